From an optimization exercise on the open Yosys and OpenROAD flow, aimed at small area and a short achievable clock period; shortcuts taken in it are not production practice. Only simulation tests tie the RTL to the original design; equivalence was not proved. Runs are listed by start time; runs that overlapped did not see each other's results, and the first one shown may already differ from the original design. Not every run is shown, and edits may drop behaviour that the tests do not exercise.

File: flow/run.sh
#!/bin/bash
# synth_recipe.tcl (not shown) runs the flow's synth.tcl, then flattens the netlist and writes it again
# the make line also repeats each setting of config.mk as NAME=value (left out here)
make -C /OpenROAD-flow-scripts/flow DESIGN_CONFIG=/design/flow/config.mk WORK_HOME=/design/flow/orfs CLKGATE_MAP_FILE= SYNTH_SCRIPT=/design/flow/synth_recipe.tcl finish
File: flow/config.mk
export PLATFORM = sky130hd
export DESIGN_NAME = mesh_router_node
export DESIGN_NICKNAME = mesh_router_node
export VERILOG_FILES = /design/flow/design.v
export SDC_FILE = /design/flow/constraint.sdc
export NUM_CORES = 4
export LEC_CHECK = 0
export CAP_MARGIN = 20
export CORE_MARGIN = 2
export CORE_UTILIZATION = 30
export SLEW_MARGIN = 20
File: flow/constraint.sdc
create_clock -name core_clock -period 7.0 [get_ports {clk}]
set_input_delay 1.4000 -clock core_clock [delete_from_list [all_inputs] [get_ports {clk}]]
set_output_delay 1.4000 -clock core_clock [all_outputs]
set_load 0.01 [all_outputs]
File: flow/design.v
module mesh_router_node (
    input  logic         clk,
    input  logic         rst,
    input  logic [159:0] data_in_bus,
    input  logic [4:0]   valid_in_bus,
    output logic [4:0]   ready_in_bus,
    output logic [159:0] data_out_bus,
    output logic [4:0]   valid_out_bus,
    input  logic [4:0]   ready_out_bus,
    output logic [7:0]   drop_count
);
    mesh_xy_router #(
        .ROWS(4), .COLS(4), .X(1), .Y(1),
        .DATA_WIDTH(32), .TYPE_WIDTH(2), .FIFO_DEPTH(16), .DEST_WIDTH(5)
    ) u_router (
        .clk(clk), .rst(rst),
        .data_in_bus(data_in_bus), .valid_in_bus(valid_in_bus), .ready_in_bus(ready_in_bus),
        .data_out_bus(data_out_bus), .valid_out_bus(valid_out_bus), .ready_out_bus(ready_out_bus),
        .drop_count(drop_count)
    );
endmodule

module mesh_xy_router #(
    parameter int ROWS       = 2,
    parameter int COLS       = 2,
    parameter int X          = 0,
    parameter int Y          = 0,
    parameter int DATA_WIDTH = 32,
    parameter int TYPE_WIDTH = 2,
    parameter int FIFO_DEPTH = 16,
    parameter int DEST_WIDTH = (ROWS * COLS > 1) ? $clog2(ROWS * COLS) : 1
) (
    input  logic                    clk,
    input  logic                    rst,
    input  logic [5*DATA_WIDTH-1:0] data_in_bus,
    input  logic [4:0]              valid_in_bus,
    output logic [4:0]              ready_in_bus,
    output logic [5*DATA_WIDTH-1:0] data_out_bus,
    output logic [4:0]              valid_out_bus,
    input  logic [4:0]              ready_out_bus,
    output logic [7:0]              drop_count
);
    localparam int NP    = 5;
    localparam int AW    = $clog2(FIFO_DEPTH);
    localparam int NODES = ROWS * COLS;
    localparam logic [TYPE_WIDTH-1:0] T_SINGLE = TYPE_WIDTH'(0);
    localparam logic [TYPE_WIDTH-1:0] T_HEAD   = TYPE_WIDTH'(1);
    localparam logic [TYPE_WIDTH-1:0] T_TAIL   = TYPE_WIDTH'(3);
    localparam logic [AW:0]           PTR_ONE  = (AW+1)'(1);
    localparam logic [AW:0]           DEPTH_V  = (AW+1)'(FIFO_DEPTH);
    logic [DATA_WIDTH-1:0] mem [NP][FIFO_DEPTH];
    logic [AW:0]           wr_ptr [NP];
    logic [AW:0]           rd_ptr [NP];
    logic [AW:0]           count  [NP];
    logic [NP-1:0]         wr_en;
    logic [DATA_WIDTH-1:0] front [NP];
    logic [TYPE_WIDTH-1:0] ftype [NP];
    logic [2:0]            route [NP];
    logic [NP-1:0]         nonempty, is_head, route_ok;
    logic [NP-1:0]         dropping;
    logic [NP-1:0]         locked;
    logic [NP-1:0]         hold;       
    logic [2:0]            owner  [NP];
    logic [2:0]            rr_ptr [NP];
    logic [DATA_WIDTH-1:0] out_data [NP];
    logic [NP-1:0]         out_valid;
    logic [NP-1:0]         can_accept, gnt_valid, owner_any;
    logic [2:0]            gnt_idx [NP];
    logic [NP-1:0]         out_pop, discard, drop_head, pop;
    logic [3:0]            drops_now;
    logic [8:0]            drop_sum;
    always_comb begin
        for (int i = 0; i < NP; i++) begin
            count[i]        = wr_ptr[i] - rd_ptr[i];
            ready_in_bus[i] = !rst && (count[i] < DEPTH_V);
            wr_en[i]        = valid_in_bus[i] && ready_in_bus[i];
        end
    end
    always_ff @(posedge clk) begin
        for (int i = 0; i < NP; i++) begin
            if (wr_en[i]) begin
                mem[i][wr_ptr[i][AW-1:0]] <= data_in_bus[i*DATA_WIDTH +: DATA_WIDTH];
            end
        end
    end
    always_comb begin
        int dest, dx, dy;
        dest = 0;
        dx   = 0;
        dy   = 0;
        for (int i = 0; i < NP; i++) begin
            front[i]    = mem[i][rd_ptr[i][AW-1:0]];
            ftype[i]    = front[i][DATA_WIDTH-1 -: TYPE_WIDTH];
            nonempty[i] = (wr_ptr[i] != rd_ptr[i]);
            is_head[i]  = (ftype[i] == T_SINGLE) || (ftype[i] == T_HEAD);
            dest        = int'(front[i][DEST_WIDTH-1:0]);
            dx          = dest % COLS;
            dy          = dest / COLS;
            route_ok[i] = (dest < NODES);
            if (dx > X)      route[i] = 3'd1;
            else if (dx < X) route[i] = 3'd2;
            else if (dy > Y) route[i] = 3'd3;
            else if (dy < Y) route[i] = 3'd4;
            else             route[i] = 3'd0;
        end
    end
    always_comb begin
        int   idx;
        logic found;
        idx       = 0;
        found     = 1'b0;
        owner_any = '0;
        gnt_valid = '0;
        out_pop   = '0;
        for (int o = 0; o < NP; o++) begin
            gnt_idx[o]    = 3'd0;
            can_accept[o] = !out_valid[o] || ready_out_bus[o];
            if (locked[o]) owner_any[owner[o]] = 1'b1;
        end
        for (int o = 0; o < NP; o++) begin
            found = 1'b0;
            if (can_accept[o]) begin
                if (locked[o]) begin
                    if (nonempty[owner[o]]) begin
                        gnt_valid[o] = 1'b1;
                        gnt_idx[o]   = owner[o];
                    end
                end else if (!hold[o]) begin
                    for (int k = 0; k < NP; k++) begin
                        idx = (int'(rr_ptr[o]) + k) % NP;
                        if (!found && nonempty[idx] && !dropping[idx] && !owner_any[idx] &&
                            is_head[idx] && route_ok[idx] && (route[idx] == 3'(o))) begin
                            found        = 1'b1;
                            gnt_valid[o] = 1'b1;
                            gnt_idx[o]   = 3'(idx);
                        end
                    end
                end
            end
            if (gnt_valid[o]) out_pop[gnt_idx[o]] = 1'b1;
        end
        drops_now = '0;
        for (int i = 0; i < NP; i++) begin
            discard[i]   = nonempty[i] && !owner_any[i] &&
                           (dropping[i] || !is_head[i] || !route_ok[i]);
            drop_head[i] = nonempty[i] && !owner_any[i] && !dropping[i] &&
                           is_head[i] && !route_ok[i];
            pop[i]       = out_pop[i] || discard[i];
            drops_now    = drops_now + 4'(drop_head[i]);
        end
        drop_sum = {1'b0, drop_count} + 9'(drops_now);
    end
    always_ff @(posedge clk) begin
        if (rst) begin
            for (int i = 0; i < NP; i++) begin
                wr_ptr[i]   <= '0;
                rd_ptr[i]   <= '0;
                owner[i]    <= '0;
                rr_ptr[i]   <= '0;
                out_data[i] <= '0;
            end
            dropping   <= '0;
            locked     <= '0;
            hold       <= '0;
            out_valid  <= '0;
            drop_count <= '0;
        end else begin
            for (int i = 0; i < NP; i++) begin
                if (wr_en[i]) wr_ptr[i] <= wr_ptr[i] + PTR_ONE;
                if (pop[i])   rd_ptr[i] <= rd_ptr[i] + PTR_ONE;
                if (drop_head[i] && (ftype[i] == T_HEAD)) begin
                    dropping[i] <= 1'b1;
                end else if (dropping[i] && pop[i] && (ftype[i] == T_TAIL)) begin
                    dropping[i] <= 1'b0;
                end
            end
            for (int o = 0; o < NP; o++) begin
                hold[o] <= 1'b0;
                if (gnt_valid[o]) begin
                    out_data[o]  <= front[gnt_idx[o]];
                    out_valid[o] <= 1'b1;
                    if (locked[o]) begin
                        if (ftype[gnt_idx[o]] == T_TAIL) begin
                            locked[o] <= 1'b0;
                            hold[o]   <= 1'b1;
                        end
                    end else begin
                        rr_ptr[o] <= (gnt_idx[o] == 3'd4) ? 3'd0 : gnt_idx[o] + 3'd1;
                        if (ftype[gnt_idx[o]] == T_HEAD) begin
                            locked[o] <= 1'b1;
                            owner[o]  <= gnt_idx[o];
                        end
                    end
                end else if (ready_out_bus[o]) begin
                    out_valid[o] <= 1'b0;
                end
            end
            drop_count <= drop_sum[8] ? 8'hFF : drop_sum[7:0];
        end
    end
    always_comb begin
        for (int o = 0; o < NP; o++) begin
            data_out_bus[o*DATA_WIDTH +: DATA_WIDTH] = out_data[o];
        end
    end
    assign valid_out_bus = out_valid;
endmodule
==> results of run 1 <==
[logic make-up after synthesis]
kind of cell	after synthesis	synth area share [%]
xor gates and xnor gates	97	0.658
muxes	937	14.5
AOI/OAI and AO/OA	1838	10.3
and+or+nand+nor	1745	6.54
buffers and inverters	718	2.18
adders and majority gates	202	1.98
DFF	2832	63.8
[cell usage in the layout, fill, tap and decap left out, drive strengths merged, types with 33 or more instances in the layout]
cell,n
xnor2,68
a21o,51
mux2i,126
o21a,38
nor2,413
a211o,33
a21oi,389
nor3,156
ha,197
a22oi,104
a22o,120
and2,40
a222oi,135
nor4,49
bufinv,34
nor2b,56
dfxtp,272
mux2,72
edfxtp,2560
inv,190
buf,830
nand3,177
clkdlybuf4s50,348
o21ai,262
o31ai,36
o221ai,36
nand4,61
o22ai,47
clkinv,124
nand2,505
o211ai,127
a31oi,61
clkbuf,353
nand2b,72
or3,51
mux4,739
a211oi,68
and3,41
[worst register-to-register path: cells and delay by family (launching register included)]
family / cells / cell delay [ns]
buffers and inverters: 10 / 1.15
XOR/XNOR: 1 / 0.16
AND/OR/NAND/NOR: 5 / 1.57
AO/OA/AOI/OAI: 10 / 1.75
multiplexers: 2 / 0.56
flip-flops: 1 / 0.36
adder cells (fa/ha/maj): 6 / 1.23
[metal layers]
layer	wire length [microns]	up-vias	global-route usage [%]	share of wire, %
met5	196	-	0	0.040
met4	37500	30	13.5	7.6
met3	38000	1176	3.98	7.7
met2	228000	4646	34.9	46
met1	189000	45400	27.3	38
li1	-	36100	-	-
[worst min-delay path by stage]
stage          slack [ns]                     start                  endpoint
2_1_floorplan        0.47                 flip-flop          u_router.hold[2]
3_3_place_gp         0.45  u_router.out_data[3][12]  u_router.out_data[3][12]
3_5_place_dp         0.45  u_router.out_data[3][13]  u_router.out_data[3][13]
4_1_cts              0.46  u_router.out_data[3][13]  u_router.out_data[3][13]
5_1_grt              0.50  u_router.out_data[2][25]  u_router.out_data[2][25]
6_report             0.47  u_router.out_data[2][25]  u_router.out_data[2][25]
[sequential cells by signal (all words and copies together) (netlist names), named ones only]
name,flops
u_router.mem,2560
u_router.out_data,160
u_router.rd_ptr,25
u_router.wr_ptr,25
u_router.owner,15
u_router.rr_ptr,15
u_router.drop_count,8
u_router.dropping,5
u_router.hold,5
u_router.out_valid,5
[per-stage QoR]
step                instance area, sq um  TNS [ns]  hold slack [ns]  util [%]
floorplan                         129000         0            0.470         -
global placement                  145000    -0.555            0.454      33.8
detailed placement                145000     -1.28            0.455      33.8
CTS                               154000         0            0.465      36.1
global route                      155000     -2.72            0.495      36.3
finish                            155000         0            0.471      36.3
[cell type report]
type | instances | area share (%)
Antenna cell | 26 | 0.0419
Clock buffer | 351 | 4.95
Clock inverter | 173 | 1.23
Inverter | 190 | 0.465
Multi-Input combinational cell | 4819 | 29.1
Sequential cell | 2832 | 53.0
Tap cell | 5687 | 4.58
Timing Repair Buffer | 1180 | 6.61
[what timing repair did]
item / in CTS / in global routing
pin swaps: 3 / 31
setup buffers: 4 / 25
cloned: 0 / 3
resized for setup: 7 / 129
setup endpoints to repair: 37 / 204
==> impl_metrics.json, run 1 <==
{
  "clock-root-buffer": "clkbuf_16",
  "hold_class": "reg -> reg",
  "drt_iter0_markers": 10900,
  "yosysTopAreaCell": "edfxtp_1",
  "hpwlAfterDp_microns": 342000,
  "synth_nets": 8742,
  "outcome": "complete, no violations",
  "drtPass1Iterations": 13,
  "cp-end-kind": "flip-flop",
  "coreArea_sq_um": 428000,
  "postCtsHoldBufs": 0,
  "synth_edf_count": 2560,
  "cts-buffers-inserted": 292,
  "syn_inst": 8369,
  "grt_max_degree": 98,
  "path_depth": 34,
  "ys_seq_elements": 2832,
  "grt_pass1_wl_microns": 674000,
  "path_class": "reg -> reg",
  "avgSynthCellArea_sq_um": 15.4,
  "cp.arrival_ns": 7.66,
  "fp.dieW_microns": 660,
  "synth_top_area_share_pct": 59.6,
  "max_cap_violations": 0,
  "initial_core_util_pct": 30.2,
  "relSlewSlack_pct": 27.3,
  "routed-via-count": 87400,
  "cts_tree": "built",
  "slew_viol_final": 0,
  "seqCellArea_sq_um": 82400,
  "nets": 9688,
  "syn_area_sq_um": 129000,
  "regToRegSetupSlack_ns": 0.12,
  "dp_cells": 14700,
  "skew_ns": 0.0902,
  "rr_startpoint": "u_router.rr_ptr[3][0]",
  "synth_warnings": 11,
  "startpoint": "u_router.rr_ptr[3][0]",
  "setup_ws_ns": 0.121,
  "crit_family": "compound AO/OA/AOI/OAI gates",
  "cpMostUsedCell": "ha_4",
  "wirelength_microns": 492000,
  "ff2ff_path_depth": 34,
  "final.min_clock_period_ns": 6.88,
  "track_usage_pct": 21.8,
  "drive_gt1_share_pct": 25.3,
  "ctsHtreeMaxLevel": 5,
  "slowest_delay_ns": 0.57,
  "fp-row-count": 240,
  "multiInputGateArea_sq_um": 45200,
  "setup_viol": 0,
  "path_clk_slew_ns": 0.06,
  "die-area_sq_um": 435000,
  "clock-sinks": 2832,
  "max_freq_mhz": 145,
  "yosysSeqAreaShare_pct": 63.8,
  "synth_top_cells_by_area": "edfxtp_1 60%, mux4_2 13%, dfxtp_1 4.2%",
  "yosysUniqueCellTypes": 118,
  "worst_path_max_delay_cell": "or4_4",
  "fin_crit_sh_pct": 98.3,
  "clock_latency_ns": 0.91,
  "hold_depth": 2,
  "layoutNonFillerInstCount": 15300,
  "yosysMostFrequentCell": "edfxtp_1",
  "tightest_slew_ns": 1.07,
  "fillerInstances": 40000,
  "boundaryPins": 350,
  "dominantRegCellSynth": "edfxtp_1",
  "antenna_found_initial": 75,
  "wl_per_cell_microns": 32.3,
  "cp_max_fo": 5,
  "grt_overflow_total": 0,
  "synthArstFlopShare_pct": 0,
  "pre_cts_slack_ns": -0.232,
  "route.detailed.drc": 0,
  "via_per_inst": 5.73,
  "hold_viol": 0,
  "io_buffers": 349,
  "worst-path-buf-inv": 10,
  "synth_common_cells": "2560 x edfxtp_1, 735 x mux4_2, 505 x nand2_1, 412 x nor2_1, 384 x a21oi_1",
  "gp_congestion": 1.01,
  "die_h_microns": 660,
  "cp-start-kind": "flip-flop",
  "cts_buffer_depth": 4,
  "worstPathRequired_ns": 7.78,
  "grt_pass1_vias": 84000,
  "synthToLayoutAreaGrowth_pct": 20.4,
  "ant_nets": 0
}
Power of run 1 is not shown: the default activity estimate is doubtful for this run.
==> run 2, diff against run 1 <==
==> flow/design.v (replaced) <==
module mesh_router_node (
    input  logic         clk,
    input  logic         rst,
    input  logic [159:0] data_in_bus,
    input  logic [4:0]   valid_in_bus,
    output logic [4:0]   ready_in_bus,
    output logic [159:0] data_out_bus,
    output logic [4:0]   valid_out_bus,
    input  logic [4:0]   ready_out_bus,
    output logic [7:0]   drop_count
);
    mesh_xy_router #(
        .ROWS(4), .COLS(4), .X(1), .Y(1),
        .DATA_WIDTH(32), .TYPE_WIDTH(2), .FIFO_DEPTH(16), .DEST_WIDTH(5)
    ) u_router (
        .clk(clk), .rst(rst),
        .data_in_bus(data_in_bus), .valid_in_bus(valid_in_bus), .ready_in_bus(ready_in_bus),
        .data_out_bus(data_out_bus), .valid_out_bus(valid_out_bus), .ready_out_bus(ready_out_bus),
        .drop_count(drop_count)
    );
endmodule

module mesh_xy_router #(
    parameter int ROWS       = 2,
    parameter int COLS       = 2,
    parameter int X          = 0,
    parameter int Y          = 0,
    parameter int DATA_WIDTH = 32,
    parameter int TYPE_WIDTH = 2,
    parameter int FIFO_DEPTH = 16,
    parameter int DEST_WIDTH = (ROWS * COLS > 1) ? $clog2(ROWS * COLS) : 1
) (
    input  logic                    clk,
    input  logic                    rst,
    input  logic [5*DATA_WIDTH-1:0] data_in_bus,
    input  logic [4:0]              valid_in_bus,
    output logic [4:0]              ready_in_bus,
    output logic [5*DATA_WIDTH-1:0] data_out_bus,
    output logic [4:0]              valid_out_bus,
    input  logic [4:0]              ready_out_bus,
    output logic [7:0]              drop_count
);
    localparam int NP    = 5;
    localparam int DW    = DATA_WIDTH;
    localparam int AW    = $clog2(FIFO_DEPTH);
    localparam int NODES = ROWS * COLS;
    localparam logic [TYPE_WIDTH-1:0] T_SINGLE = TYPE_WIDTH'(0);
    localparam logic [TYPE_WIDTH-1:0] T_HEAD   = TYPE_WIDTH'(1);
    localparam logic [TYPE_WIDTH-1:0] T_TAIL   = TYPE_WIDTH'(3);
    logic [DW-1:0] mem [NP][FIFO_DEPTH];
    logic [AW-1:0] wp  [NP];
    logic [AW-1:0] rp  [NP];
    logic [AW:0]   cnt [NP];
    logic [NP-1:0] full, ne, wr_en;
    always_comb begin
        for (int i = 0; i < NP; i++) begin
            full[i]         = cnt[i][AW];
            ne[i]           = (cnt[i] != '0);
            ready_in_bus[i] = !rst && !full[i];
            wr_en[i]        = valid_in_bus[i] && ready_in_bus[i];
        end
    end
    always_ff @(posedge clk) begin
        for (int i = 0; i < NP; i++) begin
            for (int k = 0; k < FIFO_DEPTH; k++) begin
                if (valid_in_bus[i] && !full[i] && (wp[i] == AW'(k)))
                    mem[i][k] <= data_in_bus[i*DW +: DW];
            end
        end
    end
    logic [DW-1:0] front [NP];
    logic [NP-1:0] is_head, is_hd, is_tail, bad;
    logic [NP-1:0] req [NP];    
    always_comb begin
        int dest, dx, dy;
        logic [TYPE_WIDTH-1:0] t;
        logic ok;
        logic [2:0] r;
        for (int i = 0; i < NP; i++) begin
            front[i] = mem[i][rp[i]];
            t          = front[i][DW-1 -: TYPE_WIDTH];
            is_head[i] = (t == T_SINGLE) || (t == T_HEAD);
            is_hd[i]   = (t == T_HEAD);
            is_tail[i] = (t == T_TAIL);
            dest = int'(front[i][DEST_WIDTH-1:0]);
            dx   = dest % COLS;
            dy   = dest / COLS;
            ok   = (dest < NODES);
            if (dx > X)      r = 3'd1;
            else if (dx < X) r = 3'd2;
            else if (dy > Y) r = 3'd3;
            else if (dy < Y) r = 3'd4;
            else             r = 3'd0;
            bad[i] = is_head[i] && !ok;
            for (int o = 0; o < NP; o++)
                req[o][i] = is_head[i] && ok && (r == 3'(o));
        end
    end
    logic [NP-1:0] own  [NP];   
    logic [NP-1:0] rr   [NP];   
    logic [NP-1:0] hold, out_valid;
    logic [DW-1:0] out_data [NP];
    logic [NP-1:0] dropping;
    logic [NP-1:0] owned, locked, can_accept, gany, lock_tail;
    logic [NP-1:0] gsel [NP];   
    logic [NP-1:0] pick [NP];
    logic [NP-1:0] out_pop, discard, drop_head, pop;
    logic [DW-1:0] odata_nxt [NP];
    always_comb begin
        owned = '0;
        for (int o = 0; o < NP; o++) begin
            owned     = owned | own[o];
            locked[o] = |own[o];
        end
        for (int i = 0; i < NP; i++) begin
            discard[i]   = ne[i] && !owned[i] && (dropping[i] || !is_head[i] || bad[i]);
            drop_head[i] = ne[i] && !owned[i] && !dropping[i] && bad[i];
        end
        out_pop = '0;
        for (int o = 0; o < NP; o++) begin
            logic [NP-1:0] r;
            r = req[o] & ne & ~owned & ~dropping;
            for (int i = 0; i < NP; i++) begin
                logic any;
                any = 1'b0;
                for (int s = 0; s < NP; s++) begin
                    logic clear;
                    clear = 1'b1;
                    for (int d = 0; d < ((i - s + NP) % NP); d++)
                        clear = clear && !r[(s + d) % NP];
                    any = any || (rr[o][s] && clear);
                end
                pick[o][i] = r[i] && any;
            end
            if (locked[o]) gsel[o] = own[o] & ne;
            else if (hold[o]) gsel[o] = '0;
            else gsel[o] = pick[o];
            can_accept[o] = !out_valid[o] || ready_out_bus[o];
            gany[o]       = can_accept[o] && (|gsel[o]);
            lock_tail[o]  = |(own[o] & is_tail);
            out_pop       = out_pop | (can_accept[o] ? gsel[o] : '0);
            odata_nxt[o]  = '0;
            for (int i = 0; i < NP; i++)
                if (gsel[o][i]) odata_nxt[o] = odata_nxt[o] | front[i];
        end
        pop = out_pop | discard;
    end
    logic [3:0] drops_now;
    logic [8:0] drop_sum;
    always_comb begin
        drops_now = '0;
        for (int i = 0; i < NP; i++) drops_now = drops_now + 4'(drop_head[i]);
        drop_sum = {1'b0, drop_count} + 9'(drops_now);
    end
    always_ff @(posedge clk) begin
        for (int o = 0; o < NP; o++)
            if (can_accept[o]) out_data[o] <= odata_nxt[o];
    end
    always_ff @(posedge clk) begin
        if (rst) begin
            for (int i = 0; i < NP; i++) begin
                wp[i]  <= '0;
                rp[i]  <= '0;
                cnt[i] <= '0;
                own[i] <= '0;
                rr[i]  <= NP'(1);
            end
            dropping   <= '0;
            hold       <= '0;
            out_valid  <= '0;
            drop_count <= '0;
        end else begin
            for (int i = 0; i < NP; i++) begin
                if (wr_en[i]) wp[i] <= wp[i] + 1'b1;
                if (pop[i])   rp[i] <= rp[i] + 1'b1;
                cnt[i] <= cnt[i] + (AW+1)'(wr_en[i]) - (AW+1)'(pop[i]);
                if (drop_head[i] && is_hd[i])
                    dropping[i] <= 1'b1;
                else if (dropping[i] && pop[i] && is_tail[i])
                    dropping[i] <= 1'b0;
            end
            for (int o = 0; o < NP; o++) begin
                hold[o]      <= gany[o] && locked[o] && lock_tail[o];
                out_valid[o] <= gany[o] || (out_valid[o] && !ready_out_bus[o]);
                if (gany[o]) begin
                    if (locked[o]) begin
                        if (lock_tail[o]) own[o] <= '0;
                    end else begin
                        rr[o] <= {pick[o][NP-2:0], pick[o][NP-1]};
                        if (|(pick[o] & is_hd)) own[o] <= pick[o];
                    end
                end
            end
            drop_count <= drop_sum[8] ? 8'hFF : drop_sum[7:0];
        end
    end
    always_comb begin
        for (int o = 0; o < NP; o++)
            data_out_bus[o*DW +: DW] = out_data[o];
    end
    assign valid_out_bus = out_valid;
endmodule
==> run 2 against run 1 <==
  * Still clean
  * Non-clock buffer count is 507 lower
  * First-iteration DRC count is 6.1% higher
  * Sequential cell count is 26 higher
  * Final cell count is 15% lower
  * Cell area shrank 14%
  * Routed wire length fell by 13%
  * Clock skew fell by 0.0026 ns
  * Area after synthesis down 13%
  * Core utilization decreased by 0.57 points
  * Fmax up 5.8%
  * Critical path depth is 12 lower
  * Register-to-register slack better by 0.38 ns
==> impl_metrics.json, run 2 <==
{
  "outcome": "complete, no violations",
  "tightest_slew_ns": 1.25,
  "coreArea_sq_um": 372000,
  "yosysUniqueCellTypes": 115,
  "slew_viol_final": 0,
  "final.min_clock_period_ns": 6.50,
  "hold_ws_ns": 0.528,
  "cp_max_fo": 23,
  "ys_seq_elements": 2858,
  "hpwlAfterDp_microns": 265000,
  "cts_tree": "built",
  "final_common_cell": "edfxtp_1",
  "path_clk_slew_ns": 0.06,
  "slowest_delay_ns": 0.73,
  "tns_ns": 0,
  "setup_viol": 0,
  "regToRegSetupSlack_ns": 0.50,
  "clock-sinks": 2858,
  "grt_pass1_wl_microns": 581000,
  "cts-buffers-inserted": 302,
  "yosysMostFrequentCell": "edfxtp_1",
  "yosysSeqAreaShare_pct": 75.3,
  "wirelength_microns": 427000,
  "wl_per_cell_microns": 33.0,
  "synth_top_cells_by_area": "edfxtp_1 73%, a22oi_1 4.9%, dfxtp_1 2.5%",
  "cp-start-kind": "flip-flop",
  "cp.arrival_ns": 7.34,
  "max_freq_mhz": 154,
  "final_util_pct": 35.7,
  "fin_crit_sh_pct": 92.8,
  "synthArstFlopShare_pct": 0,
  "ctsHtreeMaxLevel": 5,
  "layoutNonFillerInstCount": 12900,
  "routed-via-count": 74200,
  "clock-root-buffer": "clkbuf_16",
  "rsz0062_at_grt": "false",
  "fp.dieW_microns": 616,
  "final_cell_mix": "2720 x edfxtp_1, 733 x a22oi_1, 409 x nor2_1",
  "syn_inst": 7137,
  "largest_register_ffs": 2560,
  "cp-end-kind": "flip-flop",
  "die_h_microns": 616,
  "gp_congestion": 0.984,
  "rr_endpoint": "u_router.cnt[4][4]",
  "drive_gt1_share_pct": 12.9,
  "synth_nets": 7389,
  "startpoint": "u_router.rp[3][1]",
  "hold_class": "reg -> reg",
  "avgSynthCellArea_sq_um": 15.7,
  "synthToLayoutAreaGrowth_pct": 18.6,
  "dominantRegCellSynth": "edfxtp_1",
  "synth_top_area_share_pct": 72.8,
  "grt_overflow_total": 0,
  "cts_setup_buffers": 0,
  "via_per_inst": 5.74,
  "io_buffers": 349,
  "skew_ns": 0.0876,
  "cts-resized-gates": 0,
  "initial_core_util_pct": 30.1,
  "die-area_sq_um": 379000,
  "hold_depth": 2,
  "ff2ff_path_depth": 22,
  "worst_path_max_delay_cell": "ha_1",
  "path_cells": "inv_1, ha_1, a222oi_1, a311oi_1, or4_1, and4_1, nand4_2, and2b_1, a311oi_1, o31a_1, o221ai_1, nor2_1, buf_4, inv_1, ha_1, inv_1, ha_1, fa_1, a21oi_1, nor2_1, or3_1, a21oi_1",
  "grt_pass1_vias": 70800,
  "dp_cells": 12300,
  "cts_buffer_depth": 4,
  "boundaryPins": 350,
  "fp-row-count": 224,
  "clock_latency_ns": 0.96,
  "rr_startpoint": "u_router.rp[3][1]",
  "track_usage_pct": 21.7,
  "route.detailed.drc": 0,
  "drtPass1Iterations": 14,
  "relSlewSlack_pct": 15.8,
  "synth_edf_count": 2720,
  "max_cap_violations": 0,
  "postCtsHoldBufs": 0,
  "drt_iter0_markers": 11500,
  "grt_max_degree": 60,
  "syn_area_sq_um": 112000,
  "ant_nets": 0,
  "antenna_found_initial": 91,
  "hold_viol": 0,
  "cp-endpoint": "u_router.cnt[4][4]",
  "synth_warnings": 13,
  "yosysTopAreaCell": "edfxtp_1",
  "nets": 7926,
  "worstPathRequired_ns": 7.84,
  "synth_common_cells": "2720 x edfxtp_1, 735 x a22oi_1, 468 x nor2_1, 318 x clkbuf_1, 246 x nand2_1",
  "path_class": "reg -> reg"
}
[run 2: worst min-delay path by stage]
stage / startpoint / end / slack [ns]
floorplan: u_router.rr[3][3] / u_router.rr[3][3] / 0.46
global placement: u_router.wp[0][1] / u_router.wp[0][1] / 0.50
detailed placement: u_router.rr[2][0] / u_router.rr[2][0] / 0.52
CTS: u_router.rr[2][0] / u_router.rr[2][0] / 0.53
global route: u_router.rr[2][0] / u_router.rr[2][0] / 0.56
finish: u_router.wp[3][1] / u_router.wp[3][1] / 0.53
[run 2: layout make-up]
| class | count | area, sq um |
|---|---|---|
| timing repair buffer | 673 | 5960 |
| clock inverter | 193 | 1940 |
| sequential | 2858 | 84400 |
| inverter | 115 | 432 |
| clock buffer | 350 | 7790 |
| fill | 34900 | 239000 |
| tap | 4972 | 6220 |
| antenna | 45 | 113 |
| multi-input combinational | 3724 | 26100 |
[run 2: layer usage]
layer	track usage [%]	up-vias	wire length [microns]
met2	34.1	4924	196000
met1	26.7	37800	157000
met5	0	-	272
li1	-	30300	-
met3	5.46	1124	44600
met4	13.4	40	29400
[run 2: kinds of logic after synthesis]
family	Yosys count	share of synthesized area (%)
AOI/OAI and AO/OA	2051	14.0
xor gates and xnor gates	44	0.343
adders and majority gates	80	0.946
buffers and inverters	555	2.01
DFF	2858	75.3
muxes	74	0.752
and+or+nand+nor	1475	6.67
[run 2: worst max-delay path: cells and delay by family (launching register included)]
kind | cells | cell delay, ns
flops | 1 | 0.35
buf+inv | 4 | 0.34
compound gates | 7 | 2.11
simple gates | 7 | 1.97
fa+ha+maj | 4 | 1.64
[run 2: metrics by stage]
stage	area [sq um]	setup slack [ns]
6_report	133000	0.501
5_1_grt	133000	0.0596
4_1_cts	133000	0.558
3_5_place_dp	123000	0.601
3_3_place_gp	123000	0.549
2_1_floorplan	112000	1.64
Power of run 2 is not shown: the default activity estimate is doubtful for this run.
==> run 3, diff against run 2 <==
==> flow/design.v (replaced) <==
module mesh_router_node (
    input  logic         clk,
    input  logic         rst,
    input  logic [159:0] data_in_bus,
    input  logic [4:0]   valid_in_bus,
    output logic [4:0]   ready_in_bus,
    output logic [159:0] data_out_bus,
    output logic [4:0]   valid_out_bus,
    input  logic [4:0]   ready_out_bus,
    output logic [7:0]   drop_count
);
    mesh_xy_router #(
        .ROWS(4), .COLS(4), .X(1), .Y(1),
        .DATA_WIDTH(32), .TYPE_WIDTH(2), .FIFO_DEPTH(16), .DEST_WIDTH(5)
    ) u_router (
        .clk(clk), .rst(rst),
        .data_in_bus(data_in_bus), .valid_in_bus(valid_in_bus), .ready_in_bus(ready_in_bus),
        .data_out_bus(data_out_bus), .valid_out_bus(valid_out_bus), .ready_out_bus(ready_out_bus),
        .drop_count(drop_count)
    );
endmodule

module mesh_xy_router #(
    parameter int ROWS       = 2,
    parameter int COLS       = 2,
    parameter int X          = 0,
    parameter int Y          = 0,
    parameter int DATA_WIDTH = 32,
    parameter int TYPE_WIDTH = 2,
    parameter int FIFO_DEPTH = 16,
    parameter int DEST_WIDTH = (ROWS * COLS > 1) ? $clog2(ROWS * COLS) : 1
) (
    input  logic                    clk,
    input  logic                    rst,
    input  logic [5*DATA_WIDTH-1:0] data_in_bus,
    input  logic [4:0]              valid_in_bus,
    output logic [4:0]              ready_in_bus,
    output logic [5*DATA_WIDTH-1:0] data_out_bus,
    output logic [4:0]              valid_out_bus,
    input  logic [4:0]              ready_out_bus,
    output logic [7:0]              drop_count
);
    localparam int NP    = 5;
    localparam int DW    = DATA_WIDTH;
    localparam int RD    = FIFO_DEPTH - 1;            
    localparam int AW    = (RD > 1) ? $clog2(RD) : 1;
    localparam int NODES = ROWS * COLS;
    localparam logic [TYPE_WIDTH-1:0] T_SINGLE = TYPE_WIDTH'(0);
    localparam logic [TYPE_WIDTH-1:0] T_HEAD   = TYPE_WIDTH'(1);
    localparam logic [TYPE_WIDTH-1:0] T_TAIL   = TYPE_WIDTH'(3);
    localparam int FD = NP + 4;
    function automatic logic [FD-1:0] decode(input logic [DW-1:0] f);
        logic [TYPE_WIDTH-1:0] t;
        int dest, dx, dy;
        logic ok, hd;
        logic [2:0] r;
        t    = f[DW-1 -: TYPE_WIDTH];
        dest = int'(f[DEST_WIDTH-1:0]);
        dx   = dest % COLS;
        dy   = dest / COLS;
        ok   = (dest < NODES);
        hd   = (t == T_SINGLE) || (t == T_HEAD);
        if (dx > X)      r = 3'd1;
        else if (dx < X) r = 3'd2;
        else if (dy > Y) r = 3'd3;
        else if (dy < Y) r = 3'd4;
        else             r = 3'd0;
        for (int o = 0; o < NP; o++) decode[o] = hd && ok && (r == 3'(o));
        decode[NP]     = hd && !ok;
        decode[NP + 1] = hd;
        decode[NP + 2] = (t == T_HEAD);
        decode[NP + 3] = (t == T_TAIL);
    endfunction
    function automatic logic [AW-1:0] inc(input logic [AW-1:0] p);
        inc = (p == AW'(RD - 1)) ? '0 : p + 1'b1;
    endfunction
    logic [DW-1:0] mem [NP][RD];
    logic [AW-1:0] wp   [NP];
    logic [AW-1:0] rp   [NP];
    logic [DW-1:0] fr   [NP];     
    logic [FD-1:0] fd   [NP];     
    logic [NP-1:0] fv, full, wr_en, ram_ne;
    logic [DW-1:0] din  [NP];
    logic [DW-1:0] nfl  [NP];     
    logic [FD-1:0] nfd  [NP];
    logic [AW-1:0] rp_inc [NP], wp_inc [NP];
    logic [NP-1:0] ram_one, ram_last;    
    always_comb begin
        for (int i = 0; i < NP; i++) begin
            din[i]          = data_in_bus[i*DW +: DW];
            ready_in_bus[i] = !rst && !full[i];
            wr_en[i]        = valid_in_bus[i] && ready_in_bus[i];
            rp_inc[i]       = inc(rp[i]);
            wp_inc[i]       = inc(wp[i]);
            ram_one[i]      = (wp[i] == rp_inc[i]);
            ram_last[i]     = (wp_inc[i] == rp[i]);
            nfl[i]          = (fv[i] && ram_ne[i]) ? '0 : din[i];
            for (int k = 0; k < RD; k++)
                if (fv[i] && ram_ne[i] && rp[i] == AW'(k)) nfl[i] = nfl[i] | mem[i][k];
            nfd[i]          = decode(nfl[i]);
        end
    end
    always_ff @(posedge clk) begin
        for (int i = 0; i < NP; i++) begin
            for (int k = 0; k < RD; k++) begin
                if (valid_in_bus[i] && !full[i] && fv[i] && (wp[i] == AW'(k)))
                    mem[i][k] <= din[i];
            end
        end
    end
    logic [NP-1:0] own  [NP];   
    logic [NP-1:0] rr   [NP];   
    logic [NP-1:0] arb_en, out_valid;
    logic [DW-1:0] out_data [NP];
    logic [NP-1:0] dropping, owned;
    logic [NP-1:0] locked, can_accept, gany, lock_tail;
    logic [NP-1:0] is_head, is_hd, is_tail, bad;
    logic [NP-1:0] gsel [NP];   
    logic [NP-1:0] pick [NP];
    logic [NP-1:0] out_pop, discard, drop_head, pop;
    logic [DW-1:0] odata_nxt [NP];
    always_comb begin
        for (int i = 0; i < NP; i++) begin
            bad[i]       = fd[i][NP];
            is_head[i]   = fd[i][NP + 1];
            is_hd[i]     = fd[i][NP + 2];
            is_tail[i]   = fd[i][NP + 3];
            discard[i]   = fv[i] && !owned[i] && (dropping[i] || !is_head[i] || bad[i]);
            drop_head[i] = fv[i] && !owned[i] && !dropping[i] && bad[i];
        end
        out_pop = '0;
        for (int o = 0; o < NP; o++) begin
            logic [NP-1:0] r;
            locked[o] = |own[o];
            for (int i = 0; i < NP; i++)
                r[i] = fd[i][o] && fv[i] && !owned[i] && !dropping[i];
            for (int i = 0; i < NP; i++) begin
                logic any;
                any = 1'b0;
                for (int s = 0; s < NP; s++) begin
                    logic clear;
                    clear = 1'b1;
                    for (int d = 0; d < ((i - s + NP) % NP); d++)
                        clear = clear && !r[(s + d) % NP];
                    any = any || (rr[o][s] && clear);
                end
                pick[o][i] = r[i] && any;
            end
            gsel[o]       = (own[o] & fv) | (arb_en[o] ? pick[o] : '0);
            can_accept[o] = !out_valid[o] || ready_out_bus[o];
            gany[o]       = can_accept[o] && (|gsel[o]);
            lock_tail[o]  = |(own[o] & is_tail);
            out_pop       = out_pop | (can_accept[o] ? gsel[o] : '0);
            odata_nxt[o]  = '0;
            for (int i = 0; i < NP; i++)
                if (gsel[o][i]) odata_nxt[o] = odata_nxt[o] | fr[i];
        end
        pop = out_pop | discard;
    end
    logic [3:0] drops_now;
    logic [8:0] drop_sum;
    always_comb begin
        drops_now = '0;
        for (int i = 0; i < NP; i++) drops_now = drops_now + 4'(drop_head[i]);
        drop_sum = {1'b0, drop_count} + 9'(drops_now);
    end
    always_ff @(posedge clk) begin
        for (int o = 0; o < NP; o++)
            if (can_accept[o]) out_data[o] <= odata_nxt[o];
        for (int i = 0; i < NP; i++) begin
            if (!fv[i] || pop[i]) begin
                fr[i] <= nfl[i];
                fd[i] <= nfd[i];
            end
        end
    end
    always_ff @(posedge clk) begin
        if (rst) begin
            for (int i = 0; i < NP; i++) begin
                wp[i]   <= '0;
                rp[i]   <= '0;
                own[i]  <= '0;
                rr[i]   <= NP'(1);
            end
            fv         <= '0;
            ram_ne     <= '0;
            full       <= '0;
            owned      <= '0;
            dropping   <= '0;
            arb_en     <= '1;
            out_valid  <= '0;
            drop_count <= '0;
        end else begin
            for (int i = 0; i < NP; i++) begin
                rp[i]   <= (pop[i] && ram_ne[i]) ? rp_inc[i] : rp[i];
                wp[i]   <= (pop[i] ? (ram_ne[i] && wr_en[i]) : (fv[i] && wr_en[i])) ? wp_inc[i] : wp[i];
                ram_ne[i] <= pop[i] ? (ram_ne[i] && (wr_en[i] || !ram_one[i]))
                                    : (ram_ne[i] || (fv[i] && wr_en[i]));
                fv[i]   <= fv[i] ? (!pop[i] || ram_ne[i] || wr_en[i]) : wr_en[i];
                full[i] <= !pop[i] && (full[i] || (wr_en[i] && fv[i] && ram_last[i]));
                if (out_pop[i])
                    owned[i] <= owned[i] ? !is_tail[i] : is_hd[i];
                if (drop_head[i] && is_hd[i])
                    dropping[i] <= 1'b1;
                else if (dropping[i] && discard[i] && is_tail[i])
                    dropping[i] <= 1'b0;
            end
            for (int o = 0; o < NP; o++) begin
                out_valid[o] <= gany[o] || (out_valid[o] && !ready_out_bus[o]);
                arb_en[o]    <= !locked[o] && !(gany[o] && (|(pick[o] & is_hd)));
                if (gany[o]) begin
                    if (locked[o]) begin
                        if (lock_tail[o]) own[o] <= '0;
                    end else begin
                        rr[o] <= {pick[o][NP-2:0], pick[o][NP-1]};
                        if (|(pick[o] & is_hd)) own[o] <= pick[o];
                    end
                end
            end
            drop_count <= drop_sum[8] ? 8'hFF : drop_sum[7:0];
        end
    end
    always_comb begin
        for (int o = 0; o < NP; o++)
            data_out_bus[o*DW +: DW] = out_data[o];
    end
    assign valid_out_bus = out_valid;
endmodule
--- a/flow/config.mk
+++ b/flow/config.mk
@@ -7,5 +7,8 @@
 export LEC_CHECK = 0
 export CAP_MARGIN = 20
 export CORE_MARGIN = 2
-export CORE_UTILIZATION = 30
+export CORE_UTILIZATION = 60
+export CTS_CLUSTER_DIAMETER = 100
+export CTS_CLUSTER_SIZE = 24
+export SETUP_SLACK_MARGIN = 3.6
 export SLEW_MARGIN = 20
==> run 3 against run 2 <==
  * Synthesized cell count is 3.2% lower
  * Cell area is 6.0% lower
  * Still clean on timing, DRC and antenna
  * Final cell count is 24% lower
  * Core utilization is 32 points higher
  * Clock skew is 0.049 ns lower
  * Largest cell class unchanged
  * Die area is 50% lower
  * Count of clock-buffer cells in the layout is 162 lower
  * Critical path depth is 4 lower
  * Sequential cell count is 40 higher
  * Fmax is 82% higher
==> impl_metrics.json, run 3 <==
{
  "routed-via-count": 71200,
  "final_common_cell": "edfxtp_1",
  "avgSynthCellArea_sq_um": 16.2,
  "clock-sinks": 2898,
  "max_freq_mhz": 280,
  "synth_top_area_share_pct": 74.2,
  "worst-path-buf-inv": 5,
  "yosysUniqueCellTypes": 94,
  "tightest_slew_ns": 1.12,
  "final_cell_mix": "2765 x edfxtp_1, 634 x a22oi_1, 380 x a221oi_1",
  "track_usage_pct": 36.5,
  "yosysMostFrequentCell": "edfxtp_1",
  "yosysTopAreaCell": "edfxtp_1",
  "slowest_delay_ns": 0.48,
  "outcome": "complete, no violations",
  "coreArea_sq_um": 185000,
  "worst_path_max_delay_cell": "fa_2",
  "cp-end-kind": "flip-flop",
  "setup_viol": 0,
  "via_per_inst": 7.28,
  "fp-row-count": 158,
  "grt_pass1_vias": 65700,
  "clock-root-buffer": "clkbuf_16",
  "cpMostUsedCell": "inv_2",
  "worstPathRequired_ns": 7.70,
  "hold_depth": 2,
  "synth_top_cells_by_area": "edfxtp_1 74%, a22oi_1 4.3%, a221oi_1 3.0%",
  "largest_register_ffs": 2400,
  "syn_area_sq_um": 112000,
  "fin_crit_sh_pct": 51.0,
  "initial_core_util_pct": 60.4,
  "hold_class": "reg -> reg",
  "skew_ns": 0.0382,
  "cp.arrival_ns": 4.28,
  "io_buffers": 349,
  "final.min_clock_period_ns": 3.57,
  "die-area_sq_um": 190000,
  "boundaryPins": 350,
  "route.detailed.drc": 0,
  "path_class": "reg -> reg",
  "postCtsHoldBufs": 0,
  "cts_buffer_depth": 3,
  "die_h_microns": 436,
  "ant_nets": 0,
  "dominantRegCellSynth": "edfxtp_1",
  "pre_cts_slack_ns": 2.03,
  "grt_pass1_wl_microns": 495000,
  "hold_viol": 0,
  "grt_max_degree": 46,
  "antenna_found_initial": 42,
  "cp-start-kind": "flip-flop",
  "synth_nets": 7091,
  "fp.dieW_microns": 436,
  "ctsHtreeMaxLevel": 4,
  "hold_ws_ns": 0.539,
  "drt_iter0_markers": 12100,
  "cts-buffers-inserted": 140,
  "crit_family": "adder cells",
  "hpwlAfterDp_microns": 210000,
  "path_depth": 18,
  "relSlewSlack_pct": 25.4,
  "yosysSeqAreaShare_pct": 76.6,
  "slew_viol_final": 0,
  "ys_seq_elements": 2898,
  "synth_common_cells": "2765 x edfxtp_1, 634 x a22oi_1, 400 x clkbuf_1, 381 x a221oi_1, 378 x a22o_1",
  "gp_congestion": 0.996,
  "synth_edf_count": 2765,
  "rsz0062_at_grt": "true",
  "cp_max_fo": 6,
  "path_cells": "clkinvlp_4, nor2_2, nand2_1, nor2_2, ha_1, inv_2, fa_2, inv_2, ha_4, inv_2, fa_1, inv_2, fa_2, a21oi_2, nor2b_2, and2_4, nand4_1, a21oi_1",
  "drive_gt1_share_pct": 11.2,
  "wirelength_microns": 356000,
  "path_clk_slew_ns": 0.10,
  "max_cap_violations": 0,
  "synthArstFlopShare_pct": 0,
  "synth_warnings": 17,
  "nets": 7407,
  "clock_latency_ns": 0.84,
  "synthToLayoutAreaGrowth_pct": 11.9,
  "ff2ff_path_depth": 18,
  "tns_ns": 0,
  "drtPass1Iterations": 15,
  "wl_per_cell_microns": 36.4,
  "grt_overflow_total": 0,
  "syn_inst": 6911,
  "setup_ws_ns": 3.43,
  "cts_tree": "built"
}
==> run 3: path summary, 6_finish.rpt <==
| check | start | slack, ns | to |
|---|---|---|---|
| max reg2reg | u_router.fv[0] | 3.43 | u_router.drop_count[3] |
| min reg2reg | u_router.full[2] | 0.54 | u_router.full[2] |
| max | u_router.fv[0] | 3.43 | u_router.drop_count[3] |
| min | u_router.full[2] | 0.54 | u_router.full[2] |
==> run 3: per-layer routing <==
layer / GRT usage [%] / vias to the layer above / part of all wire [%]
met1: 50.0 / 36400 / 37
met4: 19.0 / 30 / 6.5
met3: 6.59 / 836 / 10
met5: 0 / - / 0.055
li1: - / 29400 / -
met2: 56.7 / 4604 / 46
==> run 3: area by class of cell <==
class / instances / area (sq um)
Clock inverter: 12 / 180
Multi-Input combinational cell: 3456 / 26000
Inverter: 90 / 369
Antenna cell: 17 / 42.5
Sequential cell: 2898 / 85800
Timing Repair Buffer: 641 / 5870
Fill cell: 12600 / 60100
Tap cell: 2480 / 3100
Clock buffer: 188 / 3840
==> run 3: cells by family after synthesis <==
group | after synthesis | share of synthesized area, %
flops | 2898 | 76.6
compound gates | 1956 | 14.3
simple gates | 1426 | 6.53
buf+inv | 565 | 1.93
mux | 38 | 0.346
xor+xnor | 20 | 0.157
fa+ha+maj | 8 | 0.110
==> run 3: timing repair <==
action / in CTS / in global routing
pin swaps: 32 / 41
cloned: 3 / 6
gates resized for setup: 168 / 95
setup buffers: 48 / 44
endpoints found under the setup margin: 910 / 521
==> run 3: stage by stage <==
| step | instances | instance area, sq um | utilization, % |
|---|---|---|---|
| detailed placement | 9464 | 119000 | 64.3 |
| global placement | 9464 | 119000 | 64.3 |
| floorplan | 6911 | 112000 | - |
| finish | 9782 | 125000 | 67.5 |
| global route | 9778 | 125000 | 67.5 |
| CTS | 9715 | 124000 | 67.1 |
==> run 3: tightest hold or removal path, delay by kind of cell, from the launching register on <==
family           cells  cell delay, ns
AND/OR/NAND/NOR      1            0.08
flip-flops           1            0.36
AO/OA/AOI/OAI        1            0.06
Power of run 3 is not shown: the default activity estimate is doubtful for this run.
==> run 4, diff against run 3 <==
--- a/flow/design.v
+++ b/flow/design.v
@@ -75,29 +75,52 @@
         inc = (p == AW'(RD - 1)) ? '0 : p + 1'b1;
     endfunction
     logic [DW-1:0] mem [NP][RD];
-    logic [AW-1:0] wp   [NP];
-    logic [AW-1:0] rp   [NP];
-    logic [DW-1:0] fr   [NP];     
-    logic [FD-1:0] fd   [NP];     
-    logic [NP-1:0] fv, full, wr_en, ram_ne;
-    logic [DW-1:0] din  [NP];
-    logic [DW-1:0] nfl  [NP];     
-    logic [FD-1:0] nfd  [NP];
-    logic [AW-1:0] rp_inc [NP], wp_inc [NP];
-    logic [NP-1:0] ram_one, ram_last;    
+    logic [AW-1:0] wp  [NP];
+    logic [AW-1:0] rp  [NP];
+    logic [RD-1:0] rsel [NP];       
+    logic [NP-1:0] ram_ne;          
+    logic [NP-1:0] fv;              
+    logic [NP-1:0] full;            
+    logic [DW-1:0] fr  [NP];        
+    logic [FD-1:0] fd  [NP];        
+    logic [NP-1:0] dropping;        
+    logic [NP-1:0] owned;           
+    logic [NP-1:0] req [NP];        
+    logic [NP-1:0] own [NP];        
+    logic [NP-1:0] rr  [NP];        
+    logic [NP-1:0] arb_en;          
+    logic [NP-1:0] out_valid;
+    logic [DW-1:0] out_data [NP];
+    logic [DW-1:0] din     [NP];
+    logic [DW-1:0] ram_out [NP];
+    logic [DW-1:0] nfl     [NP];    
+    logic [FD-1:0] nfd     [NP];
+    logic [AW-1:0] rp_inc  [NP], wp_inc [NP];
+    logic [NP-1:0] wr_en, wr_ram, use_ram, ram_one, ram_last;
+    logic [NP-1:0] is_head, is_hd, is_tail, bad, discard, drop_head;
     always_comb begin
         for (int i = 0; i < NP; i++) begin
             din[i]          = data_in_bus[i*DW +: DW];
             ready_in_bus[i] = !rst && !full[i];
             wr_en[i]        = valid_in_bus[i] && ready_in_bus[i];
+            wr_ram[i]       = wr_en[i] && fv[i];
             rp_inc[i]       = inc(rp[i]);
             wp_inc[i]       = inc(wp[i]);
             ram_one[i]      = (wp[i] == rp_inc[i]);
             ram_last[i]     = (wp_inc[i] == rp[i]);
-            nfl[i]          = (fv[i] && ram_ne[i]) ? '0 : din[i];
+            use_ram[i]      = fv[i] && ram_ne[i];
+            ram_out[i]      = '0;
             for (int k = 0; k < RD; k++)
-                if (fv[i] && ram_ne[i] && rp[i] == AW'(k)) nfl[i] = nfl[i] | mem[i][k];
-            nfd[i]          = decode(nfl[i]);
+                if (rsel[i][k]) ram_out[i] = ram_out[i] | mem[i][k];
+            nfl[i]          = use_ram[i] ? ram_out[i] : din[i];
+            nfd[i]          = use_ram[i] ? decode(ram_out[i]) : decode(din[i]);
+            fd[i]           = decode(fr[i]);
+            bad[i]          = fd[i][NP];
+            is_head[i]      = fd[i][NP + 1];
+            is_hd[i]        = fd[i][NP + 2];
+            is_tail[i]      = fd[i][NP + 3];
+            discard[i]      = fv[i] && !owned[i] && (dropping[i] || !is_head[i] || bad[i]);
+            drop_head[i]    = fv[i] && !owned[i] && !dropping[i] && bad[i];
         end
     end
     always_ff @(posedge clk) begin
@@ -108,32 +131,14 @@
             end
         end
     end
-    logic [NP-1:0] own  [NP];   
-    logic [NP-1:0] rr   [NP];   
-    logic [NP-1:0] arb_en, out_valid;
-    logic [DW-1:0] out_data [NP];
-    logic [NP-1:0] dropping, owned;
-    logic [NP-1:0] locked, can_accept, gany, lock_tail;
-    logic [NP-1:0] is_head, is_hd, is_tail, bad;
-    logic [NP-1:0] gsel [NP];   
     logic [NP-1:0] pick [NP];
-    logic [NP-1:0] out_pop, discard, drop_head, pop;
+    logic [NP-1:0] gsel [NP];       
+    logic [NP-1:0] locked, can_accept, gany, lock_tail, pick_hd;
+    logic [NP-1:0] out_pop, pop;
     logic [DW-1:0] odata_nxt [NP];
     always_comb begin
-        for (int i = 0; i < NP; i++) begin
-            bad[i]       = fd[i][NP];
-            is_head[i]   = fd[i][NP + 1];
-            is_hd[i]     = fd[i][NP + 2];
-            is_tail[i]   = fd[i][NP + 3];
-            discard[i]   = fv[i] && !owned[i] && (dropping[i] || !is_head[i] || bad[i]);
-            drop_head[i] = fv[i] && !owned[i] && !dropping[i] && bad[i];
-        end
         out_pop = '0;
         for (int o = 0; o < NP; o++) begin
-            logic [NP-1:0] r;
-            locked[o] = |own[o];
-            for (int i = 0; i < NP; i++)
-                r[i] = fd[i][o] && fv[i] && !owned[i] && !dropping[i];
             for (int i = 0; i < NP; i++) begin
                 logic any;
                 any = 1'b0;
@@ -141,15 +146,17 @@
                     logic clear;
                     clear = 1'b1;
                     for (int d = 0; d < ((i - s + NP) % NP); d++)
-                        clear = clear && !r[(s + d) % NP];
+                        clear = clear && !req[o][(s + d) % NP];
                     any = any || (rr[o][s] && clear);
                 end
-                pick[o][i] = r[i] && any;
-            end
-            gsel[o]       = (own[o] & fv) | (arb_en[o] ? pick[o] : '0);
+                pick[o][i] = req[o][i] && any;
+            end
+            locked[o]     = |own[o];
+            gsel[o]       = (own[o] & fv) | pick[o];
             can_accept[o] = !out_valid[o] || ready_out_bus[o];
             gany[o]       = can_accept[o] && (|gsel[o]);
             lock_tail[o]  = |(own[o] & is_tail);
+            pick_hd[o]    = |(pick[o] & is_hd);
             out_pop       = out_pop | (can_accept[o] ? gsel[o] : '0);
             odata_nxt[o]  = '0;
             for (int i = 0; i < NP; i++)
@@ -157,12 +164,83 @@
         end
         pop = out_pop | discard;
     end
-    logic [3:0] drops_now;
-    logic [8:0] drop_sum;
-    always_comb begin
+    logic [NP-1:0] req_nxt [NP];    
+    logic [NP-1:0] arb_en_nxt;
+    always_comb begin
+        for (int i = 0; i < NP; i++) begin
+            logic [NP-1:0] rq_keep, rq_disc, rq_gnt;
+            logic el_keep, el_disc, el_gnt;
+            el_keep = (fv[i] || wr_en[i]) && !owned[i] && !dropping[i];
+            rq_keep = (fv[i] ? fd[i][NP-1:0] : nfd[i][NP-1:0]) & {NP{el_keep}};
+            el_disc = (ram_ne[i] || wr_en[i]) &&
+                      !((drop_head[i] && is_hd[i]) || (dropping[i] && !is_tail[i]));
+            rq_disc = nfd[i][NP-1:0] & {NP{el_disc}};
+            el_gnt  = (ram_ne[i] || wr_en[i]) && (owned[i] ? is_tail[i] : !is_hd[i]);
+            rq_gnt  = nfd[i][NP-1:0] & {NP{el_gnt}};
+            req_nxt[i] = out_pop[i] ? rq_gnt : (discard[i] ? rq_disc : rq_keep);
+        end
+        for (int o = 0; o < NP; o++)
+            arb_en_nxt[o] = !locked[o] && !(gany[o] && pick_hd[o]);
+    end
+    logic [2:0] drops_now;
+    logic [3:0] dc_lo;
+    logic [4:0] dc_hi_inc;
+    logic [7:0] dc_nxt;
+    always_comb begin
+        logic [2:0] a, b, c;
+        logic [4:0] h;
         drops_now = '0;
-        for (int i = 0; i < NP; i++) drops_now = drops_now + 4'(drop_head[i]);
-        drop_sum = {1'b0, drop_count} + 9'(drops_now);
+        case (drop_head)
+            5'd0: drops_now = 3'd0;
+            5'd1: drops_now = 3'd1;
+            5'd2: drops_now = 3'd1;
+            5'd3: drops_now = 3'd2;
+            5'd4: drops_now = 3'd1;
+            5'd5: drops_now = 3'd2;
+            5'd6: drops_now = 3'd2;
+            5'd7: drops_now = 3'd3;
+            5'd8: drops_now = 3'd1;
+            5'd9: drops_now = 3'd2;
+            5'd10: drops_now = 3'd2;
+            5'd11: drops_now = 3'd3;
+            5'd12: drops_now = 3'd2;
+            5'd13: drops_now = 3'd3;
+            5'd14: drops_now = 3'd3;
+            5'd15: drops_now = 3'd4;
+            5'd16: drops_now = 3'd1;
+            5'd17: drops_now = 3'd2;
+            5'd18: drops_now = 3'd2;
+            5'd19: drops_now = 3'd3;
+            5'd20: drops_now = 3'd2;
+            5'd21: drops_now = 3'd3;
+            5'd22: drops_now = 3'd3;
+            5'd23: drops_now = 3'd4;
+            5'd24: drops_now = 3'd2;
+            5'd25: drops_now = 3'd3;
+            5'd26: drops_now = 3'd3;
+            5'd27: drops_now = 3'd4;
+            5'd28: drops_now = 3'd3;
+            5'd29: drops_now = 3'd4;
+            5'd30: drops_now = 3'd4;
+            5'd31: drops_now = 3'd5;
+            default: drops_now = '0;
+        endcase
+        a = drop_count[2:0];
+        b = drops_now;
+        c[0] = 1'b0;
+        c[1] = a[0] & b[0];
+        c[2] = (a[1] & b[1]) | ((a[1] ^ b[1]) & c[1]);
+        dc_lo[2:0] = a ^ b ^ c;
+        dc_lo[3]   = (a[2] & b[2]) | ((a[2] ^ b[2]) & c[2]);
+        h = drop_count[7:3];
+        dc_hi_inc[0] = !h[0];
+        dc_hi_inc[1] = h[1] ^ h[0];
+        dc_hi_inc[2] = h[2] ^ (&h[1:0]);
+        dc_hi_inc[3] = h[3] ^ (&h[2:0]);
+        dc_hi_inc[4] = h[4] ^ (&h[3:0]);
+        if (!dc_lo[3])                  dc_nxt = {drop_count[7:3], dc_lo[2:0]};
+        else if (&drop_count[7:3])      dc_nxt = 8'hFF;
+        else                            dc_nxt = {dc_hi_inc, dc_lo[2:0]};
     end
     always_ff @(posedge clk) begin
         for (int o = 0; o < NP; o++)
@@ -170,17 +248,18 @@
         for (int i = 0; i < NP; i++) begin
             if (!fv[i] || pop[i]) begin
                 fr[i] <= nfl[i];
-                fd[i] <= nfd[i];
             end
         end
     end
     always_ff @(posedge clk) begin
         if (rst) begin
             for (int i = 0; i < NP; i++) begin
-                wp[i]   <= '0;
-                rp[i]   <= '0;
-                own[i]  <= '0;
-                rr[i]   <= NP'(1);
+                wp[i]  <= '0;
+                rp[i]  <= '0;
+                rsel[i] <= RD'(1);
+                own[i] <= '0;
+                rr[i]  <= NP'(1);
+                req[i] <= '0;
             end
             fv         <= '0;
             ram_ne     <= '0;
@@ -192,12 +271,15 @@
             drop_count <= '0;
         end else begin
             for (int i = 0; i < NP; i++) begin
-                rp[i]   <= (pop[i] && ram_ne[i]) ? rp_inc[i] : rp[i];
-                wp[i]   <= (pop[i] ? (ram_ne[i] && wr_en[i]) : (fv[i] && wr_en[i])) ? wp_inc[i] : wp[i];
+                if (wr_ram[i]) wp[i] <= wp_inc[i];
+                if (pop[i] && (ram_ne[i] || wr_en[i])) begin
+                    rp[i]   <= rp_inc[i];
+                    rsel[i] <= {rsel[i][RD-2:0], rsel[i][RD-1]};
+                end
                 ram_ne[i] <= pop[i] ? (ram_ne[i] && (wr_en[i] || !ram_one[i]))
-                                    : (ram_ne[i] || (fv[i] && wr_en[i]));
-                fv[i]   <= fv[i] ? (!pop[i] || ram_ne[i] || wr_en[i]) : wr_en[i];
-                full[i] <= !pop[i] && (full[i] || (wr_en[i] && fv[i] && ram_last[i]));
+                                    : (ram_ne[i] || wr_ram[i]);
+                fv[i]     <= fv[i] ? (!pop[i] || ram_ne[i] || wr_en[i]) : wr_en[i];
+                full[i]   <= !pop[i] && (full[i] || (wr_ram[i] && ram_last[i]));
                 if (out_pop[i])
                     owned[i] <= owned[i] ? !is_tail[i] : is_hd[i];
                 if (drop_head[i] && is_hd[i])
@@ -206,18 +288,20 @@
                     dropping[i] <= 1'b0;
             end
             for (int o = 0; o < NP; o++) begin
+                for (int i = 0; i < NP; i++)
+                    req[o][i] <= req_nxt[i][o] && arb_en_nxt[o];
+                arb_en[o]    <= arb_en_nxt[o];
                 out_valid[o] <= gany[o] || (out_valid[o] && !ready_out_bus[o]);
-                arb_en[o]    <= !locked[o] && !(gany[o] && (|(pick[o] & is_hd)));
                 if (gany[o]) begin
                     if (locked[o]) begin
                         if (lock_tail[o]) own[o] <= '0;
                     end else begin
                         rr[o] <= {pick[o][NP-2:0], pick[o][NP-1]};
-                        if (|(pick[o] & is_hd)) own[o] <= pick[o];
+                        if (pick_hd[o]) own[o] <= pick[o];
                     end
                 end
             end
-            drop_count <= drop_sum[8] ? 8'hFF : drop_sum[7:0];
+            drop_count <= dc_nxt;
         end
     end
     always_comb begin
==> flow/flow/run.sh (new file) <==
#!/bin/bash
# Own layout flow: the standard ORFS flow (standard.sh: unchanged synthesis,
# floorplan, power grid, placement, CTS and routing) with two changes to how
# the ports are laid out:
#  - the buffers ORFS puts on every input and output port are
#    sky130_fd_sc_hd__buf_2 cells instead of the delay-type buffer
#    buffer_ports picks by default (repair may still resize them);
#  - io.tcl groups the rst pin with the ready_in_bus pins, whose only
#    combinational path runs from rst.
# ORFS's full output goes to standard_flow.log in this folder.
set -euo pipefail
cd "$(dirname "$0")/.."
export BUFFER_PORTS_ARGS="-buffer_cell sky130_fd_sc_hd__buf_2"
export PRE_IO_PLACEMENT_TCL="$PWD/flow/io.tcl"
bash standard.sh finish > standard_flow.log 2>&1
test -s out/final.def
==> flow/flow/io.tcl (new file) <==
# keep the reset input next to the ready outputs it gates
set_io_pin_constraint -group -order -pin_names {ready_in_bus[0] ready_in_bus[1] ready_in_bus[2] rst ready_in_bus[3] ready_in_bus[4]}
==> flow/standard.sh (new file) <==
#!/bin/bash
# synth_recipe.tcl (not shown) runs the flow's synth.tcl, then flattens the netlist and writes it again
# the make line also repeats each setting of config.mk as NAME=value (left out here)
make -C /OpenROAD-flow-scripts/flow DESIGN_CONFIG=/design/flow/config.mk WORK_HOME=/design/flow/orfs CLKGATE_MAP_FILE= SYNTH_SCRIPT=/design/flow/synth_recipe.tcl "${@:-finish}"
--- a/flow/config.mk
+++ b/flow/config.mk
@@ -7,8 +7,8 @@
 export LEC_CHECK = 0
 export CAP_MARGIN = 20
 export CORE_MARGIN = 2
-export CORE_UTILIZATION = 60
+export CORE_UTILIZATION = 70
 export CTS_CLUSTER_DIAMETER = 100
 export CTS_CLUSTER_SIZE = 24
-export SETUP_SLACK_MARGIN = 3.6
+export SETUP_SLACK_MARGIN = 3.9
 export SLEW_MARGIN = 20
removed: flow/run.sh
==> run 4 against run 3 <==
  * Hold slack got worse by 0.035 ns
  * Register-to-register slack improved by 0.40 ns
  * Clock skew increased by 0.0016 ns
  * Largest cell class unchanged
  * Highest routed layer unchanged
==> impl_metrics.json, run 4 <==
{
  "io_buffers": 349,
  "avgSynthCellArea_sq_um": 15.8,
  "stdcell_area_sq_um": 124000,
  "synth_edf_count": 2720,
  "path_class": "reg -> reg",
  "tns_ns": 0,
  "yosysUniqueCellTypes": 92,
  "antenna_found_initial": 50,
  "final.min_clock_period_ns": 3.18,
  "hold_viol": 0,
  "drtPass1Iterations": 15,
  "wirelength_microns": 359000,
  "die-area_sq_um": 165000,
  "ant_nets": 0,
  "clock-sinks": 2948,
  "syn_area_sq_um": 113000,
  "yosysSeqAreaShare_pct": 76.1,
  "routed-via-count": 75000,
  "worst_path_max_delay_cell": "dfxtp_1",
  "clock-root-buffer": "clkbuf_16",
  "worst-path-buf-inv": 1,
  "cp-start-kind": "flip-flop",
  "track_usage_pct": 42.8,
  "nets": 7593,
  "dominantRegCellSynth": "edfxtp_1",
  "skew_ns": 0.0397,
  "cts_buffer_depth": 3,
  "hold_ws_ns": 0.504,
  "synth_top_cells_by_area": "edfxtp_1 72%, a22oi_1 4.3%, dfxtp_1 4.0%",
  "path_clk_slew_ns": 0.11,
  "largest_register_ffs": 2400,
  "synth_simple_gate_area_share_pct": 5.76,
  "coreArea_sq_um": 161000,
  "slew_viol_final": 0,
  "crit_family": "simple AND/OR/NAND/NOR gates",
  "boundaryPins": 350,
  "syn_inst": 7168,
  "initial_core_util_pct": 70.5,
  "wl_per_cell_microns": 37.1,
  "place_area_sq_um": 119000,
  "synthArstFlopShare_pct": 0,
  "fin_crit_sh_pct": 45.4,
  "fp.dieW_microns": 406,
  "grt_max_degree": 67,
  "final_common_cell": "edfxtp_1",
  "fp-row-count": 147,
  "postCtsHoldBufs": 0,
  "route.detailed.drc": 0,
  "hold_class": "reg -> reg",
  "ys_seq_elements": 2948,
  "synth-xor-area-share_pct": 0.193,
  "worstPathRequired_ns": 7.50,
  "rsz0062_at_grt": "true",
  "yosysMostFrequentCell": "edfxtp_1",
  "synth_compound_area_share_pct": 14.9,
  "ctsHtreeMaxLevel": 4,
  "gp_congestion": 0.980,
  "drive_gt1_share_pct": 14.4,
  "die_h_microns": 406,
  "cp_max_fo": 17,
  "grt_pass1_wl_microns": 499000,
  "max_freq_mhz": 315,
  "grt_pass1_vias": 69200,
  "synthAdderAreaFrac_pct": 0.113,
  "synth_top_area_share_pct": 72.0,
  "synth.area.mux_share_pct": 0.947,
  "path_cells": "nor4b_1, or3_1, o311ai_2, nand2_2, buf_4, a22oi_1, nand2_1",
  "cts-buffers-inserted": 141,
  "cts_tree": "built",
  "clock_latency_ns": 0.82,
  "cp-end-kind": "flip-flop",
  "yosysTopAreaCell": "edfxtp_1",
  "relSlewSlack_pct": 32.7,
  "slowest_delay_ns": 0.61,
  "tightest_slew_ns": 0.984,
  "cp.arrival_ns": 3.68,
  "max_cap_violations": 0,
  "via_per_inst": 7.76,
  "grt_overflow_total": 0,
  "final_cell_mix": "2720 x edfxtp_1, 654 x a22oi_1, 385 x nor2_1",
  "synthToLayoutAreaGrowth_pct": 9.42,
  "synth_nets": 7349,
  "hpwlAfterDp_microns": 206000,
  "synth_warnings": 21,
  "outcome": "complete, no violations",
  "synth_comb_area_leader": "compound AO/OA/AOI/OAI gates",
  "drt_iter0_markers": 15800,
  "synth_common_cells": "2720 x edfxtp_1, 657 x a22oi_1, 450 x clkbuf_1, 444 x nor2_1, 360 x nand2_1",
  "setup_viol": 0
}
-- run 4: cell count changes after synthesis, moves of 108 or more --
| cell | previous run | this run |
|---|---|---|
| a222oi_1 | 165 | 285 |
| a22o_1 | 378 | 270 |
| a41oi_1 | 0 | 133 |
| nor2_1 | 275 | 444 |
| and3_1 | 18 | 143 |
| nand3_1 | 252 | 96 |
| nand4_1 | 148 | 28 |
-- run 4: tightest hold or removal path: stages (launching register included) --
cell     delay (ns)
dfxtp_1        0.34
nand2_1        0.06
o32ai_1        0.06
-- run 4: final timing paths --
path	depth (start not counted)	endpoint	slack [ns]	from
setup / recovery	7	u_router.out_data[4][2]	3.82	u_router.req[4][2]
hold / removal	2	u_router.ram_ne[3]	0.50	u_router.ram_ne[3]
setup reg to reg	7	u_router.out_data[4][2]	3.82	u_router.req[4][2]
hold reg to reg	2	u_router.ram_ne[3]	0.50	u_router.ram_ne[3]
-- run 4: cell type report --
class	instances	area, sq um
tap	2160	2700
timing repair buffer	633	4160
timing repair inverter	2	16.3
multi-input combinational	3619	26600
antenna	28	70.1
sequential	2948	86300
inverter	67	292
fill	9144	36700
clock buffer	204	3830
clock inverter	10	114
-- run 4: through the flow --
step	setup slack (ns)	std cells	util [%]
after floorplan	2.51	7168	-
after global placement	2.22	9344	73.7
after detailed placement	2.17	9344	73.7
after CTS	3.86	9596	76.7
after global routing	3.77	9659	77.2
final	3.82	9671	77.2
-- run 4: repair_timing --
item | CTS | global route
pin swaps | 12 | 21
setup buffers | 33 | 46
gates cloned | 5 | 1
gates resized for setup | 97 | 75
setup endpoints to repair | 408 | 259
-- run 4: cells by family after synthesis --
group                      after synthesis
adders and majority gates                9
buffers and inverters                  604
muxes                                  107
xor gates and xnor gates                25
DFF                                   2948
AOI/OAI and AO/OA                     2105
and+or+nand+nor                       1370
-- run 4: routing by layer --
metal  part of all wire (%)  wire (microns)  up-vias  global-route usage, %
met3                     16           58400     1234                   14.2
met5                  0.071             255        -                 0.0297
li1                       -               -    30100                      -
met4                    6.3           22700       42                   21.8
met1                     33          120000    36900                   58.3
met2                     44          158000     6722                   62.4
Power of run 4 is not shown: the default activity estimate is doubtful for this run.
==> run 5, diff against run 4 <==
==> flow/run.sh (new file) <==
#!/bin/bash
# synth_recipe.tcl (not shown) runs the flow's synth.tcl, then flattens the netlist and writes it again
# the make line also repeats each setting of config.mk as NAME=value (left out here)
make -C /OpenROAD-flow-scripts/flow DESIGN_CONFIG=/design/flow/config.mk WORK_HOME=/design/flow/orfs CLKGATE_MAP_FILE= SYNTH_SCRIPT=/design/flow/synth_recipe.tcl finish
--- a/flow/config.mk
+++ b/flow/config.mk
@@ -6,9 +6,9 @@
 export NUM_CORES = 4
 export LEC_CHECK = 0
 export CAP_MARGIN = 20
-export CORE_MARGIN = 2
-export CORE_UTILIZATION = 70
+export CORE_AREA = 2 2 433.715 433.715
 export CTS_CLUSTER_DIAMETER = 100
 export CTS_CLUSTER_SIZE = 24
+export DIE_AREA = 0 0 435.715 435.715
 export SETUP_SLACK_MARGIN = 3.9
 export SLEW_MARGIN = 20
removed: flow/flow/run.sh
removed: flow/flow/io.tcl
removed: flow/standard.sh
==> run 5 against run 4 <==
  * Sequential cell count is the same
  * Critical path depth shrank 4
  * Register-to-register slack lost 0.04 ns
  * First-iteration DRC count shrank 19%
  * Clock skew is essentially flat
  * Cell area grew 1.8%
  * Worst setup slack lost 0.16 ns
  * Global-route usage shrank 4.6 points
  * Routed wire length grew 3.3%
  * Area after synthesis is the same
  * Critical path type is now in -> out
  * Count of clock-buffer cells in the layout shrank 16
  * Synthesized cell count is the same
==> impl_metrics.json, run 5 <==
{
  "clock_latency_ns": 0.85,
  "fillerInstances": 12600,
  "cp.arrival_ns": 1.94,
  "avgSynthCellArea_sq_um": 15.8,
  "nets": 7607,
  "path_class": "in -> out",
  "final_common_cell": "edfxtp_1",
  "wirelength_microns": 371000,
  "cts_buffer_depth": 3,
  "initial_core_util_pct": 61.2,
  "grt_pass1_wl_microns": 516000,
  "path_clk_slew_ns": 0.10,
  "final_cell_mix": "2720 x edfxtp_1, 654 x a22oi_1, 384 x nor2_1",
  "synthArstFlopShare_pct": 0,
  "largest_register_ffs": 2400,
  "rsz0062_at_grt": "true",
  "io_buffers": 349,
  "clock-sinks": 2948,
  "fp.dieW_microns": 436,
  "synth_edf_count": 2720,
  "regToRegSetupSlack_ns": 3.78,
  "grt_max_degree": 67,
  "antenna_found_initial": 45,
  "ys_seq_elements": 2948,
  "drt_iter0_markers": 12800,
  "synth_top_cells_by_area": "edfxtp_1 72%, a22oi_1 4.3%, dfxtp_1 4.0%",
  "cp-end-kind": "output pin",
  "synth_top_area_share_pct": 72.0,
  "tightest_slew_ns": 1.36,
  "routed-via-count": 73600,
  "yosysTopAreaCell": "edfxtp_1",
  "skew_ns": 0.0396,
  "ctsHtreeMaxLevel": 4,
  "worstPathRequired_ns": 5.60,
  "boundaryPins": 350,
  "synth_nets": 7349,
  "yosysUniqueCellTypes": 92,
  "hpwlAfterDp_microns": 211000,
  "ant_nets": 0,
  "max_cap_violations": 0,
  "cp-start-kind": "input pin",
  "pre_cts_slack_ns": 1.46,
  "clock-root-buffer": "clkbuf_16",
  "synth_common_cells": "2720 x edfxtp_1, 657 x a22oi_1, 450 x clkbuf_1, 444 x nor2_1, 360 x nand2_1",
  "cts-buffers-inserted": 142,
  "setup_viol": 0,
  "hold_class": "reg -> reg",
  "track_usage_pct": 38.2,
  "outcome": "complete, no violations",
  "drtPass1Iterations": 15,
  "route.detailed.drc": 0,
  "die_h_microns": 436,
  "yosysMostFrequentCell": "edfxtp_1",
  "slew_viol_final": 0,
  "syn_area_sq_um": 113000,
  "die-area_sq_um": 190000,
  "gp_congestion": 0.986,
  "relSlewSlack_pct": 7.81,
  "cp_max_fo": 4,
  "max_freq_mhz": 299,
  "grt_pass1_vias": 68400,
  "fin_crit_sh_pct": 47.7,
  "yosysSeqAreaShare_pct": 76.1,
  "cts_tree": "built",
  "dominantRegCellSynth": "edfxtp_1",
  "synth_warnings": 21,
  "synthToLayoutAreaGrowth_pct": 11.4,
  "setup_ws_ns": 3.66,
  "syn_inst": 7168,
  "wl_per_cell_microns": 37.2,
  "postCtsHoldBufs": 0,
  "grt_overflow_total": 0,
  "fp-row-count": 158,
  "coreArea_sq_um": 185000,
  "drive_gt1_share_pct": 10.7,
  "via_per_inst": 7.38,
  "final.min_clock_period_ns": 3.34,
  "tns_ns": 0,
  "hold_viol": 0
}
run 5: path summary, 6_finish.rpt:
path                                     startpoint                     end  depth (start not counted)
worst min register to register  u_router.rsel[2][7]     u_router.rsel[2][7]                          2
worst min-delay path            u_router.rsel[2][7]     u_router.rsel[2][7]                          2
worst max-delay path                            rst         ready_in_bus[4]                          3
worst max register to register       u_router.fv[1]  u_router.drop_count[3]                         14
run 5: critical path, stage by stage:
cell	delay, ns
clkbuf_16	0.16
nor2_4	0.22
buf_6	0.13
run 5: layer usage:
layer | share of wire [%] | vias to the layer above | routed length (microns) | track usage [%]
li1 | - | 30100 | - | -
met1 | 36 | 37600 | 134000 | 52.7
met2 | 46 | 5139 | 169000 | 58.1
met3 | 12 | 846 | 43400 | 7.42
met4 | 6.3 | 34 | 23500 | 20.8
met5 | 0.056 | - | 207 | 0
run 5: logic make-up (layout without fill, tap and decap cells):
kind of cell / Yosys count / in the layout / share of synthesized area (%)
fa+ha+maj: 9 / 9 / 0.113
flops: 2948 / 2948 / 76.1
simple gates: 1370 / 1372 / 5.76
buf+inv: 604 / 913 / 2.02
mux: 107 / 107 / 0.947
other cells: 0 / 16 / 0
compound gates: 2105 / 2107 / 14.9
xor+xnor: 25 / 25 / 0.193
run 5: repair_timing:
action                                  4_1_cts  5_1_grt
setup buffers                                45       46
endpoints found under the setup margin      825      901
gates resized for setup                     410      104
pin swaps                                    26       22
gates cloned                                 10        5
run 5: final cells by class:
type | count | area (sq um) | area share (%)
Antenna cell | 16 | 40.0 | 0.0317
Clock buffer | 188 | 3870 | 3.07
Clock inverter | 11 | 150 | 0.119
Inverter | 67 | 292 | 0.231
Multi-Input combinational cell | 3620 | 26700 | 21.2
Sequential cell | 2948 | 86300 | 68.3
Tap cell | 2480 | 3100 | 2.46
Timing Repair Buffer | 643 | 5810 | 4.60
Timing Repair inverter | 4 | 30.0 | 0.0238
run 5: metrics by stage:
step                util, %  hold WS [ns]  cells  area (sq um)
CTS                    67.7         0.510   9910        125000
detailed placement     65.1         0.482   9656        121000
global route           68.2         0.539   9971        126000
finish                 68.2         0.508   9977        126000
global placement       65.1         0.466   9655        121000
floorplan                 -         0.444   7168        115000
Power of run 5 is not shown: the default activity estimate is doubtful for this run.

[re-timing with driven ports]
Ports are ideal in the flow. The routed layouts listed here were re-timed in OpenROAD.
Step 1 assumes that a clkbuf_16 drives the clock port and a buf_2 every other input.
Step 2 adds t to the input delays and takes it off the output delays; t is the mean of the earliest and latest rising clock arrival at the registers after step 1. Input paths then give back, and output paths get back, about the clock's delay inside the block.
Slacks: no drivers / after step 1 / after step 2; pairs: no drivers / after step 1.
| run | t, ns | setup WS [ns] | hold WS [ns] | slew at the worst register clock pin (ns) | worst data-port slew with drivers (ns) |
|---|---|---|---|---|---|
| run 1 | 0.972 | 0.121 / 0.121 / 0.121 | 0.471 / 0.471 / 0.471 | 0.07 / 0.07 | 0.24 |
| run 2 | 1.023 | 0.501 / 0.501 / 0.501 | 0.528 / 0.528 / 0.528 | 0.07 / 0.07 | 0.22 |
| run 3 | 0.915 | 3.428 / 3.428 / 2.724 | 0.539 / 0.539 / 0.539 | 0.10 / 0.10 | 0.22 |
| run 4 | 0.893 | 3.825 / 3.728 / 2.956 | 0.504 / 0.504 / 0.504 | 0.11 / 0.11 | 0.19 |
| run 5 | 0.935 | 3.661 / 3.409 / 2.858 | 0.508 / 0.508 / 0.508 | 0.11 / 0.11 | 0.28 |
After both steps setup and hold are still met in every run listed. The setup slack of run 4, which loses most, moves by -0.097 ns with the drivers and by -0.869 ns with both steps.
